What follows belongs to an exercise in optimizing a design on an open flow for small area, a short achievable clock period and few clock cycles per item; a production flow would make more cautious choices.
Function was checked by simulation only, so behaviour that the tests miss may differ from the original.
Order is by start time. A run may have started before the one above it ended, and the first run may already hold edits.
The series may have gaps, and a smaller design here may also do less where the tests do not look.
Power is estimated from default activity; no workload was simulated.

<file path="config.mk">
export PLATFORM = sky130hd
export DESIGN_NAME = boosted_stump_ensemble_classifier_unit
export DESIGN_NICKNAME = boosted_stump_ensemble_classifier_unit
export VERILOG_FILES = /design/flow/design.v
export SDC_FILE = /design/flow/constraint.sdc
export NUM_CORES = 4
export LEC_CHECK = 0
export CAP_MARGIN = 20
export CORE_MARGIN = 2
export CORE_UTILIZATION = 40
export SLEW_MARGIN = 20
</file>
<file path="constraint.sdc">
create_clock -name core_clock -period 8.0 [get_ports {clk_i}]
set_input_delay 1.6000 -clock core_clock [delete_from_list [all_inputs] [get_ports {clk_i}]]
set_output_delay 1.6000 -clock core_clock [all_outputs]
set_load 0.01 [all_outputs]
</file>
<file path="design.v">
package bsec_pkg;
  localparam int unsigned MaxStumps   = 32;
  localparam int unsigned NumFeatures = 5;
  localparam int unsigned NumClasses  = 3;
  localparam int unsigned IdxW   = $clog2(MaxStumps);
  localparam int unsigned CntW   = IdxW + 1;
  localparam int unsigned FeatW  = 16;
  localparam int unsigned AlphaW = 16;
  localparam int unsigned ScoreW = 21;
  localparam logic [ScoreW-1:0] ScoreMax = {ScoreW{1'b1}};
  typedef enum logic {
    CMD_LOAD     = 1'b0,
    CMD_CLASSIFY = 1'b1
  } cmd_e;
  typedef enum logic [1:0] {
    CLS_NONE = 2'd0,
    CLS_BALL = 2'd1,
    CLS_BOX  = 2'd2
  } cls_e;
  localparam logic [2:0] FeatA = 3'd0;
  localparam logic [2:0] FeatB = 3'd1;
  localparam logic [2:0] FeatC = 3'd2;
  localparam logic [2:0] FeatD = 3'd3;
  localparam logic [2:0] FeatE = 3'd4;
  localparam logic CfgStumpsInUse = 1'b0;
  typedef struct packed {
    logic [2:0]              feat;
    logic signed [FeatW-1:0] thr;
    logic                    dir;
    logic [1:0]              cls;
    logic [AlphaW-1:0]       alpha;
  } stump_t;
  typedef struct packed {
    logic wr_en;      
    logic start;      
    logic issue;      
    logic out_load;   
  } dp_cmd_t;
  typedef struct packed {
    logic walk_done;
    logic out_free;
  } dp_stat_t;
endpackage
module bsec_ctrl (
  input  logic                 clk_i,
  input  logic                 rst_ni,
  input  logic                 in_valid_i,
  input  logic                 cmd_i,
  output logic                 in_stall_o,
  input  bsec_pkg::dp_stat_t   stat_i,
  output bsec_pkg::dp_cmd_t    cmd_o
);
  typedef enum logic [2:0] {
    ST_IDLE = 3'b001,
    ST_RUN  = 3'b010,
    ST_DONE = 3'b100
  } state_e;
  state_e state_q, state_d;
  logic   accept;
  assign in_stall_o = (state_q != ST_IDLE);
  assign accept     = in_valid_i && (state_q == ST_IDLE);
  always_comb begin
    state_d        = state_q;
    cmd_o          = '0;
    case (state_q)
      ST_IDLE: begin
        if (accept) begin
          if (cmd_i == bsec_pkg::CMD_CLASSIFY) begin
            cmd_o.start = 1'b1;
            state_d     = ST_RUN;
          end else begin
            cmd_o.wr_en = 1'b1;
          end
        end
      end
      ST_RUN: begin
        if (stat_i.walk_done) begin
          state_d = ST_DONE;
        end else begin
          cmd_o.issue = 1'b1;
        end
      end
      ST_DONE: begin
        if (stat_i.out_free) begin
          cmd_o.out_load = 1'b1;
          state_d        = ST_IDLE;
        end
      end
      default: begin
        state_d = ST_IDLE;
      end
    endcase
  end
  always_ff @(posedge clk_i or negedge rst_ni) begin
    if (!rst_ni) begin
      state_q <= ST_IDLE;
    end else begin
      state_q <= state_d;
    end
  end
endmodule
module bsec_dp (
  input  logic                                 clk_i,
  input  logic                                 rst_ni,
  input  bsec_pkg::dp_cmd_t                    cmd_i,
  output bsec_pkg::dp_stat_t                   stat_o,
  input  logic [bsec_pkg::CntW-1:0]            stumps_i,
  input  logic [bsec_pkg::IdxW-1:0]            entry_index_i,
  input  logic [2:0]                           stump_feature_i,
  input  logic signed [bsec_pkg::FeatW-1:0]    stump_threshold_i,
  input  logic                                 stump_direction_i,
  input  logic [1:0]                           stump_class_i,
  input  logic [bsec_pkg::AlphaW-1:0]          stump_alpha_i,
  input  logic signed [bsec_pkg::FeatW-1:0]    feature_a_i,
  input  logic signed [bsec_pkg::FeatW-1:0]    feature_b_i,
  input  logic signed [bsec_pkg::FeatW-1:0]    feature_c_i,
  input  logic signed [bsec_pkg::FeatW-1:0]    feature_d_i,
  input  logic signed [bsec_pkg::FeatW-1:0]    feature_e_i,
  output logic                                 out_valid_o,
  input  logic                                 out_stall_i,
  output logic [1:0]                           predicted_class_o,
  output logic [bsec_pkg::ScoreW-1:0]          score_none_o,
  output logic [bsec_pkg::ScoreW-1:0]          score_ball_o,
  output logic [bsec_pkg::ScoreW-1:0]          score_box_o
);
  localparam int unsigned SW = bsec_pkg::ScoreW;
  logic [bsec_pkg::FeatW+bsec_pkg::AlphaW+5:0] mem [bsec_pkg::MaxStumps];
  bsec_pkg::stump_t rd_data_q, wr_entry;
  logic             rd_vld_q;
  logic [bsec_pkg::CntW-1:0] idx_q;
  logic signed [bsec_pkg::FeatW-1:0] feat_q [bsec_pkg::NumFeatures];
  logic signed [bsec_pkg::FeatW-1:0] x_sel;
  logic                              feat_ok, fire;
  logic [SW-1:0] score_q [bsec_pkg::NumClasses];
  logic [SW:0]   sum;
  logic [SW-1:0] sum_sat;
  logic [SW-1:0] acc_sel;
  logic [1:0]    best;
  logic [SW-1:0] best_score;
  logic          out_vld_q;
  logic [1:0]    out_cls_q;
  logic [SW-1:0] out_s0_q, out_s1_q, out_s2_q;
  assign wr_entry = {stump_feature_i, stump_threshold_i,
                     stump_direction_i, stump_class_i,
                     stump_alpha_i};
  always_ff @(posedge clk_i) begin
    if (cmd_i.wr_en) begin
      mem[entry_index_i] <= wr_entry;
    end
    if (cmd_i.issue) begin
      rd_data_q <= mem[idx_q[bsec_pkg::IdxW-1:0]];
    end
  end
  always_ff @(posedge clk_i or negedge rst_ni) begin
    if (!rst_ni) begin
      rd_vld_q <= 1'b0;
      idx_q    <= '0;
    end else begin
      rd_vld_q <= cmd_i.issue;
      if (cmd_i.start) begin
        idx_q <= '0;
      end else if (cmd_i.issue) begin
        idx_q <= idx_q + 1'b1;
      end
    end
  end
  assign stat_o.walk_done = (idx_q == stumps_i) && !cmd_i.start;
  assign stat_o.out_free  = !out_vld_q || !out_stall_i;
  always_ff @(posedge clk_i) begin
    if (cmd_i.start) begin
      feat_q[0] <= feature_a_i;
      feat_q[1] <= feature_b_i;
      feat_q[2] <= feature_c_i;
      feat_q[3] <= feature_d_i;
      feat_q[4] <= feature_e_i;
    end
  end
  always_comb begin
    x_sel   = '0;
    feat_ok = 1'b1;
    case (rd_data_q.feat)
      bsec_pkg::FeatA: x_sel = feat_q[0];
      bsec_pkg::FeatB: x_sel = feat_q[1];
      bsec_pkg::FeatC: x_sel = feat_q[2];
      bsec_pkg::FeatD: x_sel = feat_q[3];
      bsec_pkg::FeatE: x_sel = feat_q[4];
      default:         feat_ok = 1'b0;
    endcase
  end
  assign fire = feat_ok &&
                (rd_data_q.dir ? (x_sel > rd_data_q.thr) : (x_sel < rd_data_q.thr));
  always_comb begin
    acc_sel = '0;
    case (rd_data_q.cls)
      bsec_pkg::CLS_NONE: acc_sel = score_q[0];
      bsec_pkg::CLS_BALL: acc_sel = score_q[1];
      bsec_pkg::CLS_BOX:  acc_sel = score_q[2];
      default:            acc_sel = '0;
    endcase
  end
  assign sum     = {1'b0, acc_sel} + {{(SW + 1 - bsec_pkg::AlphaW){1'b0}}, rd_data_q.alpha};
  assign sum_sat = sum[SW] ? bsec_pkg::ScoreMax : sum[SW-1:0];
  always_ff @(posedge clk_i) begin
    if (cmd_i.start) begin
      score_q[0] <= '0;
      score_q[1] <= '0;
      score_q[2] <= '0;
    end else if (rd_vld_q && fire) begin
      case (rd_data_q.cls)
        bsec_pkg::CLS_NONE: score_q[0] <= sum_sat;
        bsec_pkg::CLS_BALL: score_q[1] <= sum_sat;
        bsec_pkg::CLS_BOX:  score_q[2] <= sum_sat;
        default: ;
      endcase
    end
  end
  always_comb begin
    best       = bsec_pkg::CLS_NONE;
    best_score = score_q[0];
    if (score_q[1] > best_score) begin
      best       = bsec_pkg::CLS_BALL;
      best_score = score_q[1];
    end
    if (score_q[2] > best_score) begin
      best       = bsec_pkg::CLS_BOX;
    end
  end
  always_ff @(posedge clk_i or negedge rst_ni) begin
    if (!rst_ni) begin
      out_vld_q <= 1'b0;
    end else if (cmd_i.out_load) begin
      out_vld_q <= 1'b1;
    end else if (!out_stall_i) begin
      out_vld_q <= 1'b0;
    end
  end
  always_ff @(posedge clk_i) begin
    if (cmd_i.out_load) begin
      out_cls_q <= best;
      out_s0_q  <= score_q[0];
      out_s1_q  <= score_q[1];
      out_s2_q  <= score_q[2];
    end
  end
  assign out_valid_o       = out_vld_q;
  assign predicted_class_o = out_cls_q;
  assign score_none_o      = out_s0_q;
  assign score_ball_o      = out_s1_q;
  assign score_box_o       = out_s2_q;
endmodule
module boosted_stump_ensemble_classifier_unit (
  input  logic                               clk_i,
  input  logic                               rst_ni,
  input  logic                               psel,
  input  logic                               penable,
  input  logic                               pwrite,
  input  logic [2:0]                         paddr,
  input  logic [31:0]                        pwdata,
  output logic [31:0]                        prdata,
  output logic                               pready,
  input  logic                               in_valid_i,
  output logic                               in_stall_o,
  input  logic                               cmd_i,
  input  logic [4:0]                         entry_index_i,
  input  logic [2:0]                         stump_feature_i,
  input  logic signed [15:0]                 stump_threshold_i,
  input  logic                               stump_direction_i,
  input  logic [1:0]                         stump_class_i,
  input  logic [15:0]                        stump_alpha_i,
  input  logic signed [15:0]                 feature_a_i,
  input  logic signed [15:0]                 feature_b_i,
  input  logic signed [15:0]                 feature_c_i,
  input  logic signed [15:0]                 feature_d_i,
  input  logic signed [15:0]                 feature_e_i,
  output logic                               out_valid_o,
  input  logic                               out_stall_i,
  output logic [1:0]                         predicted_class_o,
  output logic [20:0]                        score_none_o,
  output logic [20:0]                        score_ball_o,
  output logic [20:0]                        score_box_o
);
  localparam int unsigned CW = bsec_pkg::CntW;
  logic [5:0]          stumps_q;
  logic [CW-1:0]       stumps_sat;
  logic                cfg_wr;
  bsec_pkg::dp_cmd_t   dp_cmd;
  bsec_pkg::dp_stat_t  dp_stat;
  assign pready = 1'b1;
  assign cfg_wr = psel && penable && pwrite && pready;
  always_ff @(posedge clk_i or negedge rst_ni) begin
    if (!rst_ni) begin
      stumps_q <= '0;
    end else if (cfg_wr && (paddr[2] == bsec_pkg::CfgStumpsInUse)) begin
      stumps_q <= pwdata[5:0];
    end
  end
  assign prdata = (paddr[2] == bsec_pkg::CfgStumpsInUse) ? {26'd0, stumps_q} : 32'd0;
  assign stumps_sat = (stumps_q > 6'(bsec_pkg::MaxStumps)) ?
                      CW'(bsec_pkg::MaxStumps) : CW'(stumps_q);
  bsec_ctrl u_ctrl (
    .clk_i      (clk_i),
    .rst_ni     (rst_ni),
    .in_valid_i (in_valid_i),
    .cmd_i      (cmd_i),
    .in_stall_o (in_stall_o),
    .stat_i     (dp_stat),
    .cmd_o      (dp_cmd)
  );
  bsec_dp u_dp (
    .clk_i             (clk_i),
    .rst_ni            (rst_ni),
    .cmd_i             (dp_cmd),
    .stat_o            (dp_stat),
    .stumps_i          (stumps_sat),
    .entry_index_i     (entry_index_i),
    .stump_feature_i   (stump_feature_i),
    .stump_threshold_i (stump_threshold_i),
    .stump_direction_i (stump_direction_i),
    .stump_class_i     (stump_class_i),
    .stump_alpha_i     (stump_alpha_i),
    .feature_a_i       (feature_a_i),
    .feature_b_i       (feature_b_i),
    .feature_c_i       (feature_c_i),
    .feature_d_i       (feature_d_i),
    .feature_e_i       (feature_e_i),
    .out_valid_o       (out_valid_o),
    .out_stall_i       (out_stall_i),
    .predicted_class_o (predicted_class_o),
    .score_none_o      (score_none_o),
    .score_ball_o      (score_ball_o),
    .score_box_o       (score_box_o)
  );
endmodule
</file>
<file path="run.sh">
#!/bin/bash
# synth_recipe.tcl (not shown) runs the flow's synth.tcl, then flattens the netlist and writes it again
# the make line also repeats each setting of config.mk as NAME=value (left out here)
make -C /OpenROAD-flow-scripts/flow DESIGN_CONFIG=/design/flow/config.mk WORK_HOME=/design/flow/orfs CLKGATE_MAP_FILE= SYNTH_SCRIPT=/design/flow/synth_recipe.tcl finish
</file>
==> out/metrics.yaml, run 1 <==
path_clk_slew_ns: 0.06
setup_slack_ns: 2.20
worstSetupPathType: "reg -> reg"
avgSynthCellArea_um2: 20.9
grt_use_met3: 0.0389
arrival_ns: 6.36
sw_frac_of_total: 0.225
slew_headroom: 0.234
grt_pass1_wl_um: 210000
min-delay-path-class: "reg -> reg"
power.density_cell_area_nw_per_um2: 262
r2r_start: "u_dp.rd_data_q[35]$_DFFE_PP_"
post-place-ws_ns: 1.88
floorplan.initialDensity: 0.403
dr_total_vias: 29500
post_detail_place_hpwl_um: 79900
regArea_um2: 43700
clockPowerShare: 0.392
worst_setup_path_startpoint: "u_dp.rd_data_q[35]$_DFFE_PP_"
top_cell_type_by_total_area_after_synthesis: "sky130_fd_sc_hd__edfxtp_1"
die-area_um2: 150000
timing.final.crit_period_ns: 5.80
io-pin-count: 266
fin_area_um2: 68300
first_pass_drt_iterations: 8
yosysMostFrequentCell: "sky130_fd_sc_hd__edfxtp_1"
share_of_the_core_filled_with_cells_in_the_final_layout: 0.469
grt_pass1_vias: 30500
totalWireLength_um: 145000
vdd_ir_drop_max_v: 0.000219
flow.area_growth_from_synthesis_pct: 16.2
total_leakage_power_nw: 21.4
cts-buffers-inserted: 154
synth_area_leaders: "sky130_fd_sc_hd__edfxtp_1 (71%), sky130_fd_sc_hd__mux4_2 (15%), sky130_fd_sc_hd__dfxtp_1 (2.1%)"
crit_path_start_kind: "flop"
grt_start_max_net_pins: 139
outcome: "no timing/DRC/antenna violations"
layout.filler_cells: 11900
io_buffers: 210
drc_errors: 0
clock_sinks: 1479
commonest_cells_in_the_netlist: "sky130_fd_sc_hd__edfxtp_1 (1,399), sky130_fd_sc_hd__mux4_2 (381), sky130_fd_sc_hd__clkbuf_1 (84)"
post_route_cells_drive_above_1_share: 0.244
rsz_0062_raised_after_global_routing: "false"
ant_nets: 0
die_w_um: 387
cts_repair_resize_count: 0
postPlaceCellArea_um2: 63400
synthDominantCellAreaShare: 0.714
cts_buffer_depth: 3
timing_hold_violations_final: 0
drt-wirelength-per-cell_um: 28.1
critical_path_required_ns: 8.56
period_share: 0.725
worstHoldStart: "u_dp.score_q[2][0]$_SDFFE_PP0P_"
core_region_area_um2: 146000
p_int_mw: 13.9
achievable_frequency_mhz: 172
placed_cells: 4860
synth-warning-count: 5
max_cap_viol_count: 0
synth_async_sr_flop_share: 0.0115
met1_track_utilization_from_global_routing: 0.274
clock_tree.root_cell: "sky130_fd_sc_hd__clkbuf_16"
netlist-cell-type-count: 74
tightest_slew_ns: 1.15
worst_setup_path_end_kind: "flop"
groute.usage.overall: 0.192
grt_most_used_layer: "met2"
vias_per_cell: 5.75
grt_antenna_before_repair: 14
regToRegSetupSlack_ns: 2.20
synth_area_um2: 58800
crit_fanout: 23
netlist_instances: 2817
ys_dominant_reg_cell: "sky130_fd_sc_hd__edfxtp_1"
multi_input_comb_area_um2: 14500
total_switching_power_mw: 4.03
synth_sequential_area_ratio: 0.743
initialDrtViolationCount: 3011
cts_setup_buffers: 0
synth-seq-cells: 1479
sequential_power_share: 0.484
gr-usage-met2: 0.306
overflow: 0
final_max_slew_viol_count: 0
synth-edff-count: 1399
setup_total_negative_slack_ns: 0
combinationalPowerShare: 0.124
post_cts_hold_buffer_count: 0
gpl.final_weighted_congestion: 0.860
cts-htree-levels: 4
die-height_um: 387
finalClockSkew_ns: 0.0312
cts_tree: "built"
num-nets-final: 3342
layout.cells.non_filler: 5134
row_count: 140
finalSetupViolations: 0
clk_latency_ns: 0.78
[metrics by stage]
stage,total power [mW],hold WS (ns)
3_5_place_dp,11.1,0.492
4_1_cts,18.1,0.509
3_3_place_gp,11.0,0.500
6_report,17.9,0.512
5_1_grt,18.5,0.539
2_1_floorplan,10.4,0.432
[power groups by stage]
stage | clock network, mW | registers, mW | logic (mW)
2_1_floorplan | 0 | 8.77 | 1.67
3_3_place_gp | 0 | 8.82 | 2.20
3_5_place_dp | 0 | 8.83 | 2.25
4_1_cts | 7.14 | 8.67 | 2.26
5_1_grt | 7.45 | 8.68 | 2.38
6_report | 7.01 | 8.67 | 2.21
[path summary, 6_finish.rpt]
check,to,depth (start not counted)
setup / recovery,u_dp.score_q[2][3]$_SDFFE_PP0P_,12
hold / removal,u_dp.out_s2_q[0]$_DFFE_PP_,0
setup reg to reg,u_dp.score_q[2][3]$_SDFFE_PP0P_,12
hold reg to reg,u_dp.out_s2_q[0]$_DFFE_PP_,0
max in group asynchronous,u_dp.idx_q[3]$_DFFE_PN0P_,1
min in group asynchronous,stumps_q[0]$_DFFE_PN0P_,1
[state kept, by name, summed over array words and instances, names as in the netlist, 2 cells and up]
register        flops
u_ctrl.state_q      3
stumps_q            6
u_dp.feat_q        80
u_dp.out_s0_q      21
u_dp.score_q       63
u_dp.mem         1216
u_dp.idx_q          6
u_dp.rd_data_q     38
u_dp.out_s2_q      21
u_dp.out_s1_q      21
u_dp.out_cls_q      2
[cells in the final DEF, fill, tap and decap left out, types with 8 or more instances in the layout]
cell / count
sky130_fd_sc_hd__a22oi_1: 30
sky130_fd_sc_hd__o21a_1: 9
sky130_fd_sc_hd__a21o_1: 21
sky130_fd_sc_hd__ha_1: 75
sky130_fd_sc_hd__dfxtp_1: 63
sky130_fd_sc_hd__clkinv_2: 22
sky130_fd_sc_hd__nor3_1: 60
sky130_fd_sc_hd__a21oi_1: 53
sky130_fd_sc_hd__clkinv_1: 31
sky130_fd_sc_hd__nor2b_1: 15
sky130_fd_sc_hd__mux2i_1: 46
sky130_fd_sc_hd__dfrtp_1: 11
sky130_fd_sc_hd__clkbuf_16: 159
sky130_fd_sc_hd__clkbuf_1: 30
sky130_fd_sc_hd__buf_4: 57
sky130_fd_sc_hd__nand2b_1: 8
sky130_fd_sc_hd__mux4_2: 381
sky130_fd_sc_hd__or3_1: 11
sky130_fd_sc_hd__o31ai_1: 15
sky130_fd_sc_hd__o22ai_1: 16
sky130_fd_sc_hd__bufinv_16: 15
sky130_fd_sc_hd__a311oi_1: 22
sky130_fd_sc_hd__edfxtp_1: 1399
sky130_fd_sc_hd__nand3_1: 13
sky130_fd_sc_hd__nand4_1: 14
sky130_fd_sc_hd__nand2_1: 44
sky130_fd_sc_hd__o21bai_1: 8
sky130_fd_sc_hd__xor2_1: 14
sky130_fd_sc_hd__conb_1: 27
sky130_fd_sc_hd__o21ai_0: 39
sky130_fd_sc_hd__clkdlybuf4s50_1: 204
sky130_fd_sc_hd__nor2_1: 24
sky130_fd_sc_hd__mux2_2: 65
sky130_fd_sc_hd__nor2_4: 32
sky130_fd_sc_hd__inv_1: 48
[layer usage]
metal / vias up / part of all wire
met1: 15700 / 0.43
li1: 12300 / -
met3: 208 / 0.078
met4: 10 / 0.018
met2: 1268 / 0.48
met5: - / 0.00038
[area by class of cell]
class                   instances  area share
flip-flops and latches       1479       0.640
multi-input cells            1145       0.212
clock buffers                 192      0.0605
clock inverters                79      0.0116
diodes                          2   0.0000733
well taps                    1917      0.0351
inverters                      49     0.00273
repair buffers                271      0.0378
[worst max-delay path, stage by stage, from the launching register on]
cell,delay (ns)
sky130_fd_sc_hd__edfxtp_1,1.06
sky130_fd_sc_hd__nor2b_2,0.77
sky130_fd_sc_hd__a22oi_1,0.19
sky130_fd_sc_hd__o22ai_1,0.25
sky130_fd_sc_hd__ha_1,0.31
sky130_fd_sc_hd__a21oi_1,0.20
sky130_fd_sc_hd__o21a_1,0.16
sky130_fd_sc_hd__a2bb2oi_1,0.21
sky130_fd_sc_hd__or4b_1,0.80
sky130_fd_sc_hd__mux2i_2,0.30
sky130_fd_sc_hd__buf_4,0.31
sky130_fd_sc_hd__or2_1,0.78
sky130_fd_sc_hd__a311oi_1,0.23
[kinds of logic (layout without fill, tap and decap cells)]
| logic type | count (synthesis) | count (layout) | share of synthesized area |
|---|---|---|---|
| AOI/OAI and AO/OA | 258 | 258 | 0.0300 |
| xor gates and xnor gates | 21 | 21 | 0.00313 |
| adders and majority gates | 76 | 76 | 0.0163 |
| buffers and inverters | 218 | 591 | 0.0163 |
| DFF | 1479 | 1479 | 0.743 |
| muxes | 496 | 496 | 0.167 |
| other | 2 | 29 | 0.000128 |
| and+or+nand+nor | 267 | 267 | 0.0236 |
Testbench counts, summed over its fixed seeds: cycles 67,457, items 1,920.
==> inputs of run 2 (changes only) <==
==> design.v (replaced) <==
package bsec_pkg;
  localparam int unsigned MaxStumps   = 32;
  localparam int unsigned NumFeatures = 5;
  localparam int unsigned NumClasses  = 3;
  localparam int unsigned IdxW   = $clog2(MaxStumps);
  localparam int unsigned FeatW  = 16;
  localparam int unsigned AlphaW = 16;
  localparam int unsigned ScoreW = 21;
  localparam logic CfgStumpsInUse = 1'b0;
endpackage
module bsec_ctrl (
  input  logic clk_i,
  input  logic rst_ni,
  input  logic in_valid_i,
  input  logic cmd_i,
  output logic in_stall_o,
  input  logic out_stall_i,
  output logic out_valid_o,
  output logic wr_en_o,      
  output logic adv_o         
);
  logic b_vld_q, c_vld_q, d_vld_q, out_vld_q;
  logic out_port_q;    
  assign adv_o      = !(out_vld_q && out_stall_i);
  assign in_stall_o = !adv_o;
  assign wr_en_o    = in_valid_i && !cmd_i && adv_o;
  always_ff @(posedge clk_i or negedge rst_ni) begin
    if (!rst_ni) begin
      b_vld_q   <= 1'b0;
      c_vld_q   <= 1'b0;
      d_vld_q   <= 1'b0;
      out_vld_q <= 1'b0;
    end else if (adv_o) begin
      b_vld_q   <= in_valid_i && cmd_i;
      c_vld_q   <= b_vld_q;
      d_vld_q   <= c_vld_q;
      out_vld_q <= d_vld_q;
    end
  end
  always_ff @(posedge clk_i or negedge rst_ni) begin
    if (!rst_ni) begin
      out_port_q <= 1'b0;
    end else begin
      out_port_q <= d_vld_q || (out_port_q && out_stall_i);
    end
  end
  assign out_valid_o = out_port_q;
endmodule
module bsec_dp (
  input  logic                                 clk_i,
  input  logic                                 wr_en_i,
  input  logic                                 adv_i,
  input  logic [5:0]                           stumps_i,
  input  logic [bsec_pkg::IdxW-1:0]            entry_index_i,
  input  logic [2:0]                           stump_feature_i,
  input  logic signed [bsec_pkg::FeatW-1:0]    stump_threshold_i,
  input  logic                                 stump_direction_i,
  input  logic [1:0]                           stump_class_i,
  input  logic [bsec_pkg::AlphaW-1:0]          stump_alpha_i,
  input  logic signed [bsec_pkg::FeatW-1:0]    feature_a_i,
  input  logic signed [bsec_pkg::FeatW-1:0]    feature_b_i,
  input  logic signed [bsec_pkg::FeatW-1:0]    feature_c_i,
  input  logic signed [bsec_pkg::FeatW-1:0]    feature_d_i,
  input  logic signed [bsec_pkg::FeatW-1:0]    feature_e_i,
  output logic [1:0]                           predicted_class_o,
  output logic [bsec_pkg::ScoreW-1:0]          score_none_o,
  output logic [bsec_pkg::ScoreW-1:0]          score_ball_o,
  output logic [bsec_pkg::ScoreW-1:0]          score_box_o
);
  localparam int unsigned N  = bsec_pkg::MaxStumps;
  localparam int unsigned FW = bsec_pkg::FeatW;
  localparam int unsigned AW = bsec_pkg::AlphaW;
  localparam int unsigned SW = bsec_pkg::ScoreW;
  logic [3:0]    t_fsel  [N];    
  logic [FW-1:0] t_w     [N];    
  logic          t_dir   [N];
  logic [1:0]    t_cls   [N];    
  logic [AW-1:0] t_alpha [N];
  logic                 w_void;
  logic signed [FW-1:0] w_thr;
  assign w_void = (stump_feature_i > 3'd4) ||
                  (stump_direction_i && (stump_threshold_i == 16'sh7fff));
  assign w_thr  = stump_direction_i ? (stump_threshold_i + 16'sd1) : stump_threshold_i;
  always_ff @(posedge clk_i) begin
    for (int k = 0; k < N; k++) begin
      if (wr_en_i && (entry_index_i == k[bsec_pkg::IdxW-1:0])) begin
        t_fsel[k]  <= 4'b0001 << stump_feature_i;    
        t_w[k]     <= ~(w_thr ^ 16'h8000);
        t_dir[k]   <= stump_direction_i;
        t_cls[k]   <= w_void ? 2'd3 : stump_class_i;
        t_alpha[k] <= stump_alpha_i;
      end
    end
  end
  logic [FW-1:0] xu [5];
  assign xu[0] = feature_a_i ^ 16'h8000;
  assign xu[1] = feature_b_i ^ 16'h8000;
  assign xu[2] = feature_c_i ^ 16'h8000;
  assign xu[3] = feature_d_i ^ 16'h8000;
  assign xu[4] = feature_e_i ^ 16'h8000;
  function automatic logic ge_carry(input logic [FW-1:0] x, input logic [FW-1:0] w);
    logic [FW-1:0] g, p;
    g = x & w;
    p = x | w;
    for (int s = 1; s < FW; s = s * 2) begin
      for (int i = FW - 1; i >= 0; i--) begin
        if ((i % (2 * s)) == (2 * s - 1)) begin
          g[i] = g[i] | (p[i] & g[i - s]);
          p[i] = p[i] & p[i - s];
        end
      end
    end
    ge_carry = g[FW-1] | p[FW-1];
  endfunction
  logic [N-1:0] fire, fire_q;
  always_comb begin
    for (int k = 0; k < N; k++) begin
      logic [FW-1:0] x;
      x = '0;
      for (int f = 0; f < 4; f++) begin
        x = x | (xu[f] & {FW{t_fsel[k][f]}});
      end
      x = x | (xu[4] & {FW{t_fsel[k] == 4'b0000}});
      fire[k] = (stumps_i > k[5:0]) && (ge_carry(x, t_w[k]) == t_dir[k]);
    end
  end
  always_ff @(posedge clk_i) begin
    if (adv_i) fire_q <= fire;
  end
  localparam int unsigned CUT = 5;
  logic [N*AW-1:0]   op_n  [3];
  logic [CUT*SW-1:0] row_n [3];
  logic [CUT*SW-1:0] row_q [3];
  for (genvar c = 0; c < 3; c++) begin : g_hi
    for (genvar k = 0; k < N; k++) begin : g_op
      logic vote;
      assign vote = fire_q[k] && (t_cls[k] == c);
      assign op_n[c][k*AW +: AW] = ~(t_alpha[k] & {AW{vote}});
    end
    bsec_csa_hi u_hi (.op_n(op_n[c]), .row_n(row_n[c]));
  end
  always_ff @(posedge clk_i) begin
    if (adv_i) begin
      for (int c = 0; c < 3; c++) begin
        row_q[c] <= row_n[c];
      end
    end
  end
  logic [SW-1:0] sum [3];
  logic [SW-1:0] sum_q [3];
  for (genvar c = 0; c < 3; c++) begin : g_lo
    bsec_csa_lo u_lo (.row_n(row_q[c]), .sum(sum[c]));
  end
  always_ff @(posedge clk_i) begin
    if (adv_i) begin
      for (int c = 0; c < 3; c++) begin
        sum_q[c] <= sum[c];
      end
    end
  end
  logic          gt10, gt20, gt21;
  logic [1:0]    best;
  assign gt10 = sum_q[1] > sum_q[0];
  assign gt20 = sum_q[2] > sum_q[0];
  assign gt21 = sum_q[2] > sum_q[1];
  assign best = (gt20 && gt21) ? 2'd2 : (gt10 ? 2'd1 : 2'd0);
  logic [SW-1:0] s0_q, s1_q, s2_q;
  logic [1:0]    cls_q;
  always_ff @(posedge clk_i) begin
    if (adv_i) begin
      s0_q  <= sum_q[0];
      s1_q  <= sum_q[1];
      s2_q  <= sum_q[2];
      cls_q <= best;
    end
  end
  assign predicted_class_o = cls_q;
  assign score_none_o      = s0_q;
  assign score_ball_o      = s1_q;
  assign score_box_o       = s2_q;
endmodule
module bsec_fa (
  input  logic a,
  input  logic b,
  input  logic c,
  output logic s,
  output logic co
);
  assign s  = a ^ b ^ c;
  assign co = (a & b) | (a & c) | (b & c);
endmodule
module bsec_csa_hi (
  input  logic [511:0] op_n,           
  output logic [104:0] row_n    
);
  logic h1;
  logic h2;
  logic h3;
  logic h4;
  logic h5;
  logic h6;
  logic h7;
  logic h8;
  logic h9;
  logic h10;
  logic h11;
  logic h12;
  logic h13;
  logic h14;
  logic h15;
  logic h16;
  logic h17;
  logic h18;
  logic h19;
  logic h20;
  logic h21;
  logic h22;
  logic h23;
  logic h24;
  logic h25;
  logic h26;
  logic h27;
  logic h28;
  logic h29;
  logic h30;
  logic h31;
  logic h32;
  logic h33;
  logic h34;
  logic h35;
  logic h36;
  logic h37;
  logic h38;
  logic h39;
  logic h40;
  logic h41;
  logic h42;
  logic h43;
  logic h44;
  logic h45;
  logic h46;
  logic h47;
  logic h48;
  logic h49;
  logic h50;
  logic h51;
  logic h52;
  logic h53;
  logic h54;
  logic h55;
  logic h56;
  logic h57;
  logic h58;
  logic h59;
  logic h60;
  logic h61;
  logic h62;
  logic h63;
  logic h64;
  logic h65;
  logic h66;
  logic h67;
  logic h68;
  logic h69;
  logic h70;
  logic h71;
  logic h72;
  logic h73;
  logic h74;
  logic h75;
  logic h76;
  logic h77;
  logic h78;
  logic h79;
  logic h80;
  logic h81;
  logic h82;
  logic h83;
  logic h84;
  logic h85;
  logic h86;
  logic h87;
  logic h88;
  logic h89;
  logic h90;
  logic h91;
  logic h92;
  logic h93;
  logic h94;
  logic h95;
  logic h96;
  logic h97;
  logic h98;
  logic h99;
  logic h100;
  logic h101;
  logic h102;
  logic h103;
  logic h104;
  logic h105;
  logic h106;
  logic h107;
  logic h108;
  logic h109;
  logic h110;
  logic h111;
  logic h112;
  logic h113;
  logic h114;
  logic h115;
  logic h116;
  logic h117;
  logic h118;
  logic h119;
  logic h120;
  logic h121;
  logic h122;
  logic h123;
  logic h124;
  logic h125;
  logic h126;
  logic h127;
  logic h128;
  logic h129;
  logic h130;
  logic h131;
  logic h132;
  logic h133;
  logic h134;
  logic h135;
  logic h136;
  logic h137;
  logic h138;
  logic h139;
  logic h140;
  logic h141;
  logic h142;
  logic h143;
  logic h144;
  logic h145;
  logic h146;
  logic h147;
  logic h148;
  logic h149;
  logic h150;
  logic h151;
  logic h152;
  logic h153;
  logic h154;
  logic h155;
  logic h156;
  logic h157;
  logic h158;
  logic h159;
  logic h160;
  logic h161;
  logic h162;
  logic h163;
  logic h164;
  logic h165;
  logic h166;
  logic h167;
  logic h168;
  logic h169;
  logic h170;
  logic h171;
  logic h172;
  logic h173;
  logic h174;
  logic h175;
  logic h176;
  logic h177;
  logic h178;
  logic h179;
  logic h180;
  logic h181;
  logic h182;
  logic h183;
  logic h184;
  logic h185;
  logic h186;
  logic h187;
  logic h188;
  logic h189;
  logic h190;
  logic h191;
  logic h192;
  logic h193;
  logic h194;
  logic h195;
  logic h196;
  logic h197;
  logic h198;
  logic h199;
  logic h200;
  logic h201;
  logic h202;
  logic h203;
  logic h204;
  logic h205;
  logic h206;
  logic h207;
  logic h208;
  logic h209;
  logic h210;
  logic h211;
  logic h212;
  logic h213;
  logic h214;
  logic h215;
  logic h216;
  logic h217;
  logic h218;
  logic h219;
  logic h220;
  logic h221;
  logic h222;
  logic h223;
  logic h224;
  logic h225;
  logic h226;
  logic h227;
  logic h228;
  logic h229;
  logic h230;
  logic h231;
  logic h232;
  logic h233;
  logic h234;
  logic h235;
  logic h236;
  logic h237;
  logic h238;
  logic h239;
  logic h240;
  logic h241;
  logic h242;
  logic h243;
  logic h244;
  logic h245;
  logic h246;
  logic h247;
  logic h248;
  logic h249;
  logic h250;
  logic h251;
  logic h252;
  logic h253;
  logic h254;
  logic h255;
  logic h256;
  logic h257;
  logic h258;
  logic h259;
  logic h260;
  logic h261;
  logic h262;
  logic h263;
  logic h264;
  logic h265;
  logic h266;
  logic h267;
  logic h268;
  logic h269;
  logic h270;
  logic h271;
  logic h272;
  logic h273;
  logic h274;
  logic h275;
  logic h276;
  logic h277;
  logic h278;
  logic h279;
  logic h280;
  logic h281;
  logic h282;
  logic h283;
  logic h284;
  logic h285;
  logic h286;
  logic h287;
  logic h288;
  logic h289;
  logic h290;
  logic h291;
  logic h292;
  logic h293;
  logic h294;
  logic h295;
  logic h296;
  logic h297;
  logic h298;
  logic h299;
  logic h300;
  logic h301;
  logic h302;
  logic h303;
  logic h304;
  logic h305;
  logic h306;
  logic h307;
  logic h308;
  logic h309;
  logic h310;
  logic h311;
  logic h312;
  logic h313;
  logic h314;
  logic h315;
  logic h316;
  logic h317;
  logic h318;
  logic h319;
  logic h320;
  logic h321;
  logic h322;
  logic h323;
  logic h324;
  logic h325;
  logic h326;
  logic h327;
  logic h328;
  logic h329;
  logic h330;
  logic h331;
  logic h332;
  logic h333;
  logic h334;
  logic h335;
  logic h336;
  logic h337;
  logic h338;
  logic h339;
  logic h340;
  logic h341;
  logic h342;
  logic h343;
  logic h344;
  logic h345;
  logic h346;
  logic h347;
  logic h348;
  logic h349;
  logic h350;
  logic h351;
  logic h352;
  logic h353;
  logic h354;
  logic h355;
  logic h356;
  logic h357;
  logic h358;
  logic h359;
  logic h360;
  logic h361;
  logic h362;
  logic h363;
  logic h364;
  logic h365;
  logic h366;
  logic h367;
  logic h368;
  logic h369;
  logic h370;
  logic h371;
  logic h372;
  logic h373;
  logic h374;
  logic h375;
  logic h376;
  logic h377;
  logic h378;
  logic h379;
  logic h380;
  logic h381;
  logic h382;
  logic h383;
  logic h384;
  logic h385;
  logic h386;
  logic h387;
  logic h388;
  logic h389;
  logic h390;
  logic h391;
  logic h392;
  logic h393;
  logic h394;
  logic h395;
  logic h396;
  logic h397;
  logic h398;
  logic h399;
  logic h400;
  logic h401;
  logic h402;
  logic h403;
  logic h404;
  logic h405;
  logic h406;
  logic h407;
  logic h408;
  logic h409;
  logic h410;
  logic h411;
  logic h412;
  logic h413;
  logic h414;
  logic h415;
  logic h416;
  logic h417;
  logic h418;
  logic h419;
  logic h420;
  logic h421;
  logic h422;
  logic h423;
  logic h424;
  logic h425;
  logic h426;
  logic h427;
  logic h428;
  logic h429;
  logic h430;
  logic h431;
  logic h432;
  logic h433;
  logic h434;
  logic h435;
  logic h436;
  logic h437;
  logic h438;
  logic h439;
  logic h440;
  logic h441;
  logic h442;
  logic h443;
  logic h444;
  logic h445;
  logic h446;
  logic h447;
  logic h448;
  logic h449;
  logic h450;
  logic h451;
  logic h452;
  logic h453;
  logic h454;
  logic h455;
  logic h456;
  logic h457;
  logic h458;
  logic h459;
  logic h460;
  logic h461;
  logic h462;
  logic h463;
  logic h464;
  logic h465;
  logic h466;
  logic h467;
  logic h468;
  logic h469;
  logic h470;
  logic h471;
  logic h472;
  logic h473;
  logic h474;
  logic h475;
  logic h476;
  logic h477;
  logic h478;
  logic h479;
  logic h480;
  logic h481;
  logic h482;
  logic h483;
  logic h484;
  logic h485;
  logic h486;
  logic h487;
  logic h488;
  logic h489;
  logic h490;
  logic h491;
  logic h492;
  logic h493;
  logic h494;
  logic h495;
  logic h496;
  logic h497;
  logic h498;
  logic h499;
  logic h500;
  logic h501;
  logic h502;
  logic h503;
  logic h504;
  logic h505;
  logic h506;
  logic h507;
  logic h508;
  logic h509;
  logic h510;
  logic h511;
  logic h512;
  logic h513;
  logic h514;
  logic h515;
  logic h516;
  logic h517;
  logic h518;
  logic h519;
  logic h520;
  logic h521;
  logic h522;
  logic h523;
  logic h524;
  logic h525;
  logic h526;
  logic h527;
  logic h528;
  logic h529;
  logic h530;
  logic h531;
  logic h532;
  logic h533;
  logic h534;
  logic h535;
  logic h536;
  logic h537;
  logic h538;
  logic h539;
  logic h540;
  logic h541;
  logic h542;
  logic h543;
  logic h544;
  logic h545;
  logic h546;
  logic h547;
  logic h548;
  logic h549;
  logic h550;
  logic h551;
  logic h552;
  logic h553;
  logic h554;
  logic h555;
  logic h556;
  logic h557;
  logic h558;
  logic h559;
  logic h560;
  logic h561;
  logic h562;
  logic h563;
  logic h564;
  logic h565;
  logic h566;
  logic h567;
  logic h568;
  logic h569;
  logic h570;
  logic h571;
  logic h572;
  logic h573;
  logic h574;
  logic h575;
  logic h576;
  logic h577;
  logic h578;
  logic h579;
  logic h580;
  logic h581;
  logic h582;
  logic h583;
  logic h584;
  logic h585;
  logic h586;
  logic h587;
  logic h588;
  logic h589;
  logic h590;
  logic h591;
  logic h592;
  logic h593;
  logic h594;
  logic h595;
  logic h596;
  logic h597;
  logic h598;
  logic h599;
  logic h600;
  logic h601;
  logic h602;
  logic h603;
  logic h604;
  logic h605;
  logic h606;
  logic h607;
  logic h608;
  logic h609;
  logic h610;
  logic h611;
  logic h612;
  logic h613;
  logic h614;
  logic h615;
  logic h616;
  logic h617;
  logic h618;
  logic h619;
  logic h620;
  logic h621;
  logic h622;
  logic h623;
  logic h624;
  logic h625;
  logic h626;
  logic h627;
  logic h628;
  logic h629;
  logic h630;
  logic h631;
  logic h632;
  logic h633;
  logic h634;
  logic h635;
  logic h636;
  logic h637;
  logic h638;
  logic h639;
  logic h640;
  logic h641;
  logic h642;
  logic h643;
  logic h644;
  logic h645;
  logic h646;
  logic h647;
  logic h648;
  logic h649;
  logic h650;
  logic h651;
  logic h652;
  logic h653;
  logic h654;
  logic h655;
  logic h656;
  logic h657;
  logic h658;
  logic h659;
  logic h660;
  logic h661;
  logic h662;
  logic h663;
  logic h664;
  logic h665;
  logic h666;
  logic h667;
  logic h668;
  logic h669;
  logic h670;
  logic h671;
  logic h672;
  logic h673;
  logic h674;
  logic h675;
  logic h676;
  logic h677;
  logic h678;
  logic h679;
  logic h680;
  logic h681;
  logic h682;
  logic h683;
  logic h684;
  logic h685;
  logic h686;
  logic h687;
  logic h688;
  logic h689;
  logic h690;
  logic h691;
  logic h692;
  logic h693;
  logic h694;
  logic h695;
  logic h696;
  logic h697;
  logic h698;
  logic h699;
  logic h700;
  logic h701;
  logic h702;
  logic h703;
  logic h704;
  logic h705;
  logic h706;
  logic h707;
  logic h708;
  logic h709;
  logic h710;
  logic h711;
  logic h712;
  logic h713;
  logic h714;
  logic h715;
  logic h716;
  logic h717;
  logic h718;
  logic h719;
  logic h720;
  logic h721;
  logic h722;
  logic h723;
  logic h724;
  logic h725;
  logic h726;
  logic h727;
  logic h728;
  logic h729;
  logic h730;
  logic h731;
  logic h732;
  logic h733;
  logic h734;
  logic h735;
  logic h736;
  logic h737;
  logic h738;
  logic h739;
  logic h740;
  logic h741;
  logic h742;
  logic h743;
  logic h744;
  logic h745;
  logic h746;
  logic h747;
  logic h748;
  logic h749;
  logic h750;
  logic h751;
  logic h752;
  logic h753;
  logic h754;
  logic h755;
  logic h756;
  logic h757;
  logic h758;
  logic h759;
  logic h760;
  logic h761;
  logic h762;
  logic h763;
  logic h764;
  logic h765;
  logic h766;
  logic h767;
  logic h768;
  logic h769;
  logic h770;
  logic h771;
  logic h772;
  logic h773;
  logic h774;
  logic h775;
  logic h776;
  logic h777;
  logic h778;
  logic h779;
  logic h780;
  logic h781;
  logic h782;
  logic h783;
  logic h784;
  logic h785;
  logic h786;
  logic h787;
  logic h788;
  logic h789;
  logic h790;
  logic h791;
  logic h792;
  logic h793;
  logic h794;
  logic h795;
  logic h796;
  logic h797;
  logic h798;
  logic h799;
  logic h800;
  logic h801;
  logic h802;
  logic h803;
  logic h804;
  logic h805;
  logic h806;
  logic h807;
  logic h808;
  logic h809;
  logic h810;
  logic h811;
  logic h812;
  logic h813;
  logic h814;
  logic h815;
  logic h816;
  logic h817;
  logic h818;
  logic h819;
  logic h820;
  logic h821;
  logic h822;
  logic h823;
  logic h824;
  logic h825;
  logic h826;
  logic h827;
  logic h828;
  logic h829;
  logic h830;
  logic h831;
  logic h832;
  logic h833;
  logic h834;
  logic h835;
  logic h836;
  logic h837;
  logic h838;
  logic h839;
  logic h840;
  logic h841;
  logic h842;
  logic h843;
  logic h844;
  logic h845;
  logic h846;
  bsec_fa u_h1 (.a(op_n[0]), .b(op_n[16]), .c(op_n[32]), .s(h1), .co(h2));
  bsec_fa u_h3 (.a(op_n[48]), .b(op_n[64]), .c(op_n[80]), .s(h3), .co(h4));
  bsec_fa u_h5 (.a(op_n[96]), .b(op_n[112]), .c(op_n[128]), .s(h5), .co(h6));
  bsec_fa u_h7 (.a(op_n[144]), .b(op_n[160]), .c(op_n[176]), .s(h7), .co(h8));
  bsec_fa u_h9 (.a(op_n[192]), .b(op_n[208]), .c(op_n[224]), .s(h9), .co(h10));
  bsec_fa u_h11 (.a(op_n[240]), .b(op_n[256]), .c(op_n[272]), .s(h11), .co(h12));
  bsec_fa u_h13 (.a(op_n[288]), .b(op_n[304]), .c(op_n[320]), .s(h13), .co(h14));
  bsec_fa u_h15 (.a(op_n[336]), .b(op_n[352]), .c(op_n[368]), .s(h15), .co(h16));
  bsec_fa u_h17 (.a(op_n[384]), .b(op_n[400]), .c(op_n[416]), .s(h17), .co(h18));
  bsec_fa u_h19 (.a(op_n[432]), .b(op_n[448]), .c(op_n[464]), .s(h19), .co(h20));
  bsec_fa u_h21 (.a(op_n[480]), .b(op_n[496]), .c(h1), .s(h21), .co(h22));
  bsec_fa u_h23 (.a(h3), .b(h5), .c(h7), .s(h23), .co(h24));
  bsec_fa u_h25 (.a(h9), .b(h11), .c(h13), .s(h25), .co(h26));
  assign h27 = ~(h15 ^ h17);
  assign h28 = h15 | h17;
  bsec_fa u_h29 (.a(op_n[1]), .b(op_n[17]), .c(op_n[33]), .s(h29), .co(h30));
  bsec_fa u_h31 (.a(op_n[49]), .b(op_n[65]), .c(op_n[81]), .s(h31), .co(h32));
  bsec_fa u_h33 (.a(op_n[97]), .b(op_n[113]), .c(op_n[129]), .s(h33), .co(h34));
  bsec_fa u_h35 (.a(op_n[145]), .b(op_n[161]), .c(op_n[177]), .s(h35), .co(h36));
  bsec_fa u_h37 (.a(op_n[193]), .b(op_n[209]), .c(op_n[225]), .s(h37), .co(h38));
  bsec_fa u_h39 (.a(op_n[241]), .b(op_n[257]), .c(op_n[273]), .s(h39), .co(h40));
  bsec_fa u_h41 (.a(op_n[289]), .b(op_n[305]), .c(op_n[321]), .s(h41), .co(h42));
  bsec_fa u_h43 (.a(op_n[337]), .b(op_n[353]), .c(op_n[369]), .s(h43), .co(h44));
  bsec_fa u_h45 (.a(op_n[385]), .b(op_n[401]), .c(op_n[417]), .s(h45), .co(h46));
  bsec_fa u_h47 (.a(op_n[433]), .b(op_n[449]), .c(op_n[465]), .s(h47), .co(h48));
  bsec_fa u_h49 (.a(op_n[481]), .b(op_n[497]), .c(h2), .s(h49), .co(h50));
  bsec_fa u_h51 (.a(h4), .b(h6), .c(h8), .s(h51), .co(h52));
  bsec_fa u_h53 (.a(h10), .b(h12), .c(h14), .s(h53), .co(h54));
  bsec_fa u_h55 (.a(h16), .b(h18), .c(h20), .s(h55), .co(h56));
  bsec_fa u_h57 (.a(h29), .b(h31), .c(h33), .s(h57), .co(h58));
  bsec_fa u_h59 (.a(h35), .b(h37), .c(h39), .s(h59), .co(h60));
  bsec_fa u_h61 (.a(h41), .b(h43), .c(h45), .s(h61), .co(h62));
  bsec_fa u_h63 (.a(h47), .b(h28), .c(h49), .s(h63), .co(h64));
  bsec_fa u_h65 (.a(h22), .b(h24), .c(h26), .s(h65), .co(h66));
  bsec_fa u_h67 (.a(h51), .b(h53), .c(h55), .s(h67), .co(h68));
  assign h69 = ~(h57 ^ h59);
  assign h70 = h57 | h59;
  bsec_fa u_h71 (.a(op_n[2]), .b(op_n[18]), .c(op_n[34]), .s(h71), .co(h72));
  bsec_fa u_h73 (.a(op_n[50]), .b(op_n[66]), .c(op_n[82]), .s(h73), .co(h74));
  bsec_fa u_h75 (.a(op_n[98]), .b(op_n[114]), .c(op_n[130]), .s(h75), .co(h76));
  bsec_fa u_h77 (.a(op_n[146]), .b(op_n[162]), .c(op_n[178]), .s(h77), .co(h78));
  bsec_fa u_h79 (.a(op_n[194]), .b(op_n[210]), .c(op_n[226]), .s(h79), .co(h80));
  bsec_fa u_h81 (.a(op_n[242]), .b(op_n[258]), .c(op_n[274]), .s(h81), .co(h82));
  bsec_fa u_h83 (.a(op_n[290]), .b(op_n[306]), .c(op_n[322]), .s(h83), .co(h84));
  bsec_fa u_h85 (.a(op_n[338]), .b(op_n[354]), .c(op_n[370]), .s(h85), .co(h86));
  bsec_fa u_h87 (.a(op_n[386]), .b(op_n[402]), .c(op_n[418]), .s(h87), .co(h88));
  bsec_fa u_h89 (.a(op_n[434]), .b(op_n[450]), .c(op_n[466]), .s(h89), .co(h90));
  bsec_fa u_h91 (.a(op_n[482]), .b(op_n[498]), .c(h30), .s(h91), .co(h92));
  bsec_fa u_h93 (.a(h32), .b(h34), .c(h36), .s(h93), .co(h94));
  bsec_fa u_h95 (.a(h38), .b(h40), .c(h42), .s(h95), .co(h96));
  bsec_fa u_h97 (.a(h44), .b(h46), .c(h48), .s(h97), .co(h98));
  bsec_fa u_h99 (.a(h71), .b(h73), .c(h75), .s(h99), .co(h100));
  bsec_fa u_h101 (.a(h77), .b(h79), .c(h81), .s(h101), .co(h102));
  bsec_fa u_h103 (.a(h83), .b(h85), .c(h87), .s(h103), .co(h104));
  bsec_fa u_h105 (.a(h89), .b(h50), .c(h52), .s(h105), .co(h106));
  bsec_fa u_h107 (.a(h54), .b(h56), .c(h91), .s(h107), .co(h108));
  bsec_fa u_h109 (.a(h58), .b(h60), .c(h62), .s(h109), .co(h110));
  bsec_fa u_h111 (.a(h93), .b(h95), .c(h97), .s(h111), .co(h112));
  bsec_fa u_h113 (.a(h99), .b(h101), .c(h103), .s(h113), .co(h114));
  bsec_fa u_h115 (.a(h70), .b(h64), .c(h105), .s(h115), .co(h116));
  bsec_fa u_h117 (.a(h66), .b(h68), .c(h107), .s(h117), .co(h118));
  bsec_fa u_h119 (.a(op_n[3]), .b(op_n[19]), .c(op_n[35]), .s(h119), .co(h120));
  bsec_fa u_h121 (.a(op_n[51]), .b(op_n[67]), .c(op_n[83]), .s(h121), .co(h122));
  bsec_fa u_h123 (.a(op_n[99]), .b(op_n[115]), .c(op_n[131]), .s(h123), .co(h124));
  bsec_fa u_h125 (.a(op_n[147]), .b(op_n[163]), .c(op_n[179]), .s(h125), .co(h126));
  bsec_fa u_h127 (.a(op_n[195]), .b(op_n[211]), .c(op_n[227]), .s(h127), .co(h128));
  bsec_fa u_h129 (.a(op_n[243]), .b(op_n[259]), .c(op_n[275]), .s(h129), .co(h130));
  bsec_fa u_h131 (.a(op_n[291]), .b(op_n[307]), .c(op_n[323]), .s(h131), .co(h132));
  bsec_fa u_h133 (.a(op_n[339]), .b(op_n[355]), .c(op_n[371]), .s(h133), .co(h134));
  bsec_fa u_h135 (.a(op_n[387]), .b(op_n[403]), .c(op_n[419]), .s(h135), .co(h136));
  bsec_fa u_h137 (.a(op_n[435]), .b(op_n[451]), .c(op_n[467]), .s(h137), .co(h138));
  bsec_fa u_h139 (.a(op_n[483]), .b(op_n[499]), .c(h72), .s(h139), .co(h140));
  bsec_fa u_h141 (.a(h74), .b(h76), .c(h78), .s(h141), .co(h142));
  bsec_fa u_h143 (.a(h80), .b(h82), .c(h84), .s(h143), .co(h144));
  bsec_fa u_h145 (.a(h86), .b(h88), .c(h90), .s(h145), .co(h146));
  bsec_fa u_h147 (.a(h119), .b(h121), .c(h123), .s(h147), .co(h148));
  bsec_fa u_h149 (.a(h125), .b(h127), .c(h129), .s(h149), .co(h150));
  bsec_fa u_h151 (.a(h131), .b(h133), .c(h135), .s(h151), .co(h152));
  bsec_fa u_h153 (.a(h137), .b(h92), .c(h94), .s(h153), .co(h154));
  bsec_fa u_h155 (.a(h96), .b(h98), .c(h139), .s(h155), .co(h156));
  bsec_fa u_h157 (.a(h100), .b(h102), .c(h104), .s(h157), .co(h158));
  bsec_fa u_h159 (.a(h141), .b(h143), .c(h145), .s(h159), .co(h160));
  bsec_fa u_h161 (.a(h147), .b(h149), .c(h151), .s(h161), .co(h162));
  bsec_fa u_h163 (.a(h106), .b(h108), .c(h153), .s(h163), .co(h164));
  bsec_fa u_h165 (.a(h110), .b(h112), .c(h155), .s(h165), .co(h166));
  bsec_fa u_h167 (.a(h114), .b(h157), .c(h159), .s(h167), .co(h168));
  assign h169 = ~(h161 ^ h116);
  assign h170 = h161 | h116;
  bsec_fa u_h171 (.a(op_n[4]), .b(op_n[20]), .c(op_n[36]), .s(h171), .co(h172));
  bsec_fa u_h173 (.a(op_n[52]), .b(op_n[68]), .c(op_n[84]), .s(h173), .co(h174));
  bsec_fa u_h175 (.a(op_n[100]), .b(op_n[116]), .c(op_n[132]), .s(h175), .co(h176));
  bsec_fa u_h177 (.a(op_n[148]), .b(op_n[164]), .c(op_n[180]), .s(h177), .co(h178));
  bsec_fa u_h179 (.a(op_n[196]), .b(op_n[212]), .c(op_n[228]), .s(h179), .co(h180));
  bsec_fa u_h181 (.a(op_n[244]), .b(op_n[260]), .c(op_n[276]), .s(h181), .co(h182));
  bsec_fa u_h183 (.a(op_n[292]), .b(op_n[308]), .c(op_n[324]), .s(h183), .co(h184));
  bsec_fa u_h185 (.a(op_n[340]), .b(op_n[356]), .c(op_n[372]), .s(h185), .co(h186));
  bsec_fa u_h187 (.a(op_n[388]), .b(op_n[404]), .c(op_n[420]), .s(h187), .co(h188));
  bsec_fa u_h189 (.a(op_n[436]), .b(op_n[452]), .c(op_n[468]), .s(h189), .co(h190));
  bsec_fa u_h191 (.a(op_n[484]), .b(op_n[500]), .c(h120), .s(h191), .co(h192));
  bsec_fa u_h193 (.a(h122), .b(h124), .c(h126), .s(h193), .co(h194));
  bsec_fa u_h195 (.a(h128), .b(h130), .c(h132), .s(h195), .co(h196));
  bsec_fa u_h197 (.a(h134), .b(h136), .c(h138), .s(h197), .co(h198));
  bsec_fa u_h199 (.a(h171), .b(h173), .c(h175), .s(h199), .co(h200));
  bsec_fa u_h201 (.a(h177), .b(h179), .c(h181), .s(h201), .co(h202));
  bsec_fa u_h203 (.a(h183), .b(h185), .c(h187), .s(h203), .co(h204));
  bsec_fa u_h205 (.a(h189), .b(h140), .c(h142), .s(h205), .co(h206));
  bsec_fa u_h207 (.a(h144), .b(h146), .c(h191), .s(h207), .co(h208));
  bsec_fa u_h209 (.a(h148), .b(h150), .c(h152), .s(h209), .co(h210));
  bsec_fa u_h211 (.a(h193), .b(h195), .c(h197), .s(h211), .co(h212));
  bsec_fa u_h213 (.a(h199), .b(h201), .c(h203), .s(h213), .co(h214));
  bsec_fa u_h215 (.a(h154), .b(h156), .c(h205), .s(h215), .co(h216));
  bsec_fa u_h217 (.a(h158), .b(h160), .c(h207), .s(h217), .co(h218));
  bsec_fa u_h219 (.a(h162), .b(h209), .c(h211), .s(h219), .co(h220));
  bsec_fa u_h221 (.a(h213), .b(h164), .c(h166), .s(h221), .co(h222));
  assign h223 = ~(h215 ^ h168);
  assign h224 = h215 | h168;
  bsec_fa u_h225 (.a(op_n[5]), .b(op_n[21]), .c(op_n[37]), .s(h225), .co(h226));
  bsec_fa u_h227 (.a(op_n[53]), .b(op_n[69]), .c(op_n[85]), .s(h227), .co(h228));
  bsec_fa u_h229 (.a(op_n[101]), .b(op_n[117]), .c(op_n[133]), .s(h229), .co(h230));
  bsec_fa u_h231 (.a(op_n[149]), .b(op_n[165]), .c(op_n[181]), .s(h231), .co(h232));
  bsec_fa u_h233 (.a(op_n[197]), .b(op_n[213]), .c(op_n[229]), .s(h233), .co(h234));
  bsec_fa u_h235 (.a(op_n[245]), .b(op_n[261]), .c(op_n[277]), .s(h235), .co(h236));
  bsec_fa u_h237 (.a(op_n[293]), .b(op_n[309]), .c(op_n[325]), .s(h237), .co(h238));
  bsec_fa u_h239 (.a(op_n[341]), .b(op_n[357]), .c(op_n[373]), .s(h239), .co(h240));
  bsec_fa u_h241 (.a(op_n[389]), .b(op_n[405]), .c(op_n[421]), .s(h241), .co(h242));
  bsec_fa u_h243 (.a(op_n[437]), .b(op_n[453]), .c(op_n[469]), .s(h243), .co(h244));
  bsec_fa u_h245 (.a(op_n[485]), .b(op_n[501]), .c(h172), .s(h245), .co(h246));
  bsec_fa u_h247 (.a(h174), .b(h176), .c(h178), .s(h247), .co(h248));
  bsec_fa u_h249 (.a(h180), .b(h182), .c(h184), .s(h249), .co(h250));
  bsec_fa u_h251 (.a(h186), .b(h188), .c(h190), .s(h251), .co(h252));
  bsec_fa u_h253 (.a(h225), .b(h227), .c(h229), .s(h253), .co(h254));
  bsec_fa u_h255 (.a(h231), .b(h233), .c(h235), .s(h255), .co(h256));
  bsec_fa u_h257 (.a(h237), .b(h239), .c(h241), .s(h257), .co(h258));
  bsec_fa u_h259 (.a(h243), .b(h192), .c(h194), .s(h259), .co(h260));
  bsec_fa u_h261 (.a(h196), .b(h198), .c(h245), .s(h261), .co(h262));
  bsec_fa u_h263 (.a(h200), .b(h202), .c(h204), .s(h263), .co(h264));
  bsec_fa u_h265 (.a(h247), .b(h249), .c(h251), .s(h265), .co(h266));
  bsec_fa u_h267 (.a(h253), .b(h255), .c(h257), .s(h267), .co(h268));
  bsec_fa u_h269 (.a(h206), .b(h208), .c(h259), .s(h269), .co(h270));
  bsec_fa u_h271 (.a(h210), .b(h212), .c(h261), .s(h271), .co(h272));
  bsec_fa u_h273 (.a(h214), .b(h263), .c(h265), .s(h273), .co(h274));
  bsec_fa u_h275 (.a(h267), .b(h216), .c(h218), .s(h275), .co(h276));
  bsec_fa u_h277 (.a(h269), .b(h220), .c(h271), .s(h277), .co(h278));
  bsec_fa u_h279 (.a(op_n[6]), .b(op_n[22]), .c(op_n[38]), .s(h279), .co(h280));
  bsec_fa u_h281 (.a(op_n[54]), .b(op_n[70]), .c(op_n[86]), .s(h281), .co(h282));
  bsec_fa u_h283 (.a(op_n[102]), .b(op_n[118]), .c(op_n[134]), .s(h283), .co(h284));
  bsec_fa u_h285 (.a(op_n[150]), .b(op_n[166]), .c(op_n[182]), .s(h285), .co(h286));
  bsec_fa u_h287 (.a(op_n[198]), .b(op_n[214]), .c(op_n[230]), .s(h287), .co(h288));
  bsec_fa u_h289 (.a(op_n[246]), .b(op_n[262]), .c(op_n[278]), .s(h289), .co(h290));
  bsec_fa u_h291 (.a(op_n[294]), .b(op_n[310]), .c(op_n[326]), .s(h291), .co(h292));
  bsec_fa u_h293 (.a(op_n[342]), .b(op_n[358]), .c(op_n[374]), .s(h293), .co(h294));
  bsec_fa u_h295 (.a(op_n[390]), .b(op_n[406]), .c(op_n[422]), .s(h295), .co(h296));
  bsec_fa u_h297 (.a(op_n[438]), .b(op_n[454]), .c(op_n[470]), .s(h297), .co(h298));
  bsec_fa u_h299 (.a(op_n[486]), .b(op_n[502]), .c(h226), .s(h299), .co(h300));
  bsec_fa u_h301 (.a(h228), .b(h230), .c(h232), .s(h301), .co(h302));
  bsec_fa u_h303 (.a(h234), .b(h236), .c(h238), .s(h303), .co(h304));
  bsec_fa u_h305 (.a(h240), .b(h242), .c(h244), .s(h305), .co(h306));
  bsec_fa u_h307 (.a(h279), .b(h281), .c(h283), .s(h307), .co(h308));
  bsec_fa u_h309 (.a(h285), .b(h287), .c(h289), .s(h309), .co(h310));
  bsec_fa u_h311 (.a(h291), .b(h293), .c(h295), .s(h311), .co(h312));
  bsec_fa u_h313 (.a(h297), .b(h246), .c(h248), .s(h313), .co(h314));
  bsec_fa u_h315 (.a(h250), .b(h252), .c(h299), .s(h315), .co(h316));
  bsec_fa u_h317 (.a(h254), .b(h256), .c(h258), .s(h317), .co(h318));
  bsec_fa u_h319 (.a(h301), .b(h303), .c(h305), .s(h319), .co(h320));
  bsec_fa u_h321 (.a(h307), .b(h309), .c(h311), .s(h321), .co(h322));
  bsec_fa u_h323 (.a(h260), .b(h262), .c(h313), .s(h323), .co(h324));
  bsec_fa u_h325 (.a(h264), .b(h266), .c(h315), .s(h325), .co(h326));
  bsec_fa u_h327 (.a(h268), .b(h317), .c(h319), .s(h327), .co(h328));
  bsec_fa u_h329 (.a(h321), .b(h270), .c(h272), .s(h329), .co(h330));
  bsec_fa u_h331 (.a(h323), .b(h274), .c(h325), .s(h331), .co(h332));
  bsec_fa u_h333 (.a(op_n[7]), .b(op_n[23]), .c(op_n[39]), .s(h333), .co(h334));
  bsec_fa u_h335 (.a(op_n[55]), .b(op_n[71]), .c(op_n[87]), .s(h335), .co(h336));
  bsec_fa u_h337 (.a(op_n[103]), .b(op_n[119]), .c(op_n[135]), .s(h337), .co(h338));
  bsec_fa u_h339 (.a(op_n[151]), .b(op_n[167]), .c(op_n[183]), .s(h339), .co(h340));
  bsec_fa u_h341 (.a(op_n[199]), .b(op_n[215]), .c(op_n[231]), .s(h341), .co(h342));
  bsec_fa u_h343 (.a(op_n[247]), .b(op_n[263]), .c(op_n[279]), .s(h343), .co(h344));
  bsec_fa u_h345 (.a(op_n[295]), .b(op_n[311]), .c(op_n[327]), .s(h345), .co(h346));
  bsec_fa u_h347 (.a(op_n[343]), .b(op_n[359]), .c(op_n[375]), .s(h347), .co(h348));
  bsec_fa u_h349 (.a(op_n[391]), .b(op_n[407]), .c(op_n[423]), .s(h349), .co(h350));
  bsec_fa u_h351 (.a(op_n[439]), .b(op_n[455]), .c(op_n[471]), .s(h351), .co(h352));
  bsec_fa u_h353 (.a(op_n[487]), .b(op_n[503]), .c(h280), .s(h353), .co(h354));
  bsec_fa u_h355 (.a(h282), .b(h284), .c(h286), .s(h355), .co(h356));
  bsec_fa u_h357 (.a(h288), .b(h290), .c(h292), .s(h357), .co(h358));
  bsec_fa u_h359 (.a(h294), .b(h296), .c(h298), .s(h359), .co(h360));
  bsec_fa u_h361 (.a(h333), .b(h335), .c(h337), .s(h361), .co(h362));
  bsec_fa u_h363 (.a(h339), .b(h341), .c(h343), .s(h363), .co(h364));
  bsec_fa u_h365 (.a(h345), .b(h347), .c(h349), .s(h365), .co(h366));
  bsec_fa u_h367 (.a(h351), .b(h300), .c(h302), .s(h367), .co(h368));
  bsec_fa u_h369 (.a(h304), .b(h306), .c(h353), .s(h369), .co(h370));
  bsec_fa u_h371 (.a(h308), .b(h310), .c(h312), .s(h371), .co(h372));
  bsec_fa u_h373 (.a(h355), .b(h357), .c(h359), .s(h373), .co(h374));
  bsec_fa u_h375 (.a(h361), .b(h363), .c(h365), .s(h375), .co(h376));
  bsec_fa u_h377 (.a(h314), .b(h316), .c(h367), .s(h377), .co(h378));
  bsec_fa u_h379 (.a(h318), .b(h320), .c(h369), .s(h379), .co(h380));
  bsec_fa u_h381 (.a(h322), .b(h371), .c(h373), .s(h381), .co(h382));
  bsec_fa u_h383 (.a(h375), .b(h324), .c(h326), .s(h383), .co(h384));
  bsec_fa u_h385 (.a(h377), .b(h328), .c(h379), .s(h385), .co(h386));
  bsec_fa u_h387 (.a(op_n[8]), .b(op_n[24]), .c(op_n[40]), .s(h387), .co(h388));
  bsec_fa u_h389 (.a(op_n[56]), .b(op_n[72]), .c(op_n[88]), .s(h389), .co(h390));
  bsec_fa u_h391 (.a(op_n[104]), .b(op_n[120]), .c(op_n[136]), .s(h391), .co(h392));
  bsec_fa u_h393 (.a(op_n[152]), .b(op_n[168]), .c(op_n[184]), .s(h393), .co(h394));
  bsec_fa u_h395 (.a(op_n[200]), .b(op_n[216]), .c(op_n[232]), .s(h395), .co(h396));
  bsec_fa u_h397 (.a(op_n[248]), .b(op_n[264]), .c(op_n[280]), .s(h397), .co(h398));
  bsec_fa u_h399 (.a(op_n[296]), .b(op_n[312]), .c(op_n[328]), .s(h399), .co(h400));
  bsec_fa u_h401 (.a(op_n[344]), .b(op_n[360]), .c(op_n[376]), .s(h401), .co(h402));
  bsec_fa u_h403 (.a(op_n[392]), .b(op_n[408]), .c(op_n[424]), .s(h403), .co(h404));
  bsec_fa u_h405 (.a(op_n[440]), .b(op_n[456]), .c(op_n[472]), .s(h405), .co(h406));
  bsec_fa u_h407 (.a(op_n[488]), .b(op_n[504]), .c(h334), .s(h407), .co(h408));
  bsec_fa u_h409 (.a(h336), .b(h338), .c(h340), .s(h409), .co(h410));
  bsec_fa u_h411 (.a(h342), .b(h344), .c(h346), .s(h411), .co(h412));
  bsec_fa u_h413 (.a(h348), .b(h350), .c(h352), .s(h413), .co(h414));
  bsec_fa u_h415 (.a(h387), .b(h389), .c(h391), .s(h415), .co(h416));
  bsec_fa u_h417 (.a(h393), .b(h395), .c(h397), .s(h417), .co(h418));
  bsec_fa u_h419 (.a(h399), .b(h401), .c(h403), .s(h419), .co(h420));
  bsec_fa u_h421 (.a(h405), .b(h354), .c(h356), .s(h421), .co(h422));
  bsec_fa u_h423 (.a(h358), .b(h360), .c(h407), .s(h423), .co(h424));
  bsec_fa u_h425 (.a(h362), .b(h364), .c(h366), .s(h425), .co(h426));
  bsec_fa u_h427 (.a(h409), .b(h411), .c(h413), .s(h427), .co(h428));
  bsec_fa u_h429 (.a(h415), .b(h417), .c(h419), .s(h429), .co(h430));
  bsec_fa u_h431 (.a(h368), .b(h370), .c(h421), .s(h431), .co(h432));
  bsec_fa u_h433 (.a(h372), .b(h374), .c(h423), .s(h433), .co(h434));
  bsec_fa u_h435 (.a(h376), .b(h425), .c(h427), .s(h435), .co(h436));
  bsec_fa u_h437 (.a(h429), .b(h378), .c(h380), .s(h437), .co(h438));
  bsec_fa u_h439 (.a(h431), .b(h382), .c(h433), .s(h439), .co(h440));
  bsec_fa u_h441 (.a(op_n[9]), .b(op_n[25]), .c(op_n[41]), .s(h441), .co(h442));
  bsec_fa u_h443 (.a(op_n[57]), .b(op_n[73]), .c(op_n[89]), .s(h443), .co(h444));
  bsec_fa u_h445 (.a(op_n[105]), .b(op_n[121]), .c(op_n[137]), .s(h445), .co(h446));
  bsec_fa u_h447 (.a(op_n[153]), .b(op_n[169]), .c(op_n[185]), .s(h447), .co(h448));
  bsec_fa u_h449 (.a(op_n[201]), .b(op_n[217]), .c(op_n[233]), .s(h449), .co(h450));
  bsec_fa u_h451 (.a(op_n[249]), .b(op_n[265]), .c(op_n[281]), .s(h451), .co(h452));
  bsec_fa u_h453 (.a(op_n[297]), .b(op_n[313]), .c(op_n[329]), .s(h453), .co(h454));
  bsec_fa u_h455 (.a(op_n[345]), .b(op_n[361]), .c(op_n[377]), .s(h455), .co(h456));
  bsec_fa u_h457 (.a(op_n[393]), .b(op_n[409]), .c(op_n[425]), .s(h457), .co(h458));
  bsec_fa u_h459 (.a(op_n[441]), .b(op_n[457]), .c(op_n[473]), .s(h459), .co(h460));
  bsec_fa u_h461 (.a(op_n[489]), .b(op_n[505]), .c(h388), .s(h461), .co(h462));
  bsec_fa u_h463 (.a(h390), .b(h392), .c(h394), .s(h463), .co(h464));
  bsec_fa u_h465 (.a(h396), .b(h398), .c(h400), .s(h465), .co(h466));
  bsec_fa u_h467 (.a(h402), .b(h404), .c(h406), .s(h467), .co(h468));
  bsec_fa u_h469 (.a(h441), .b(h443), .c(h445), .s(h469), .co(h470));
  bsec_fa u_h471 (.a(h447), .b(h449), .c(h451), .s(h471), .co(h472));
  bsec_fa u_h473 (.a(h453), .b(h455), .c(h457), .s(h473), .co(h474));
  bsec_fa u_h475 (.a(h459), .b(h408), .c(h410), .s(h475), .co(h476));
  bsec_fa u_h477 (.a(h412), .b(h414), .c(h461), .s(h477), .co(h478));
  bsec_fa u_h479 (.a(h416), .b(h418), .c(h420), .s(h479), .co(h480));
  bsec_fa u_h481 (.a(h463), .b(h465), .c(h467), .s(h481), .co(h482));
  bsec_fa u_h483 (.a(h469), .b(h471), .c(h473), .s(h483), .co(h484));
  bsec_fa u_h485 (.a(h422), .b(h424), .c(h475), .s(h485), .co(h486));
  bsec_fa u_h487 (.a(h426), .b(h428), .c(h477), .s(h487), .co(h488));
  bsec_fa u_h489 (.a(h430), .b(h479), .c(h481), .s(h489), .co(h490));
  bsec_fa u_h491 (.a(h483), .b(h432), .c(h434), .s(h491), .co(h492));
  bsec_fa u_h493 (.a(h485), .b(h436), .c(h487), .s(h493), .co(h494));
  bsec_fa u_h495 (.a(op_n[10]), .b(op_n[26]), .c(op_n[42]), .s(h495), .co(h496));
  bsec_fa u_h497 (.a(op_n[58]), .b(op_n[74]), .c(op_n[90]), .s(h497), .co(h498));
  bsec_fa u_h499 (.a(op_n[106]), .b(op_n[122]), .c(op_n[138]), .s(h499), .co(h500));
  bsec_fa u_h501 (.a(op_n[154]), .b(op_n[170]), .c(op_n[186]), .s(h501), .co(h502));
  bsec_fa u_h503 (.a(op_n[202]), .b(op_n[218]), .c(op_n[234]), .s(h503), .co(h504));
  bsec_fa u_h505 (.a(op_n[250]), .b(op_n[266]), .c(op_n[282]), .s(h505), .co(h506));
  bsec_fa u_h507 (.a(op_n[298]), .b(op_n[314]), .c(op_n[330]), .s(h507), .co(h508));
  bsec_fa u_h509 (.a(op_n[346]), .b(op_n[362]), .c(op_n[378]), .s(h509), .co(h510));
  bsec_fa u_h511 (.a(op_n[394]), .b(op_n[410]), .c(op_n[426]), .s(h511), .co(h512));
  bsec_fa u_h513 (.a(op_n[442]), .b(op_n[458]), .c(op_n[474]), .s(h513), .co(h514));
  bsec_fa u_h515 (.a(op_n[490]), .b(op_n[506]), .c(h442), .s(h515), .co(h516));
  bsec_fa u_h517 (.a(h444), .b(h446), .c(h448), .s(h517), .co(h518));
  bsec_fa u_h519 (.a(h450), .b(h452), .c(h454), .s(h519), .co(h520));
  bsec_fa u_h521 (.a(h456), .b(h458), .c(h460), .s(h521), .co(h522));
  bsec_fa u_h523 (.a(h495), .b(h497), .c(h499), .s(h523), .co(h524));
  bsec_fa u_h525 (.a(h501), .b(h503), .c(h505), .s(h525), .co(h526));
  bsec_fa u_h527 (.a(h507), .b(h509), .c(h511), .s(h527), .co(h528));
  bsec_fa u_h529 (.a(h513), .b(h462), .c(h464), .s(h529), .co(h530));
  bsec_fa u_h531 (.a(h466), .b(h468), .c(h515), .s(h531), .co(h532));
  bsec_fa u_h533 (.a(h470), .b(h472), .c(h474), .s(h533), .co(h534));
  bsec_fa u_h535 (.a(h517), .b(h519), .c(h521), .s(h535), .co(h536));
  bsec_fa u_h537 (.a(h523), .b(h525), .c(h527), .s(h537), .co(h538));
  bsec_fa u_h539 (.a(h476), .b(h478), .c(h529), .s(h539), .co(h540));
  bsec_fa u_h541 (.a(h480), .b(h482), .c(h531), .s(h541), .co(h542));
  bsec_fa u_h543 (.a(h484), .b(h533), .c(h535), .s(h543), .co(h544));
  bsec_fa u_h545 (.a(h537), .b(h486), .c(h488), .s(h545), .co(h546));
  bsec_fa u_h547 (.a(h539), .b(h490), .c(h541), .s(h547), .co(h548));
  bsec_fa u_h549 (.a(op_n[11]), .b(op_n[27]), .c(op_n[43]), .s(h549), .co(h550));
  bsec_fa u_h551 (.a(op_n[59]), .b(op_n[75]), .c(op_n[91]), .s(h551), .co(h552));
  bsec_fa u_h553 (.a(op_n[107]), .b(op_n[123]), .c(op_n[139]), .s(h553), .co(h554));
  bsec_fa u_h555 (.a(op_n[155]), .b(op_n[171]), .c(op_n[187]), .s(h555), .co(h556));
  bsec_fa u_h557 (.a(op_n[203]), .b(op_n[219]), .c(op_n[235]), .s(h557), .co(h558));
  bsec_fa u_h559 (.a(op_n[251]), .b(op_n[267]), .c(op_n[283]), .s(h559), .co(h560));
  bsec_fa u_h561 (.a(op_n[299]), .b(op_n[315]), .c(op_n[331]), .s(h561), .co(h562));
  bsec_fa u_h563 (.a(op_n[347]), .b(op_n[363]), .c(op_n[379]), .s(h563), .co(h564));
  bsec_fa u_h565 (.a(op_n[395]), .b(op_n[411]), .c(op_n[427]), .s(h565), .co(h566));
  bsec_fa u_h567 (.a(op_n[443]), .b(op_n[459]), .c(op_n[475]), .s(h567), .co(h568));
  bsec_fa u_h569 (.a(op_n[491]), .b(op_n[507]), .c(h496), .s(h569), .co(h570));
  bsec_fa u_h571 (.a(h498), .b(h500), .c(h502), .s(h571), .co(h572));
  bsec_fa u_h573 (.a(h504), .b(h506), .c(h508), .s(h573), .co(h574));
  bsec_fa u_h575 (.a(h510), .b(h512), .c(h514), .s(h575), .co(h576));
  bsec_fa u_h577 (.a(h549), .b(h551), .c(h553), .s(h577), .co(h578));
  bsec_fa u_h579 (.a(h555), .b(h557), .c(h559), .s(h579), .co(h580));
  bsec_fa u_h581 (.a(h561), .b(h563), .c(h565), .s(h581), .co(h582));
  bsec_fa u_h583 (.a(h567), .b(h516), .c(h518), .s(h583), .co(h584));
  bsec_fa u_h585 (.a(h520), .b(h522), .c(h569), .s(h585), .co(h586));
  bsec_fa u_h587 (.a(h524), .b(h526), .c(h528), .s(h587), .co(h588));
  bsec_fa u_h589 (.a(h571), .b(h573), .c(h575), .s(h589), .co(h590));
  bsec_fa u_h591 (.a(h577), .b(h579), .c(h581), .s(h591), .co(h592));
  bsec_fa u_h593 (.a(h530), .b(h532), .c(h583), .s(h593), .co(h594));
  bsec_fa u_h595 (.a(h534), .b(h536), .c(h585), .s(h595), .co(h596));
  bsec_fa u_h597 (.a(h538), .b(h587), .c(h589), .s(h597), .co(h598));
  bsec_fa u_h599 (.a(h591), .b(h540), .c(h542), .s(h599), .co(h600));
  bsec_fa u_h601 (.a(h593), .b(h544), .c(h595), .s(h601), .co(h602));
  bsec_fa u_h603 (.a(op_n[12]), .b(op_n[28]), .c(op_n[44]), .s(h603), .co(h604));
  bsec_fa u_h605 (.a(op_n[60]), .b(op_n[76]), .c(op_n[92]), .s(h605), .co(h606));
  bsec_fa u_h607 (.a(op_n[108]), .b(op_n[124]), .c(op_n[140]), .s(h607), .co(h608));
  bsec_fa u_h609 (.a(op_n[156]), .b(op_n[172]), .c(op_n[188]), .s(h609), .co(h610));
  bsec_fa u_h611 (.a(op_n[204]), .b(op_n[220]), .c(op_n[236]), .s(h611), .co(h612));
  bsec_fa u_h613 (.a(op_n[252]), .b(op_n[268]), .c(op_n[284]), .s(h613), .co(h614));
  bsec_fa u_h615 (.a(op_n[300]), .b(op_n[316]), .c(op_n[332]), .s(h615), .co(h616));
  bsec_fa u_h617 (.a(op_n[348]), .b(op_n[364]), .c(op_n[380]), .s(h617), .co(h618));
  bsec_fa u_h619 (.a(op_n[396]), .b(op_n[412]), .c(op_n[428]), .s(h619), .co(h620));
  bsec_fa u_h621 (.a(op_n[444]), .b(op_n[460]), .c(op_n[476]), .s(h621), .co(h622));
  bsec_fa u_h623 (.a(op_n[492]), .b(op_n[508]), .c(h550), .s(h623), .co(h624));
  bsec_fa u_h625 (.a(h552), .b(h554), .c(h556), .s(h625), .co(h626));
  bsec_fa u_h627 (.a(h558), .b(h560), .c(h562), .s(h627), .co(h628));
  bsec_fa u_h629 (.a(h564), .b(h566), .c(h568), .s(h629), .co(h630));
  bsec_fa u_h631 (.a(h603), .b(h605), .c(h607), .s(h631), .co(h632));
  bsec_fa u_h633 (.a(h609), .b(h611), .c(h613), .s(h633), .co(h634));
  bsec_fa u_h635 (.a(h615), .b(h617), .c(h619), .s(h635), .co(h636));
  bsec_fa u_h637 (.a(h621), .b(h570), .c(h572), .s(h637), .co(h638));
  bsec_fa u_h639 (.a(h574), .b(h576), .c(h623), .s(h639), .co(h640));
  bsec_fa u_h641 (.a(h578), .b(h580), .c(h582), .s(h641), .co(h642));
  bsec_fa u_h643 (.a(h625), .b(h627), .c(h629), .s(h643), .co(h644));
  bsec_fa u_h645 (.a(h631), .b(h633), .c(h635), .s(h645), .co(h646));
  bsec_fa u_h647 (.a(h584), .b(h586), .c(h637), .s(h647), .co(h648));
  bsec_fa u_h649 (.a(h588), .b(h590), .c(h639), .s(h649), .co(h650));
  bsec_fa u_h651 (.a(h592), .b(h641), .c(h643), .s(h651), .co(h652));
  bsec_fa u_h653 (.a(h645), .b(h594), .c(h596), .s(h653), .co(h654));
  bsec_fa u_h655 (.a(h647), .b(h598), .c(h649), .s(h655), .co(h656));
  bsec_fa u_h657 (.a(op_n[13]), .b(op_n[29]), .c(op_n[45]), .s(h657), .co(h658));
  bsec_fa u_h659 (.a(op_n[61]), .b(op_n[77]), .c(op_n[93]), .s(h659), .co(h660));
  bsec_fa u_h661 (.a(op_n[109]), .b(op_n[125]), .c(op_n[141]), .s(h661), .co(h662));
  bsec_fa u_h663 (.a(op_n[157]), .b(op_n[173]), .c(op_n[189]), .s(h663), .co(h664));
  bsec_fa u_h665 (.a(op_n[205]), .b(op_n[221]), .c(op_n[237]), .s(h665), .co(h666));
  bsec_fa u_h667 (.a(op_n[253]), .b(op_n[269]), .c(op_n[285]), .s(h667), .co(h668));
  bsec_fa u_h669 (.a(op_n[301]), .b(op_n[317]), .c(op_n[333]), .s(h669), .co(h670));
  bsec_fa u_h671 (.a(op_n[349]), .b(op_n[365]), .c(op_n[381]), .s(h671), .co(h672));
  bsec_fa u_h673 (.a(op_n[397]), .b(op_n[413]), .c(op_n[429]), .s(h673), .co(h674));
  bsec_fa u_h675 (.a(op_n[445]), .b(op_n[461]), .c(op_n[477]), .s(h675), .co(h676));
  bsec_fa u_h677 (.a(op_n[493]), .b(op_n[509]), .c(h604), .s(h677), .co(h678));
  bsec_fa u_h679 (.a(h606), .b(h608), .c(h610), .s(h679), .co(h680));
  bsec_fa u_h681 (.a(h612), .b(h614), .c(h616), .s(h681), .co(h682));
  bsec_fa u_h683 (.a(h618), .b(h620), .c(h622), .s(h683), .co(h684));
  bsec_fa u_h685 (.a(h657), .b(h659), .c(h661), .s(h685), .co(h686));
  bsec_fa u_h687 (.a(h663), .b(h665), .c(h667), .s(h687), .co(h688));
  bsec_fa u_h689 (.a(h669), .b(h671), .c(h673), .s(h689), .co(h690));
  bsec_fa u_h691 (.a(h675), .b(h624), .c(h626), .s(h691), .co(h692));
  bsec_fa u_h693 (.a(h628), .b(h630), .c(h677), .s(h693), .co(h694));
  bsec_fa u_h695 (.a(h632), .b(h634), .c(h636), .s(h695), .co(h696));
  bsec_fa u_h697 (.a(h679), .b(h681), .c(h683), .s(h697), .co(h698));
  bsec_fa u_h699 (.a(h685), .b(h687), .c(h689), .s(h699), .co(h700));
  bsec_fa u_h701 (.a(h638), .b(h640), .c(h691), .s(h701), .co(h702));
  bsec_fa u_h703 (.a(h642), .b(h644), .c(h693), .s(h703), .co(h704));
  bsec_fa u_h705 (.a(h646), .b(h695), .c(h697), .s(h705), .co(h706));
  bsec_fa u_h707 (.a(h699), .b(h648), .c(h650), .s(h707), .co(h708));
  bsec_fa u_h709 (.a(h701), .b(h652), .c(h703), .s(h709), .co(h710));
  bsec_fa u_h711 (.a(op_n[14]), .b(op_n[30]), .c(op_n[46]), .s(h711), .co(h712));
  bsec_fa u_h713 (.a(op_n[62]), .b(op_n[78]), .c(op_n[94]), .s(h713), .co(h714));
  bsec_fa u_h715 (.a(op_n[110]), .b(op_n[126]), .c(op_n[142]), .s(h715), .co(h716));
  bsec_fa u_h717 (.a(op_n[158]), .b(op_n[174]), .c(op_n[190]), .s(h717), .co(h718));
  bsec_fa u_h719 (.a(op_n[206]), .b(op_n[222]), .c(op_n[238]), .s(h719), .co(h720));
  bsec_fa u_h721 (.a(op_n[254]), .b(op_n[270]), .c(op_n[286]), .s(h721), .co(h722));
  bsec_fa u_h723 (.a(op_n[302]), .b(op_n[318]), .c(op_n[334]), .s(h723), .co(h724));
  bsec_fa u_h725 (.a(op_n[350]), .b(op_n[366]), .c(op_n[382]), .s(h725), .co(h726));
  bsec_fa u_h727 (.a(op_n[398]), .b(op_n[414]), .c(op_n[430]), .s(h727), .co(h728));
  bsec_fa u_h729 (.a(op_n[446]), .b(op_n[462]), .c(op_n[478]), .s(h729), .co(h730));
  bsec_fa u_h731 (.a(op_n[494]), .b(op_n[510]), .c(h658), .s(h731), .co(h732));
  bsec_fa u_h733 (.a(h660), .b(h662), .c(h664), .s(h733), .co(h734));
  bsec_fa u_h735 (.a(h666), .b(h668), .c(h670), .s(h735), .co(h736));
  bsec_fa u_h737 (.a(h672), .b(h674), .c(h676), .s(h737), .co(h738));
  bsec_fa u_h739 (.a(h711), .b(h713), .c(h715), .s(h739), .co(h740));
  bsec_fa u_h741 (.a(h717), .b(h719), .c(h721), .s(h741), .co(h742));
  bsec_fa u_h743 (.a(h723), .b(h725), .c(h727), .s(h743), .co(h744));
  bsec_fa u_h745 (.a(h729), .b(h678), .c(h680), .s(h745), .co(h746));
  bsec_fa u_h747 (.a(h682), .b(h684), .c(h731), .s(h747), .co(h748));
  bsec_fa u_h749 (.a(h686), .b(h688), .c(h690), .s(h749), .co(h750));
  bsec_fa u_h751 (.a(h733), .b(h735), .c(h737), .s(h751), .co(h752));
  bsec_fa u_h753 (.a(h739), .b(h741), .c(h743), .s(h753), .co(h754));
  bsec_fa u_h755 (.a(h692), .b(h694), .c(h745), .s(h755), .co(h756));
  bsec_fa u_h757 (.a(h696), .b(h698), .c(h747), .s(h757), .co(h758));
  bsec_fa u_h759 (.a(h700), .b(h749), .c(h751), .s(h759), .co(h760));
  bsec_fa u_h761 (.a(h753), .b(h702), .c(h704), .s(h761), .co(h762));
  bsec_fa u_h763 (.a(h755), .b(h706), .c(h757), .s(h763), .co(h764));
  bsec_fa u_h765 (.a(op_n[15]), .b(op_n[31]), .c(op_n[47]), .s(h765), .co(h766));
  bsec_fa u_h767 (.a(op_n[63]), .b(op_n[79]), .c(op_n[95]), .s(h767), .co(h768));
  bsec_fa u_h769 (.a(op_n[111]), .b(op_n[127]), .c(op_n[143]), .s(h769), .co(h770));
  bsec_fa u_h771 (.a(op_n[159]), .b(op_n[175]), .c(op_n[191]), .s(h771), .co(h772));
  bsec_fa u_h773 (.a(op_n[207]), .b(op_n[223]), .c(op_n[239]), .s(h773), .co(h774));
  bsec_fa u_h775 (.a(op_n[255]), .b(op_n[271]), .c(op_n[287]), .s(h775), .co(h776));
  bsec_fa u_h777 (.a(op_n[303]), .b(op_n[319]), .c(op_n[335]), .s(h777), .co(h778));
  bsec_fa u_h779 (.a(op_n[351]), .b(op_n[367]), .c(op_n[383]), .s(h779), .co(h780));
  bsec_fa u_h781 (.a(op_n[399]), .b(op_n[415]), .c(op_n[431]), .s(h781), .co(h782));
  bsec_fa u_h783 (.a(op_n[447]), .b(op_n[463]), .c(op_n[479]), .s(h783), .co(h784));
  bsec_fa u_h785 (.a(op_n[495]), .b(op_n[511]), .c(h712), .s(h785), .co(h786));
  bsec_fa u_h787 (.a(h714), .b(h716), .c(h718), .s(h787), .co(h788));
  bsec_fa u_h789 (.a(h720), .b(h722), .c(h724), .s(h789), .co(h790));
  bsec_fa u_h791 (.a(h726), .b(h728), .c(h730), .s(h791), .co(h792));
  bsec_fa u_h793 (.a(h765), .b(h767), .c(h769), .s(h793), .co(h794));
  bsec_fa u_h795 (.a(h771), .b(h773), .c(h775), .s(h795), .co(h796));
  bsec_fa u_h797 (.a(h777), .b(h779), .c(h781), .s(h797), .co(h798));
  bsec_fa u_h799 (.a(h783), .b(h732), .c(h734), .s(h799), .co(h800));
  bsec_fa u_h801 (.a(h736), .b(h738), .c(h785), .s(h801), .co(h802));
  bsec_fa u_h803 (.a(h740), .b(h742), .c(h744), .s(h803), .co(h804));
  bsec_fa u_h805 (.a(h787), .b(h789), .c(h791), .s(h805), .co(h806));
  bsec_fa u_h807 (.a(h793), .b(h795), .c(h797), .s(h807), .co(h808));
  bsec_fa u_h809 (.a(h746), .b(h748), .c(h799), .s(h809), .co(h810));
  bsec_fa u_h811 (.a(h750), .b(h752), .c(h801), .s(h811), .co(h812));
  bsec_fa u_h813 (.a(h754), .b(h803), .c(h805), .s(h813), .co(h814));
  bsec_fa u_h815 (.a(h807), .b(h756), .c(h758), .s(h815), .co(h816));
  bsec_fa u_h817 (.a(h809), .b(h760), .c(h811), .s(h817), .co(h818));
  bsec_fa u_h819 (.a(h766), .b(h768), .c(h770), .s(h819), .co(h820));
  bsec_fa u_h821 (.a(h772), .b(h774), .c(h776), .s(h821), .co(h822));
  bsec_fa u_h823 (.a(h778), .b(h780), .c(h782), .s(h823), .co(h824));
  bsec_fa u_h825 (.a(h784), .b(h786), .c(h788), .s(h825), .co(h826));
  bsec_fa u_h827 (.a(h790), .b(h792), .c(h794), .s(h827), .co(h828));
  bsec_fa u_h829 (.a(h796), .b(h798), .c(h819), .s(h829), .co(h830));
  bsec_fa u_h831 (.a(h821), .b(h823), .c(h800), .s(h831), .co(h832));
  bsec_fa u_h833 (.a(h802), .b(h825), .c(h804), .s(h833), .co(h834));
  bsec_fa u_h835 (.a(h806), .b(h827), .c(h808), .s(h835), .co(h836));
  bsec_fa u_h837 (.a(h829), .b(h831), .c(h810), .s(h837), .co(h838));
  bsec_fa u_h839 (.a(h812), .b(h833), .c(h814), .s(h839), .co(h840));
  bsec_fa u_h841 (.a(h820), .b(h822), .c(h824), .s(h841), .co(h842));
  bsec_fa u_h843 (.a(h826), .b(h828), .c(h830), .s(h843), .co(h844));
  bsec_fa u_h845 (.a(h841), .b(h832), .c(h834), .s(h845), .co(h846));
  assign row_n[0 +: 21] = {1'b1, 1'b1, h842, h843, h835, h813, h759, h705, h651, h597, h543, h489, h435, h381, h327, h273, h217, h118, h109, h61, h19};
  assign row_n[21 +: 21] = {1'b1, 1'b1, h844, h836, h837, h762, h708, h654, h600, h546, h492, h438, h384, h330, h276, h224, h219, h163, h111, h69, h27};
  assign row_n[42 +: 21] = {1'b1, 1'b1, h846, h838, h816, h815, h761, h707, h653, h599, h545, h491, h437, h383, h329, h222, h170, h165, h113, h63, h21};
  assign row_n[63 +: 21] = {1'b1, 1'b1, 1'b1, h845, h818, h764, h710, h656, h602, h548, h494, h440, h386, h332, h278, h275, h223, h167, h115, h65, h23};
  assign row_n[84 +: 21] = {1'b1, 1'b1, 1'b1, h840, h839, h817, h763, h709, h655, h601, h547, h493, h439, h385, h331, h277, h221, h169, h117, h67, h25};
endmodule
module bsec_csa_lo (
  input  logic [104:0] row_n,
  output logic [20:0] sum
);
  logic [20:0] ra_n, rb_n;
  logic l1;
  logic l2;
  logic l3;
  logic l4;
  logic l5;
  logic l6;
  logic l7;
  logic l8;
  logic l9;
  logic l10;
  logic l11;
  logic l12;
  logic l13;
  logic l14;
  logic l15;
  logic l16;
  logic l17;
  logic l18;
  logic l19;
  logic l20;
  logic l21;
  logic l22;
  logic l23;
  logic l24;
  logic l25;
  logic l26;
  logic l27;
  logic l28;
  logic l29;
  logic l30;
  logic l31;
  logic l32;
  logic l33;
  logic l34;
  logic l35;
  logic l36;
  logic l37;
  logic l38;
  logic l39;
  logic l40;
  logic l41;
  logic l42;
  logic l43;
  logic l44;
  logic l45;
  logic l46;
  logic l47;
  logic l48;
  logic l49;
  logic l50;
  logic l51;
  logic l52;
  logic l53;
  logic l54;
  logic l55;
  logic l56;
  logic l57;
  logic l58;
  logic l59;
  logic l60;
  logic l61;
  logic l62;
  logic l63;
  logic l64;
  logic l65;
  logic l66;
  logic l67;
  logic l68;
  logic l69;
  logic l70;
  logic l71;
  logic l72;
  logic l73;
  logic l74;
  logic l75;
  logic l76;
  logic l77;
  logic l78;
  logic l79;
  logic l80;
  logic l81;
  logic l82;
  logic l83;
  logic l84;
  logic l85;
  logic l86;
  logic l87;
  logic l88;
  logic l89;
  logic l90;
  logic l91;
  logic l92;
  logic l93;
  logic l94;
  logic l95;
  logic l96;
  logic l97;
  logic l98;
  logic l99;
  logic l100;
  logic l101;
  logic l102;
  logic l103;
  logic l104;
  logic l105;
  logic l106;
  logic l107;
  logic l108;
  logic l109;
  logic l110;
  logic l111;
  logic l112;
  logic l113;
  logic l114;
  logic l115;
  logic l116;
  logic l117;
  logic l118;
  logic l119;
  logic l120;
  logic l121;
  logic l122;
  logic l123;
  logic l124;
  bsec_fa u_l1 (.a(row_n[0]), .b(row_n[21]), .c(row_n[42]), .s(l1), .co(l2));
  assign l3 = ~(row_n[63] ^ row_n[84]);
  assign l4 = row_n[63] | row_n[84];
  bsec_fa u_l5 (.a(row_n[1]), .b(row_n[22]), .c(row_n[43]), .s(l5), .co(l6));
  bsec_fa u_l7 (.a(row_n[64]), .b(row_n[85]), .c(l4), .s(l7), .co(l8));
  assign l9 = ~(l2 ^ l5);
  assign l10 = l2 | l5;
  bsec_fa u_l11 (.a(row_n[2]), .b(row_n[23]), .c(row_n[44]), .s(l11), .co(l12));
  bsec_fa u_l13 (.a(row_n[65]), .b(row_n[86]), .c(l6), .s(l13), .co(l14));
  bsec_fa u_l15 (.a(l11), .b(l8), .c(l10), .s(l15), .co(l16));
  bsec_fa u_l17 (.a(row_n[3]), .b(row_n[24]), .c(row_n[45]), .s(l17), .co(l18));
  bsec_fa u_l19 (.a(row_n[66]), .b(row_n[87]), .c(l12), .s(l19), .co(l20));
  bsec_fa u_l21 (.a(l17), .b(l14), .c(l19), .s(l21), .co(l22));
  bsec_fa u_l23 (.a(row_n[4]), .b(row_n[25]), .c(row_n[46]), .s(l23), .co(l24));
  bsec_fa u_l25 (.a(row_n[67]), .b(row_n[88]), .c(l18), .s(l25), .co(l26));
  bsec_fa u_l27 (.a(l23), .b(l20), .c(l25), .s(l27), .co(l28));
  bsec_fa u_l29 (.a(row_n[5]), .b(row_n[26]), .c(row_n[47]), .s(l29), .co(l30));
  bsec_fa u_l31 (.a(row_n[68]), .b(row_n[89]), .c(l24), .s(l31), .co(l32));
  bsec_fa u_l33 (.a(l29), .b(l26), .c(l31), .s(l33), .co(l34));
  bsec_fa u_l35 (.a(row_n[6]), .b(row_n[27]), .c(row_n[48]), .s(l35), .co(l36));
  bsec_fa u_l37 (.a(row_n[69]), .b(row_n[90]), .c(l30), .s(l37), .co(l38));
  bsec_fa u_l39 (.a(l35), .b(l32), .c(l37), .s(l39), .co(l40));
  bsec_fa u_l41 (.a(row_n[7]), .b(row_n[28]), .c(row_n[49]), .s(l41), .co(l42));
  bsec_fa u_l43 (.a(row_n[70]), .b(row_n[91]), .c(l36), .s(l43), .co(l44));
  bsec_fa u_l45 (.a(l41), .b(l38), .c(l43), .s(l45), .co(l46));
  bsec_fa u_l47 (.a(row_n[8]), .b(row_n[29]), .c(row_n[50]), .s(l47), .co(l48));
  bsec_fa u_l49 (.a(row_n[71]), .b(row_n[92]), .c(l42), .s(l49), .co(l50));
  bsec_fa u_l51 (.a(l47), .b(l44), .c(l49), .s(l51), .co(l52));
  bsec_fa u_l53 (.a(row_n[9]), .b(row_n[30]), .c(row_n[51]), .s(l53), .co(l54));
  bsec_fa u_l55 (.a(row_n[72]), .b(row_n[93]), .c(l48), .s(l55), .co(l56));
  bsec_fa u_l57 (.a(l53), .b(l50), .c(l55), .s(l57), .co(l58));
  bsec_fa u_l59 (.a(row_n[10]), .b(row_n[31]), .c(row_n[52]), .s(l59), .co(l60));
  bsec_fa u_l61 (.a(row_n[73]), .b(row_n[94]), .c(l54), .s(l61), .co(l62));
  bsec_fa u_l63 (.a(l59), .b(l56), .c(l61), .s(l63), .co(l64));
  bsec_fa u_l65 (.a(row_n[11]), .b(row_n[32]), .c(row_n[53]), .s(l65), .co(l66));
  bsec_fa u_l67 (.a(row_n[74]), .b(row_n[95]), .c(l60), .s(l67), .co(l68));
  bsec_fa u_l69 (.a(l65), .b(l62), .c(l67), .s(l69), .co(l70));
  bsec_fa u_l71 (.a(row_n[12]), .b(row_n[33]), .c(row_n[54]), .s(l71), .co(l72));
  bsec_fa u_l73 (.a(row_n[75]), .b(row_n[96]), .c(l66), .s(l73), .co(l74));
  bsec_fa u_l75 (.a(l71), .b(l68), .c(l73), .s(l75), .co(l76));
  bsec_fa u_l77 (.a(row_n[13]), .b(row_n[34]), .c(row_n[55]), .s(l77), .co(l78));
  bsec_fa u_l79 (.a(row_n[76]), .b(row_n[97]), .c(l72), .s(l79), .co(l80));
  bsec_fa u_l81 (.a(l77), .b(l74), .c(l79), .s(l81), .co(l82));
  bsec_fa u_l83 (.a(row_n[14]), .b(row_n[35]), .c(row_n[56]), .s(l83), .co(l84));
  bsec_fa u_l85 (.a(row_n[77]), .b(row_n[98]), .c(l78), .s(l85), .co(l86));
  bsec_fa u_l87 (.a(l83), .b(l80), .c(l85), .s(l87), .co(l88));
  bsec_fa u_l89 (.a(row_n[15]), .b(row_n[36]), .c(row_n[57]), .s(l89), .co(l90));
  bsec_fa u_l91 (.a(row_n[78]), .b(row_n[99]), .c(l84), .s(l91), .co(l92));
  bsec_fa u_l93 (.a(l89), .b(l86), .c(l91), .s(l93), .co(l94));
  bsec_fa u_l95 (.a(row_n[16]), .b(row_n[37]), .c(row_n[58]), .s(l95), .co(l96));
  bsec_fa u_l97 (.a(row_n[79]), .b(row_n[100]), .c(l90), .s(l97), .co(l98));
  bsec_fa u_l99 (.a(l95), .b(l92), .c(l97), .s(l99), .co(l100));
  bsec_fa u_l101 (.a(row_n[17]), .b(row_n[38]), .c(row_n[59]), .s(l101), .co(l102));
  bsec_fa u_l103 (.a(row_n[80]), .b(row_n[101]), .c(l96), .s(l103), .co(l104));
  bsec_fa u_l105 (.a(l101), .b(l98), .c(l103), .s(l105), .co(l106));
  bsec_fa u_l107 (.a(row_n[18]), .b(row_n[39]), .c(row_n[60]), .s(l107), .co(l108));
  bsec_fa u_l109 (.a(row_n[81]), .b(row_n[102]), .c(l102), .s(l109), .co(l110));
  bsec_fa u_l111 (.a(l107), .b(l104), .c(l109), .s(l111), .co(l112));
  bsec_fa u_l113 (.a(row_n[19]), .b(row_n[40]), .c(row_n[61]), .s(l113), .co(l114));
  bsec_fa u_l115 (.a(row_n[82]), .b(row_n[103]), .c(l108), .s(l115), .co(l116));
  bsec_fa u_l117 (.a(l113), .b(l110), .c(l115), .s(l117), .co(l118));
  bsec_fa u_l119 (.a(row_n[20]), .b(row_n[41]), .c(row_n[62]), .s(l119), .co(l120));
  bsec_fa u_l121 (.a(row_n[83]), .b(row_n[104]), .c(l114), .s(l121), .co(l122));
  bsec_fa u_l123 (.a(l119), .b(l116), .c(l121), .s(l123), .co(l124));
  assign ra_n = {l118, l112, l106, l100, l94, l88, l82, l76, l70, l64, l58, l52, l46, l40, l34, l28, l22, l16, l13, l7, l3};
  assign rb_n = {l123, l117, l111, l105, l99, l93, l87, l81, l75, l69, l63, l57, l51, l45, l39, l33, l27, l21, l15, l9, l1};
  assign sum = ~ra_n + ~rb_n;
endmodule
module boosted_stump_ensemble_classifier_unit (
  input  logic                               clk_i,
  input  logic                               rst_ni,
  input  logic                               psel,
  input  logic                               penable,
  input  logic                               pwrite,
  input  logic [2:0]                         paddr,
  input  logic [31:0]                        pwdata,
  output logic [31:0]                        prdata,
  output logic                               pready,
  input  logic                               in_valid_i,
  output logic                               in_stall_o,
  input  logic                               cmd_i,
  input  logic [4:0]                         entry_index_i,
  input  logic [2:0]                         stump_feature_i,
  input  logic signed [15:0]                 stump_threshold_i,
  input  logic                               stump_direction_i,
  input  logic [1:0]                         stump_class_i,
  input  logic [15:0]                        stump_alpha_i,
  input  logic signed [15:0]                 feature_a_i,
  input  logic signed [15:0]                 feature_b_i,
  input  logic signed [15:0]                 feature_c_i,
  input  logic signed [15:0]                 feature_d_i,
  input  logic signed [15:0]                 feature_e_i,
  output logic                               out_valid_o,
  input  logic                               out_stall_i,
  output logic [1:0]                         predicted_class_o,
  output logic [20:0]                        score_none_o,
  output logic [20:0]                        score_ball_o,
  output logic [20:0]                        score_box_o
);
  logic [5:0] stumps_q;
  logic       cfg_wr;
  logic       wr_en, adv;
  assign pready = 1'b1;
  assign cfg_wr = psel && penable && pwrite && pready;
  always_ff @(posedge clk_i or negedge rst_ni) begin
    if (!rst_ni) begin
      stumps_q <= '0;
    end else if (cfg_wr && (paddr[2] == bsec_pkg::CfgStumpsInUse)) begin
      stumps_q <= pwdata[5:0];
    end
  end
  assign prdata = (paddr[2] == bsec_pkg::CfgStumpsInUse) ? {26'd0, stumps_q} : 32'd0;
  bsec_ctrl u_ctrl (
    .clk_i       (clk_i),
    .rst_ni      (rst_ni),
    .in_valid_i  (in_valid_i),
    .cmd_i       (cmd_i),
    .in_stall_o  (in_stall_o),
    .out_stall_i (out_stall_i),
    .out_valid_o (out_valid_o),
    .wr_en_o     (wr_en),
    .adv_o       (adv)
  );
  bsec_dp u_dp (
    .clk_i             (clk_i),
    .wr_en_i           (wr_en),
    .adv_i             (adv),
    .stumps_i          (stumps_q),
    .entry_index_i     (entry_index_i),
    .stump_feature_i   (stump_feature_i),
    .stump_threshold_i (stump_threshold_i),
    .stump_direction_i (stump_direction_i),
    .stump_class_i     (stump_class_i),
    .stump_alpha_i     (stump_alpha_i),
    .feature_a_i       (feature_a_i),
    .feature_b_i       (feature_b_i),
    .feature_c_i       (feature_c_i),
    .feature_d_i       (feature_d_i),
    .feature_e_i       (feature_e_i),
    .predicted_class_o (predicted_class_o),
    .score_none_o      (score_none_o),
    .score_ball_o      (score_ball_o),
    .score_box_o       (score_box_o)
  );
endmodule
--- a/config.mk
+++ b/config.mk
@@ -6,6 +6,12 @@
 export NUM_CORES = 4
 export LEC_CHECK = 0
 export CAP_MARGIN = 20
+export CELL_PAD_IN_SITES_DETAIL_PLACEMENT = 1
+export CELL_PAD_IN_SITES_GLOBAL_PLACEMENT = 1
 export CORE_MARGIN = 2
-export CORE_UTILIZATION = 40
+export CORE_UTILIZATION = 45
+export CTS_BUF_LIST = sky130_fd_sc_hd__clkbuf_4 sky130_fd_sc_hd__clkbuf_8
+export PLACE_DENSITY = 0.62
+export SETUP_SLACK_MARGIN = 4.1
 export SLEW_MARGIN = 20
+export SYNTH_HIERARCHICAL = 1
==> out/metrics.yaml, run 2 <==
ys_dominant_reg_cell: "sky130_fd_sc_hd__edfxtp_1"
synth_sequential_area_ratio: 0.438  # -0.305
finalSetupViolations: 0  # unchanged
min-delay-path-class: "reg -> reg"
vias_per_cell: 7.03  # +22%
layout.cells.most_common: "sky130_fd_sc_hd__nand2_1"
top_regs: "u_dp.t_alpha x512, u_dp.t_w x512, u_dp.row_q x315"
netlist_instances: 9733  # +250%
synth-edff-count: 1723  # +23%
layout.filler_cells: 26100  # +120%
cts_tree: "built"
reg2reg_depth: 9  # -3
crit_path_start_kind: "flop"
max_cap_viol_count: 0  # unchanged
slew_headroom: 0.156  # -0.0777
worstSetupPathType: "reg -> reg"
top_cell_type_by_total_area_after_synthesis: "sky130_fd_sc_hd__edfxtp_1"
regToRegSetupSlack_ns: 3.83  # +1.63 ns
num-nets-final: 11800  # +250%
vdd_ir_drop_max_v: 0.000240  # +9.6%
overflow: 0  # unchanged
die-height_um: 518  # +34%
grt_antenna_before_repair: 61  # +47
grt_start_max_net_pins: 164  # +18%
crit_path_max_incr_delay_ns: 0.59  # -0.47 ns
grt_pass1_vias: 98200  # +220%
outcome: "no timing/DRC/antenna violations"
crit_path_top_delay_cell: "sky130_fd_sc_hd__fa_2"
cts-buffers-inserted: 332  # +120%
row_count: 188  # +34%
crit_top_cell: "sky130_fd_sc_hd__fa_2"
critical_path_required_ns: 8.82  # +0.26 ns
netlist-cell-type-count: 94  # +27%
clock_sinks: 1734  # +17%
cells_along_the_critical_path: "nor3b_2 -> clkbuf_16 -> buf_16 -> nand2_1 -> fa_1 -> fa_2 -> fa_2 -> fa_2 -> fa_2"
synth_area_leaders: "sky130_fd_sc_hd__edfxtp_1 (44%), sky130_fd_sc_hd__fa_1 (24%), sky130_fd_sc_hd__nand2_1 (5.7%)"
post_cts_hold_buffer_count: 0  # unchanged
p_total_mw: 36.9  # +110%
synthDominantCellAreaShare: 0.436  # -0.279
total_leakage_power_nw: 42.5  # +99%
r2r_start: "u_dp.t_cls[7][1]$_DFFE_PP_"
synth-warning-count: 29  # +24
timing.hold.worst_endpoint: "u_dp.s0_q[3]$_DFFE_PP_"
worstHoldStart: "u_dp.sum_q[0][3]$_DFFE_PP_"
tightest_slew_ns: 1.27  # +0.117 ns
clk_latency_ns: 1.16  # +0.38 ns
final_cell_mix: "sky130_fd_sc_hd__nand2_1 (1,747), sky130_fd_sc_hd__edfxtp_1 (1,723), sky130_fd_sc_hd__fa_1 (730)"
commonest_cells_in_the_netlist: "sky130_fd_sc_hd__nand2_1 (1,798), sky130_fd_sc_hd__edfxtp_1 (1,723), sky130_fd_sc_hd__fa_1 (1,440)"
period_share: 0.522  # -0.204
io-pin-count: 266  # unchanged
drt-wirelength-per-cell_um: 44.8  # +59%
die_w_um: 518  # +34%
rsz_0062_raised_after_global_routing: "true"
totalWireLength_um: 624000  # +330%
clock_tree.root_cell: "sky130_fd_sc_hd__clkbuf_8"
die-area_um2: 268000  # +79%
synth_area_um2: 119000  # +100%
core_region_area_um2: 263000  # +80%
gpl.final_weighted_congestion: 1.02  # +18%
synth-seq-cells: 1734  # +17%
cts_buffer_depth: 4  # +1
first_pass_drt_iterations: 8  # unchanged
avgSynthCellArea_um2: 12.2  # -42%
arrival_ns: 5.00  # -1.36 ns
yosysMostFrequentCell: "sky130_fd_sc_hd__nand2_1"
worst_setup_path_startpoint: "u_dp.t_cls[7][1]$_DFFE_PP_"
path_clk_slew_ns: 0.06  # about the same
worst_setup_path_end_kind: "flop"
setup_total_negative_slack_ns: 0  # unchanged
synth_async_sr_flop_share: 0.00634  # -0.00515
io_buffers: 210  # unchanged
flow.area_growth_from_synthesis_pct: 18.5
groute.usage.overall: 0.444  # +0.252
grt_pass1_wl_um: 812000  # +290%
crit_fanout: 7  # -70%
final_max_slew_viol_count: 0  # unchanged
dr_total_vias: 97800  # +230%
finalClockSkew_ns: 0.0937  # +0.0624 ns
cpLargestDelayFamily: "adder cells"
post_detail_place_hpwl_um: 379000  # +370%
floorplan.initialDensity: 0.452  # +0.0490
achievable_frequency_mhz: 240  # +39%
timing_hold_violations_final: 0  # unchanged
power.density_cell_area_nw_per_um2: 262  # about the same
cts-htree-levels: 5  # +1
timing.final.crit_period_ns: 4.17  # -1.63 ns
post_route_cells_drive_above_1_share: 0.243  # -0.00179
ant_nets: 0  # unchanged
drc_errors: 0  # unchanged
timing.critical_path.buf_inv: 2  # +1
hold_depth: 0  # unchanged
r2r-end: "u_dp.row_q[0][93]$_DFFE_PP_"
initialDrtViolationCount: 15300  # +410%
-- run 2: cell count changes in the layout (fill, tap and decap cells not counted), sizes merged, moves of 275 or more --
| cell | change |
|---|---|
| mux4 | -381 |
| a22oi | +470 |
| o21ai | +310 |
| buf | +763 |
| nand2 | +1756 |
| inv | +275 |
| edfxtp | +324 |
| fa | +1439 |
-- run 2: kinds of logic after synthesis --
logic type               share of synthesized area
other                                     0.000158
adder cells (fa/ha/maj)                      0.269
AO/OA/AOI/OAI                                0.142
AND/OR/NAND/NOR                             0.0881
flip-flops                                   0.438
multiplexers                               0.00175
buffers and inverters                       0.0548
XOR/XNOR                                   0.00627
-- run 2: how the worst max path moves through the flow --
stage / endpoint / slack, ns / cells after the start
2_1_floorplan: u_dp.t_alpha[28][0]$_DFFE_PP_ / 2.46 / 5
3_3_place_gp: u_dp.fire_q[23]$_DFFE_PP_ / 2.05 / 11
3_5_place_dp: u_dp.fire_q[23]$_DFFE_PP_ / 2.10 / 11
4_1_cts: in_stall_o / 3.89 / 3
5_1_grt: u_dp.row_q[0][93]$_DFFE_PP_ / 3.85 / 9
6_report: u_dp.row_q[0][93]$_DFFE_PP_ / 3.83 / 9
-- run 2: worst reg2reg max path: stages, from the launching register on --
cell and delay (ns):
sky130_fd_sc_hd__edfxtp_1 0.47, sky130_fd_sc_hd__nor3b_2 0.31, sky130_fd_sc_hd__clkbuf_16 0.23, sky130_fd_sc_hd__buf_16 0.19, sky130_fd_sc_hd__nand2_1 0.15, sky130_fd_sc_hd__fa_1 0.55
sky130_fd_sc_hd__fa_2 0.48, sky130_fd_sc_hd__fa_2 0.40, sky130_fd_sc_hd__fa_2 0.59, sky130_fd_sc_hd__fa_2 0.49
-- run 2: layer usage --
layer	vias to the layer above	wire, µm	global-route usage	part of all wire
li1	35800	-	-	-
met1	49900	202000	0.510	0.32
met2	9023	272000	0.663	0.44
met3	3094	82100	0.156	0.13
met4	26	66900	0.380	0.11
met5	-	190	0.00516	0.00030
-- run 2: area by class of cell --
type                       count  area, µm²  share of cell area
multi-input combinational   6681      64400               0.457
sequential                  1734      52000               0.370
timing repair buffer         994      12000              0.0852
clock buffer                 430       5360              0.0381
tap                         3515       4400              0.0313
inverter                     331       1280             0.00911
clock inverter               160       1140             0.00809
antenna                       70        175             0.00124
-- run 2: modules after synthesis (local to each module, per instance) --
module / copies in the design / flops+latches / area [µm²] / cells inside
boosted_stump_ensemble_classifier_unit: 1 / 6 / 504 / 48
bsec_csa_hi: 3 / 0 / 902 / 126
bsec_csa_lo: 3 / 0 / 1260 / 193
bsec_ctrl: 1 / 5 / 199 / 15
bsec_dp: 1 / 1723 / 82800 / 7276
bsec_fa: 1437 / 0 / 20.0 / 1
-- run 2: per-stage QoR --
| stage | instances | setup WS, ns | area (µm²) | hold WS, ns | utilization |
|---|---|---|---|---|---|
| CTS | 13600 | 3.89 | 136000 | 0.449 | 0.518 |
| global route | 13900 | 3.85 | 141000 | 0.467 | 0.536 |
| finish | 13900 | 3.83 | 141000 | 0.445 | 0.536 |
| global placement | 12700 | 2.05 | 123000 | 0.437 | 0.468 |
| detailed placement | 12700 | 2.10 | 123000 | 0.436 | 0.468 |
| floorplan | 9791 | 2.46 | 119000 | 0.426 | - |
-- run 2: report_power, final --
part           internal (mW)  total (mW)  switching [mW]  leakage (nW)
Sequential              11.6        12.2           0.599          15.8
Combinational           6.03        15.5            9.48          23.2
Clock                   4.83        9.17            4.34          3.42
Total                   22.4        36.9            14.4          42.5
-- run 2: what timing repair did --
item,CTS,global route
cloned,16,17
endpoints found under the setup margin,1109,201
setup buffers,277,216
pin swaps,206,382
resized for setup,733,635
Testbench counts for the RTL of run 2, summed over its fixed seeds: cycles 2,201, items 1,920.
==> inputs of run 3 (changes only) <==
--- a/design.v
+++ b/design.v
@@ -112,20 +112,29 @@
     end
     ge_carry = g[FW-1] | p[FW-1];
   endfunction
-  logic [N-1:0] fire, fire_q;
+  logic [N-1:0] fire [3];
+  logic [N-1:0] fire_q [3];
   always_comb begin
     for (int k = 0; k < N; k++) begin
       logic [FW-1:0] x;
+      logic          hit;
       x = '0;
       for (int f = 0; f < 4; f++) begin
         x = x | (xu[f] & {FW{t_fsel[k][f]}});
       end
       x = x | (xu[4] & {FW{t_fsel[k] == 4'b0000}});
-      fire[k] = (stumps_i > k[5:0]) && (ge_carry(x, t_w[k]) == t_dir[k]);
+      hit = (stumps_i > k[5:0]) && (ge_carry(x, t_w[k]) == t_dir[k]);
+      for (int c = 0; c < 3; c++) begin
+        fire[c][k] = hit && (t_cls[k] == c[1:0]);
+      end
     end
   end
   always_ff @(posedge clk_i) begin
-    if (adv_i) fire_q <= fire;
+    if (adv_i) begin
+      for (int c = 0; c < 3; c++) begin
+        fire_q[c] <= fire[c];
+      end
+    end
   end
   localparam int unsigned CUT = 5;
   logic [N*AW-1:0]   op_n  [3];
@@ -133,9 +142,7 @@
   logic [CUT*SW-1:0] row_q [3];
   for (genvar c = 0; c < 3; c++) begin : g_hi
     for (genvar k = 0; k < N; k++) begin : g_op
-      logic vote;
-      assign vote = fire_q[k] && (t_cls[k] == c);
-      assign op_n[c][k*AW +: AW] = ~(t_alpha[k] & {AW{vote}});
+      assign op_n[c][k*AW +: AW] = ~(t_alpha[k] & {AW{fire_q[c][k]}});
     end
     bsec_csa_hi u_hi (.op_n(op_n[c]), .row_n(row_n[c]));
   end
==> out/metrics.yaml, run 3 <==
yosysMostFrequentCell: "sky130_fd_sc_hd__nand2_1"
cts_tree: "built"
synth-warning-count: 33  # +14%
period_share: 0.497  # -0.0247
synthMuxAreaShare: 0.00259  # +0.000845
power.density_cell_area_nw_per_um2: 426  # +63%
totalWireLength_um: 580000  # -7.0%
finalClockSkew_ns: 0.0782  # -0.0155 ns
grt_start_max_net_pins: 164  # unchanged
ys_dominant_reg_cell: "sky130_fd_sc_hd__edfxtp_1"
arrival_ns: 4.74  # -0.26 ns
avgSynthCellArea_um2: 12.2  # -0.34%
clock_sinks: 1798  # +3.7%
clock_tree.root_cell: "sky130_fd_sc_hd__clkbuf_8"
synth_comb_area_leader: "adder cells"
ant_nets: 0  # unchanged
vdd_ir_drop_max_v: 0.000415  # +73%
drc_errors: 0  # unchanged
synth_async_sr_flop_share: 0.00612  # -0.000226
dr_total_vias: 95300  # -2.6%
synth_simple_gate_area_frac: 0.0951  # +0.00701
max_cap_viol_count: 0  # unchanged
total_leakage_power_nw: 42.1  # -0.86%
netlist-cell-type-count: 93  # -1.1%
post_cts_hold_buffer_count: 0  # unchanged
synthAdderAreaFrac: 0.259  # -0.0100
setup_slack_ns: 4.03  # +0.198 ns
cts-buffers-inserted: 342  # +3.0%
slew_headroom: 0.186  # +0.0298
core_region_area_um2: 268000  # +2.2%
min-delay-path-class: "reg -> reg"
grt_pass1_vias: 97800  # -0.40%
floorplan.initialDensity: 0.453  # +0.000501
gpl.final_weighted_congestion: 0.981  # -3.5%
io-pin-count: 266  # unchanged
die-height_um: 524  # +1.2%
synthDominantCellAreaShare: 0.441  # +0.00579
achievable_frequency_mhz: 252  # +5.0%
die_w_um: 524  # +1.2%
top_cell_type_by_total_area_after_synthesis: "sky130_fd_sc_hd__edfxtp_1"
row_count: 190  # +1.1%
top_regs: "u_dp.t_alpha x512, u_dp.t_w x512, u_dp.row_q x315"
final_cell_mix: "sky130_fd_sc_hd__nand2_1 (1,853), sky130_fd_sc_hd__edfxtp_1 (1,787), sky130_fd_sc_hd__fa_1 (1,425)"
first_pass_drt_iterations: 9  # +1
worstSetupPathType: "reg -> reg"
complex_gate_fraction_of_the_synthesized_area: 0.138  # -0.00384
postPlaceCellArea_um2: 125000  # +2.0%
finalSetupViolations: 0  # unchanged
final_max_slew_viol_count: 0  # unchanged
drt-wirelength-per-cell_um: 42.0  # -6.2%
share_of_the_core_filled_with_cells_in_the_final_layout: 0.505  # -0.0315
clk_latency_ns: 1.14  # -0.02 ns
rsz_0062_raised_after_global_routing: "true"
path_clk_slew_ns: 0.06  # about the same
layout.cells.most_common: "sky130_fd_sc_hd__nand2_1"
cts_buffer_depth: 4  # unchanged
timing_hold_violations_final: 0  # unchanged
flow.area_growth_from_synthesis_pct: 11.4
post_route_cells_drive_above_1_share: 0.139  # -0.103
synth-seq-cells: 1798  # +3.7%
synth_area_leaders: "sky130_fd_sc_hd__edfxtp_1 (44%), sky130_fd_sc_hd__fa_1 (24%), sky130_fd_sc_hd__nand2_1 (5.7%)"
groute.usage.overall: 0.416  # -0.0285
num-nets-final: 11700  # -0.99%
crit_fanout: 16  # +9
commonest_cells_in_the_netlist: "sky130_fd_sc_hd__nand2_1 (1,862), sky130_fd_sc_hd__edfxtp_1 (1,787), sky130_fd_sc_hd__fa_1 (1,440)"
timing.final.crit_period_ns: 3.97  # -0.198 ns
crit_path_start_kind: "flop"
overflow: 0  # unchanged
grt_antenna_before_repair: 55  # -9.8%
post_detail_place_hpwl_um: 379000  # about the same
synth-edff-count: 1787  # +3.7%
setup_total_negative_slack_ns: 0  # unchanged
cts-htree-levels: 5  # unchanged
synth_sequential_area_ratio: 0.444  # +0.00574
layout.cells.non_filler: 13800  # -0.87%
worst_setup_path_end_kind: "flop"
critical_path_required_ns: 8.77  # -0.05 ns
io_buffers: 210  # unchanged
tightest_slew_ns: 1.22  # -0.0447 ns
vias_per_cell: 6.91  # -1.8%
initialDrtViolationCount: 14900  # -2.7%
placed_cells: 13000  # +2.1%
synth_xor_area_frac: 0.00562  # -0.000648
fin_area_um2: 135000  # -3.8%
grt_pass1_wl_um: 777000  # -4.2%
outcome: "no timing/DRC/antenna violations"
netlist_instances: 9996  # +2.7%
die-area_um2: 274000  # +2.3%
synth_area_um2: 122000  # +2.4%
post-place-ws_ns: 1.80  # -0.299 ns
[run 3: repair_timing]
item / in CTS / in global routing
setup buffers: 74 / 90
pin swaps: 14 / 35
endpoints found under the hold margin: 0 / 0
cloned: 3 / 1
setup endpoints to repair: 1308 / 141
resized for setup: 270 / 288
[run 3: through the flow]
| stage | hold slack, ns | power [mW] |
|---|---|---|
| after floorplan | 0.426 | 34.2 |
| after global placement | 0.435 | 44.1 |
| after detailed placement | 0.433 | 44.9 |
| after CTS | 0.449 | 55.8 |
| after global routing | 0.463 | 59.8 |
| final | 0.445 | 57.7 |
[run 3: area by class of cell]
cell class              count  area [µm²]
well taps                3552        4440
inverters                 348        1380
diodes                     27        67.6
fillers                 27200      133000
repair buffers            651        5980
multi-input cells        6816       62800
flip-flops and latches   1798       53900
clock inverters           164        1350
clock buffers             438        5480
[run 3: path summary, 6_finish.rpt]
kind                                                   start                           end  slack (ns)  cells past startpoint
min in group asynchronous                             rst_ni       stumps_q[3]$_DFFE_PN0P_        0.86                      1
worst max-delay path            u_dp.fire_q[0][12]$_DFFE_PP_   u_dp.row_q[0][92]$_DFFE_PP_        4.03                      7
worst max register to register  u_dp.fire_q[0][12]$_DFFE_PP_   u_dp.row_q[0][92]$_DFFE_PP_        4.03                      7
max in group asynchronous                             rst_ni  u_ctrl.out_vld_q$_DFFE_PN0N_        6.74                      1
worst min-delay path              u_dp.sum_q[2][0]$_DFFE_PP_        u_dp.s2_q[0]$_DFFE_PP_        0.45                      0
worst min register to register    u_dp.sum_q[2][0]$_DFFE_PP_        u_dp.s2_q[0]$_DFFE_PP_        0.45                      0
[run 3: Yosys stat by module, one instance, submodules excluded]
module,flip-flops and latches,area [µm²],copies in the design
bsec_dp,1787,85600,1
boosted_stump_ensemble_classifier_unit,6,504,1
bsec_ctrl,5,199,1
bsec_csa_lo,0,1260,3
bsec_csa_hi,0,902,3
bsec_fa,0,20.0,1437
[run 3: critical path, cell delays in order (launching register included)]
cell and delay, ns:
sky130_fd_sc_hd__edfxtp_1 0.34, sky130_fd_sc_hd__clkbuf_8 0.39, sky130_fd_sc_hd__nand2_1 0.16, sky130_fd_sc_hd__fa_1 0.50
sky130_fd_sc_hd__fa_1 0.52, sky130_fd_sc_hd__fa_1 0.63, sky130_fd_sc_hd__fa_1 0.47, sky130_fd_sc_hd__fa_1 0.61
[run 3: report_power, final]
group,internal [mW],leakage [nW],switching [mW]
Combinational,12.6,21.8,21.5
Clock,5.18,3.59,4.42
Sequential,13.3,16.7,0.693
Total,31.0,42.1,26.6
[run 3: layer usage]
layer	global-route usage	share of wire	up-vias
met5	0.00450	0.00063	-
met4	0.314	0.089	27
met3	0.127	0.12	2371
met2	0.629	0.44	7826
met1	0.499	0.34	49100
li1	-	-	36000
[run 3: cell families after synthesis]
| family | after synthesis |
|---|---|
| xor+xnor | 78 |
| compound gates | 2319 |
| mux | 29 |
| buf+inv | 1443 |
| other cells | 5 |
| simple gates | 2653 |
| fa+ha+maj | 1671 |
| flops | 1798 |
Testbench counts for the RTL of run 3, summed over its fixed seeds: cycles 2,201, items 1,920.
==> inputs of run 4 (changes only) <==
--- a/config.mk
+++ b/config.mk
@@ -10,7 +10,9 @@
 export CELL_PAD_IN_SITES_GLOBAL_PLACEMENT = 1
 export CORE_MARGIN = 2
 export CORE_UTILIZATION = 45
-export CTS_BUF_LIST = sky130_fd_sc_hd__clkbuf_4 sky130_fd_sc_hd__clkbuf_8
+export CTS_BUF_LIST = sky130_fd_sc_hd__clkbuf_8
+export CTS_CLUSTER_DIAMETER = 40
+export CTS_CLUSTER_SIZE = 12
 export PLACE_DENSITY = 0.62
 export SETUP_SLACK_MARGIN = 4.1
 export SLEW_MARGIN = 20
==> out/metrics.yaml, run 4 <==
setup_total_negative_slack_ns: 0  # unchanged
timing.final.crit_period_ns: 3.96  # -0.0192 ns
cts-htree-levels: 5  # unchanged
arrival_ns: 4.82  # +0.08 ns
synth-seq-cells: 1798  # unchanged
row_count: 190  # unchanged
synth_sequential_area_ratio: 0.444  # unchanged
synth-edff-count: 1787  # unchanged
grt_start_max_net_pins: 164  # unchanged
slew_headroom: 0.178  # -0.00828
post_cts_hold_buffer_count: 0  # unchanged
synthDominantCellAreaShare: 0.441  # unchanged
synthMuxAreaShare: 0.00259  # unchanged
gpl.final_weighted_congestion: 0.981  # unchanged
crit_path_max_incr_delay_ns: 0.57  # -0.06 ns
multi_input_comb_area_um2: 62700  # -0.21%
complex_gate_fraction_of_the_synthesized_area: 0.138  # unchanged
flow.area_growth_from_synthesis_pct: 12.7
grt_antenna_before_repair: 51  # -7.3%
finalSetupViolations: 0  # unchanged
netlist_instances: 9996  # unchanged
cts_tree: "built"
min-delay-path-class: "reg -> reg"
timing_hold_violations_final: 0  # unchanged
period_share: 0.494  # -0.00240
crit_path_top_delay_cell: "sky130_fd_sc_hd__or4_1"
ys_dominant_reg_cell: "sky130_fd_sc_hd__edfxtp_1"
totalWireLength_um: 578000  # -0.27%
cells_along_the_critical_path: "clkdlybuf4s15_1 -> clkinvlp_4 -> buf_6 -> buf_4 -> o21ai_0 -> o221ai_1 -> a21oi_1 -> o21ai_1 -> a31oi_1 -> or4_1 -> a2111oi_1"
synthAdderAreaFrac: 0.259  # unchanged
vias_per_cell: 6.87  # -0.59%
first_pass_drt_iterations: 10  # +1
achievable_frequency_mhz: 253  # +0.49%
num-nets-final: 11800  # +0.48%
max_cap_viol_count: 0  # unchanged
timing.critical_path.buf_inv: 4  # +3
io-pin-count: 266  # unchanged
cpLargestDelayFamily: "compound AO/OA/AOI/OAI gates"
ant_nets: 0  # unchanged
regArea_um2: 53900  # unchanged
final_cell_mix: "sky130_fd_sc_hd__nand2_1 (1,854), sky130_fd_sc_hd__edfxtp_1 (1,787), sky130_fd_sc_hd__fa_1 (1,428)"
netlist-cell-type-count: 93  # unchanged
initialDrtViolationCount: 15200  # +1.9%
post_detail_place_hpwl_um: 379000  # unchanged
clock_sinks: 1798  # unchanged
yosysMostFrequentCell: "sky130_fd_sc_hd__nand2_1"
synth_comb_area_leader: "adder cells"
synth_area_um2: 122000  # unchanged
crit_path_start_kind: "primary input"
synth_simple_gate_area_frac: 0.0951  # unchanged
dr_total_vias: 95400  # +0.18%
top_regs: "u_dp.t_alpha x512, u_dp.t_w x512, u_dp.row_q x315"
synth-warning-count: 33  # unchanged
core_region_area_um2: 268000  # unchanged
power.density_cell_area_nw_per_um2: 430  # +1.1%
crit_fanout: 15  # -1
die-area_um2: 274000  # unchanged
die-height_um: 524  # unchanged
post_route_cells_drive_above_1_share: 0.148  # +0.00874
top_cell_type_by_total_area_after_synthesis: "sky130_fd_sc_hd__edfxtp_1"
cts_buffer_depth: 4  # unchanged
io_buffers: 210  # unchanged
clock_tree.root_cell: "sky130_fd_sc_hd__clkbuf_8"
layout.filler_cells: 27100  # -0.26%
final_max_slew_viol_count: 0  # unchanged
drt-wirelength-per-cell_um: 41.6  # -1.0%
path_clk_slew_ns: 0.07  # about the same
outcome: "no timing/DRC/antenna violations"
critical_path_required_ns: 8.86  # +0.09 ns
clk_latency_ns: 1.14  # about the same
worst_setup_path_end_kind: "flop"
commonest_cells_in_the_netlist: "sky130_fd_sc_hd__nand2_1 (1,862), sky130_fd_sc_hd__edfxtp_1 (1,787), sky130_fd_sc_hd__fa_1 (1,440)"
grt_pass1_vias: 97600  # -0.17%
overflow: 0  # unchanged
die_w_um: 524  # unchanged
vdd_ir_drop_max_v: 0.000442  # +6.5%
drc_errors: 0  # unchanged
total_leakage_power_nw: 42.8  # +1.8%
rsz_0062_raised_after_global_routing: "true"
synth_async_sr_flop_share: 0.00612  # unchanged
grt_pass1_wl_um: 777000  # about the same
synth_area_leaders: "sky130_fd_sc_hd__edfxtp_1 (44%), sky130_fd_sc_hd__fa_1 (24%), sky130_fd_sc_hd__nand2_1 (5.7%)"
cts-buffers-inserted: 365  # +6.7%
avgSynthCellArea_um2: 12.2  # unchanged
floorplan.initialDensity: 0.453  # unchanged
synth_xor_area_frac: 0.00562  # unchanged
groute.usage.overall: 0.415  # about the same
worstSetupPathType: "in -> reg"
layout.cells.most_common: "sky130_fd_sc_hd__nand2_1"
tightest_slew_ns: 1.23  # +0.0124 ns
finalClockSkew_ns: 0.0655  # -0.0127 ns
timing.hold.ws_ns: 0.433  # -0.0121 ns
-- run 4: cell counts after synthesis --
Identical to the previous run, type by type.
-- run 4: area by class of cell --
type,count,share of cell area
sequential,1798,0.394
inverter,348,0.0100
timing repair buffer,684,0.0457
clock inverter,305,0.0234
multi-input combinational,6816,0.457
antenna,27,0.000493
tap,3552,0.0324
clock buffer,370,0.0372
-- run 4: routing by layer --
metal  part of all wire  wire length, µm  global-route usage
met4              0.088            51200               0.313
met5            0.00054              314             0.00295
met1               0.35           201000               0.501
met2               0.44           255000               0.628
met3               0.12            70500               0.127
-- run 4: logic make-up (layout without fill, tap and decap cells) --
family,after synthesis,after routing
and+or+nand+nor,2653,2656
AOI/OAI and AO/OA,2319,2319
DFF,1798,1798
adders and majority gates,1671,1671
buffers and inverters,1443,1707
xor gates and xnor gates,78,78
muxes,29,29
other,5,90
-- run 4: worst paths after layout --
kind	slack, ns	startpoint	depth (start not counted)	endpoint
min	0.43	u_dp.sum_q[0][17]$_DFFE_PP_	0	u_dp.s0_q[17]$_DFFE_PP_
max reg2reg	4.05	u_dp.fire_q[1][23]$_DFFE_PP_	7	u_dp.row_q[1][92]$_DFFE_PP_
min reg2reg	0.43	u_dp.sum_q[0][17]$_DFFE_PP_	0	u_dp.s0_q[17]$_DFFE_PP_
min in group asynchronous	0.84	rst_ni	1	stumps_q[1]$_DFFE_PN0P_
max in group asynchronous	6.77	rst_ni	1	u_ctrl.out_vld_q$_DFFE_PN0N_
max	4.04	feature_e_i[2]	11	u_dp.fire_q[2][16]$_DFFE_PP_
-- run 4: worst reg2reg max path: stages, from the launching register on --
cell and delay, ns:
sky130_fd_sc_hd__edfxtp_1 0.33, sky130_fd_sc_hd__clkbuf_8 0.41, sky130_fd_sc_hd__nand2_1 0.17, sky130_fd_sc_hd__fa_1 0.44, sky130_fd_sc_hd__fa_1 0.49, sky130_fd_sc_hd__fa_1 0.54
sky130_fd_sc_hd__fa_1 0.55, sky130_fd_sc_hd__fa_1 0.65
-- run 4: metrics by stage --
step	util	worst slack [ns]	cell area (µm²)	std cells	power, mW
6_report	0.511	4.04	137000	13900	59.0
3_5_place_dp	0.467	1.80	125000	13000	44.9
2_1_floorplan	-	2.19	122000	10100	34.2
5_1_grt	0.510	4.02	137000	13900	61.1
3_3_place_gp	0.467	2.05	125000	13000	44.1
4_1_cts	0.504	4.10	135000	13700	57.5
-- run 4: modules after synthesis, one instance, submodules excluded --
module	flops+latches	cell area, µm²
bsec_ctrl	5	199
bsec_fa	0	20.0
bsec_dp	1787	85600
boosted_stump_ensemble_classifier_unit	6	504
bsec_csa_lo	0	1260
bsec_csa_hi	0	902
-- run 4: what timing repair did --
item / in CTS / in global routing
endpoints found under the setup margin: 1291 / 137
gates resized for setup: 276 / 238
pin swaps: 18 / 21
setup buffers: 69 / 129
gates cloned: 3 / 0
-- run 4: power breakdown --
| group | internal (mW) | switching (mW) | leakage (nW) |
|---|---|---|---|
| combinational | 12.4 | 21.4 | 21.9 |
| sequential | 13.3 | 0.692 | 16.7 |
| clock | 6.14 | 4.97 | 4.21 |
| total | 31.9 | 27.1 | 42.8 |
==> inputs of run 5 (changes only) <==
--- a/config.mk
+++ b/config.mk
@@ -9,11 +9,9 @@
 export CELL_PAD_IN_SITES_DETAIL_PLACEMENT = 1
 export CELL_PAD_IN_SITES_GLOBAL_PLACEMENT = 1
 export CORE_MARGIN = 2
-export CORE_UTILIZATION = 45
-export CTS_BUF_LIST = sky130_fd_sc_hd__clkbuf_8
-export CTS_CLUSTER_DIAMETER = 40
-export CTS_CLUSTER_SIZE = 12
-export PLACE_DENSITY = 0.62
+export CORE_UTILIZATION = 50
+export CTS_BUF_LIST = sky130_fd_sc_hd__clkbuf_4 sky130_fd_sc_hd__clkbuf_8
+export PLACE_DENSITY = 0.65
 export SETUP_SLACK_MARGIN = 4.1
 export SLEW_MARGIN = 20
 export SYNTH_HIERARCHICAL = 1
==> out/metrics.yaml, run 5 <==
outcome: "no timing/DRC/antenna violations"
clockPowerShare: 0.162  # -0.026
drc_errors: 0  # unchanged
clock_tree.root_cell: "sky130_fd_sc_hd__clkbuf_8"
power.density_cell_area_nw_per_um2: 424  # -1.5%
worstHoldStart: "u_dp.sum_q[0][20]$_DFFE_PP_"
post_detail_place_hpwl_um: 374000  # -1.5%
grt_antenna_before_repair: 52  # +2.0%
netlist-cell-type-count: 93  # unchanged
crit_fanout: 16  # +1
period_share: 0.500  # +0.00580
clk_latency_ns: 1.17  # +0.03 ns
cts-buffers-inserted: 349  # -4.4%
row_count: 181  # -4.7%
ys_dominant_reg_cell: "sky130_fd_sc_hd__edfxtp_1"
post_route_cells_drive_above_1_share: 0.148  # -0.000631
vdd_ir_drop_max_v: 0.000471  # +6.6%
core_region_area_um2: 243000  # -9.6%
dr_total_vias: 96900  # +1.5%
worst_setup_path_end_kind: "flop"
path_clk_slew_ns: 0.06  # about the same
die-height_um: 497  # -5.1%
finalClockSkew_ns: 0.102  # +0.0365 ns
slew_headroom: 0.152  # -0.0260
timing.hold.worst_endpoint: "u_dp.s0_q[20]$_DFFE_PP_"
setup_total_negative_slack_ns: 0  # unchanged
synth-edff-count: 1787  # unchanged
top_regs: "u_dp.t_alpha x512, u_dp.t_w x512, u_dp.row_q x315"
vias_per_cell: 7.13  # +3.9%
avgSynthCellArea_um2: 12.2  # unchanged
synth_area_leaders: "sky130_fd_sc_hd__edfxtp_1 (44%), sky130_fd_sc_hd__fa_1 (24%), sky130_fd_sc_hd__nand2_1 (5.7%)"
io-pin-count: 266  # unchanged
grt_pass1_wl_um: 776000  # about the same
synthDominantCellAreaShare: 0.441  # unchanged
finalSetupViolations: 0  # unchanged
yosysMostFrequentCell: "sky130_fd_sc_hd__nand2_1"
cts_tree: "built"
clock_sinks: 1798  # unchanged
final_max_slew_viol_count: 0  # unchanged
reg2reg_depth: 7  # unchanged
p_total_mw: 57.5  # -2.4%
r2r_start: "u_dp.fire_q[2][20]$_DFFE_PP_"
drt-wirelength-per-cell_um: 42.7  # +2.7%
grt_pass1_vias: 98500  # +0.84%
cts_buffer_depth: 4  # unchanged
total_switching_power_mw: 26.7  # -1.3%
post_cts_hold_buffer_count: 0  # unchanged
worstSetupPathType: "reg -> reg"
num-nets-final: 11800  # +0.71%
totalWireLength_um: 580000  # +0.34%
layout.filler_cells: 24100  # -11%
ant_nets: 0  # unchanged
crit_path_start_kind: "flop"
timing_hold_violations_final: 0  # unchanged
layout.cells.most_common: "sky130_fd_sc_hd__nand2_1"
r2r-end: "u_dp.row_q[2][93]$_DFFE_PP_"
initialDrtViolationCount: 15200  # -0.16%
max_cap_viol_count: 0  # unchanged
worst_setup_path_startpoint: "u_dp.fire_q[2][20]$_DFFE_PP_"
floorplan.initialDensity: 0.501  # +0.0483
grt_start_max_net_pins: 168  # +2.4%
combinationalPowerShare: 0.595  # +0.020
groute.usage.overall: 0.460  # +0.0441
first_pass_drt_iterations: 10  # unchanged
min-delay-path-class: "reg -> reg"
hold_depth: 0  # unchanged
regArea_um2: 53900  # unchanged
synth_sequential_area_ratio: 0.444  # unchanged
synth_area_um2: 122000  # unchanged
rsz_0062_raised_after_global_routing: "true"
multi_input_comb_area_um2: 62700  # about the same
sequential_power_share: 0.243  # +0.006
p_int_mw: 30.8  # -3.3%
achievable_frequency_mhz: 250  # -1.2%
synth-seq-cells: 1798  # unchanged
sw_frac_of_total: 0.465  # +0.00514
regToRegSetupSlack_ns: 4.00  # -0.05 ns
overflow: 0  # unchanged
arrival_ns: 4.92  # +0.10 ns
tightest_slew_ns: 1.27  # +0.0391 ns
top_cell_type_by_total_area_after_synthesis: "sky130_fd_sc_hd__edfxtp_1"
critical_path_required_ns: 8.92  # +0.06 ns
io_buffers: 210  # unchanged
die-area_um2: 247000  # -9.9%
die_w_um: 497  # -5.1%
flow.area_growth_from_synthesis_pct: 11.7
synth_async_sr_flop_share: 0.00612  # unchanged
synth-warning-count: 33  # unchanged
total_leakage_power_nw: 42.7  # -0.41%
cts-htree-levels: 5  # unchanged
gpl.final_weighted_congestion: 1.02  # +3.5%
final_cell_mix: "sky130_fd_sc_hd__nand2_1 (1,854), sky130_fd_sc_hd__edfxtp_1 (1,787), sky130_fd_sc_hd__fa_1 (1,430)"
commonest_cells_in_the_netlist: "sky130_fd_sc_hd__nand2_1 (1,862), sky130_fd_sc_hd__edfxtp_1 (1,787), sky130_fd_sc_hd__fa_1 (1,440)"
netlist_instances: 9996  # unchanged
timing.final.crit_period_ns: 4.00  # +0.0464 ns
-- run 5: cell type report --
class / instances / area share
multi-input combinational: 6816 / 0.462
sequential: 1798 / 0.397
timing repair buffer: 783 / 0.0517
clock buffer: 434 / 0.0404
tap: 3202 / 0.0295
inverter: 348 / 0.0102
clock inverter: 159 / 0.00830
antenna: 45 / 0.000829
-- run 5: worst max-delay path by stage --
stage	end	slack [ns]	depth (start not counted)
3_5_place_dp	u_dp.fire_q[2][29]$_DFFE_PP_	1.91	10
4_1_cts	in_stall_o	3.86	4
5_1_grt	u_dp.fire_q[0][7]$_DFFE_PP_	3.98	9
2_1_floorplan	u_dp.t_alpha[28][0]$_DFFE_PP_	2.19	5
3_3_place_gp	u_dp.fire_q[1][29]$_DFFE_PP_	1.90	10
6_report	u_dp.row_q[2][93]$_DFFE_PP_	4.00	7
-- run 5: Yosys stat by module, one instance, submodules excluded --
module | times used | flops+latches
bsec_dp | 1 | 1787
bsec_csa_lo | 3 | 0
bsec_csa_hi | 3 | 0
boosted_stump_ensemble_classifier_unit | 1 | 6
bsec_ctrl | 1 | 5
bsec_fa | 1437 | 0
-- run 5: metal layers --
layer	vias to the layer above	track usage	share of wire
met5	-	0	0.00040
met4	32	0.377	0.10
met3	2830	0.165	0.13
met2	8659	0.688	0.44
met1	49100	0.531	0.33
li1	36300	-	-
-- run 5: power groups by stage --
stage | clock network [mW] | logic (mW) | registers (mW)
after global placement | 0 | 29.6 | 14.1
after CTS | 9.33 | 31.8 | 14.0
final | 9.30 | 34.3 | 14.0
after detailed placement | 0 | 30.4 | 14.2
after global routing | 9.73 | 35.6 | 14.1
after floorplan | 0 | 20.2 | 14.1
-- run 5: per-stage QoR --
stage | worst slack [ns] | instance area, µm² | std cells | util | hold WS [ns]
finish | 4.00 | 136000 | 13600 | 0.560 | 0.450
global route | 3.98 | 136000 | 13500 | 0.559 | 0.460
detailed placement | 1.91 | 125000 | 12700 | 0.515 | 0.434
floorplan | 2.19 | 122000 | 10100 | - | 0.426
CTS | 3.86 | 133000 | 13300 | 0.547 | 0.448
global placement | 1.90 | 125000 | 12700 | 0.514 | 0.433
-- run 5: cells by family after synthesis --
group,count (synthesis),synth area share
AO/OA/AOI/OAI,2319,0.138
XOR/XNOR,78,0.00562
adder cells (fa/ha/maj),1671,0.259
buffers and inverters,1443,0.0557
flip-flops,1798,0.444
multiplexers,29,0.00259
other,5,0.000154
AND/OR/NAND/NOR,2653,0.0951
-- run 5: timing repair --
action,4_1_cts,5_1_grt
setup buffers,52,235
pin swaps,21,35
cloned,4,2
endpoints found under the setup margin,1082,162
endpoints found under the hold margin,0,0
gates resized for setup,231,271
-- run 5: worst max-delay path, stage by stage, from the launching register on --
cell	delay, ns
sky130_fd_sc_hd__edfxtp_1	0.33
sky130_fd_sc_hd__buf_4	0.55
sky130_fd_sc_hd__nand2_1	0.19
sky130_fd_sc_hd__fa_1	0.42
sky130_fd_sc_hd__fa_1	0.45
sky130_fd_sc_hd__fa_1	0.55
sky130_fd_sc_hd__fa_1	0.54
sky130_fd_sc_hd__fa_1	0.77

==> static timing again, ports no longer ideal <==
In the flow no input, the clock included, has a driving cell. The finished layouts below were timed again as built, in two steps.
Step 1 (the two cells are an assumption about what drives the block):
set clk [get_ports {clk_i}]
set_driving_cell -lib_cell sky130_fd_sc_hd__clkbuf_16 $clk
set_driving_cell -lib_cell sky130_fd_sc_hd__buf_2 [delete_from_list [all_inputs] $clk]
Step 2 also shifts input and output timing later by t, the mid clock arrival at the registers, as if the neighbouring blocks saw the same clock.
Three values: ideal, step 1, step 2; two values: the first two.
| run | t (ns) | setup WS [ns] | worst slew at a driven data input, ns |
|---|---|---|---|
| run 1 | 0.835 | 2.199 / 2.199 / 2.199 | 0.16 |
| run 2 | 1.229 | 3.828 / 3.828 / 2.889 | 0.29 |
| run 3 | 1.196 | 4.026 / 4.026 / 2.910 | 0.20 |
| run 4 | 1.202 | 4.045 / 4.054 / 2.903 | 0.19 |
| run 5 | 1.222 | 3.998 / 3.998 / 2.915 | 0.22 |
After both steps every run listed still meets setup and hold. The setup slack of run 4, which loses most, moves by +0.009 ns with the drivers and by -1.142 ns with both steps.
